Background: an optimization exercise with open tools, aiming at a short achievable clock period and few clock cycles per item. Do not read the settings as production practice. Function was checked by simulation only, so behaviour that the tests miss may differ from the original. Order is by start time. A run may have started before the one above it ended, and the first run may already hold edits. Not every run is shown, and edits may drop behaviour that the tests do not exercise. The clock port is modelled as an ideal driver; clocking choices that lean on that would not hold on a real chip. No activity file was given, so power comes from the tool's default toggle rates.

## config.mk

```make
export PLATFORM = sky130hd
export DESIGN_NAME = cpu_top
export DESIGN_NICKNAME = cpu_top
export VERILOG_FILES = /design/flow/design.v
export SDC_FILE = /design/flow/constraint.sdc
export NUM_CORES = 4
export LEC_CHECK = 0
export CAP_MARGIN = 20
export CELL_PAD_IN_SITES_DETAIL_PLACEMENT = 1
export CELL_PAD_IN_SITES_GLOBAL_PLACEMENT = 2
export CORE_MARGIN = 2
export CORE_UTILIZATION = 30
export PLACE_DENSITY = 0.5
export SLEW_MARGIN = 20
export SYNTH_HIERARCHICAL = 1
```

## constraint.sdc

```tcl
create_clock -name core_clock -period 16.0 [get_ports {aclk}]
set_input_delay 3.2000 -clock core_clock [delete_from_list [all_inputs] [get_ports {aclk}]]
set_output_delay 3.2000 -clock core_clock [all_outputs]
set_load 0.01 [all_outputs]
```

## design.v

```verilog
`timescale 1ns/1ps
package cpu_pkg;
	localparam int xlen = 32;
	localparam int reg_addr_w = 5;
	localparam logic [5:0] op_special = 6'h00;
	localparam logic [5:0] op_regimm  = 6'h01;
	localparam logic [5:0] op_j       = 6'h02;
	localparam logic [5:0] op_jal     = 6'h03;
	localparam logic [5:0] op_beq     = 6'h04;
	localparam logic [5:0] op_bne     = 6'h05;
	localparam logic [5:0] op_blez    = 6'h06;
	localparam logic [5:0] op_bgtz    = 6'h07;
	localparam logic [5:0] op_addiu   = 6'h09;
	localparam logic [5:0] op_slti    = 6'h0a;
	localparam logic [5:0] op_sltiu   = 6'h0b;
	localparam logic [5:0] op_andi    = 6'h0c;
	localparam logic [5:0] op_ori     = 6'h0d;
	localparam logic [5:0] op_xori    = 6'h0e;
	localparam logic [5:0] op_lui     = 6'h0f;
	localparam logic [5:0] op_lb      = 6'h20;
	localparam logic [5:0] op_lh      = 6'h21;
	localparam logic [5:0] op_lw      = 6'h23;
	localparam logic [5:0] op_lbu     = 6'h24;
	localparam logic [5:0] op_lhu     = 6'h25;
	localparam logic [5:0] op_sb      = 6'h28;
	localparam logic [5:0] op_sh      = 6'h29;
	localparam logic [5:0] op_sw      = 6'h2b;
	localparam logic [5:0] fn_sll  = 6'h00;
	localparam logic [5:0] fn_srl  = 6'h02;
	localparam logic [5:0] fn_sra  = 6'h03;
	localparam logic [5:0] fn_sllv = 6'h04;
	localparam logic [5:0] fn_srlv = 6'h06;
	localparam logic [5:0] fn_srav = 6'h07;
	localparam logic [5:0] fn_addu = 6'h21;
	localparam logic [5:0] fn_subu = 6'h23;
	localparam logic [5:0] fn_and  = 6'h24;
	localparam logic [5:0] fn_or   = 6'h25;
	localparam logic [5:0] fn_xor  = 6'h26;
	localparam logic [5:0] fn_nor  = 6'h27;
	localparam logic [5:0] fn_slt  = 6'h2a;
	localparam logic [5:0] fn_sltu = 6'h2b;
	localparam logic [4:0] rt_bltz = 5'd0;  
	localparam logic [4:0] rt_bgez = 5'd1;
	localparam logic [3:0] alu_add  = 4'd0;
	localparam logic [3:0] alu_sub  = 4'd1;
	localparam logic [3:0] alu_slt  = 4'd2;
	localparam logic [3:0] alu_sltu = 4'd3;
	localparam logic [3:0] alu_and  = 4'd4;
	localparam logic [3:0] alu_or   = 4'd5;
	localparam logic [3:0] alu_xor  = 4'd6;
	localparam logic [3:0] alu_nor  = 4'd7;
	localparam logic [3:0] alu_sll  = 4'd8;
	localparam logic [3:0] alu_srl  = 4'd9;
	localparam logic [3:0] alu_sra  = 4'd10;
	localparam logic [3:0] alu_lui  = 4'd11;
	localparam logic [1:0] wb_alu  = 2'd0;
	localparam logic [1:0] wb_mem  = 2'd1;
	localparam logic [1:0] wb_link = 2'd2;
	localparam logic [1:0] size_byte = 2'd0;
	localparam logic [1:0] size_half = 2'd1;
	localparam logic [1:0] size_word = 2'd2;
	localparam logic [2:0] br_none = 3'd0;
	localparam logic [2:0] br_eq   = 3'd1;
	localparam logic [2:0] br_ne   = 3'd2;
	localparam logic [2:0] br_gez  = 3'd3;
	localparam logic [2:0] br_gtz  = 3'd4;
	localparam logic [2:0] br_lez  = 3'd5;
	localparam logic [2:0] br_ltz  = 3'd6;
	localparam logic [2:0] br_jump = 3'd7;
endpackage
`timescale 1ns/1ps
module reg_file (
	input  logic        aclk,
	input  logic [31:0] rsel0,
	input  logic [31:0] rsel1,
	output logic [31:0] rdata0,
	output logic [31:0] rdata1,
	input  logic [31:0] we,
	input  logic [31:0] wdata
);
	logic [31:0] regs [1:31];
	always_ff @(posedge aclk)
	begin
		for (int i = 1; i < 32; i++)
			if (we[i])
				regs[i] <= wdata;
	end
	always_comb
	begin
		rdata0 = 32'd0;
		rdata1 = 32'd0;
		for (int i = 1; i < 32; i++)
		begin
			rdata0 = rdata0 | (regs[i] & {32{rsel0[i]}});
			rdata1 = rdata1 | (regs[i] & {32{rsel1[i]}});
		end
	end
endmodule
`timescale 1ns/1ps
module alu (
	input  logic [12:0] cls,
	input  logic        shamt_var,
	input  logic [31:0] rs_val,
	input  logic [31:0] rt_val,
	input  logic [31:0] op_b,        
	input  logic [15:0] imm,
	input  logic [4:0]  shamt,
	input  logic [31:0] link,
	output logic [31:0] sum,
	output logic [31:0] result
);
	logic [32:0] diff;
	logic        lt_signed;
	logic        lt_unsigned;
	logic [4:0]  sa;
	logic [31:0] sll_r;
	logic [31:0] srl_r;
	logic [31:0] sra_r;
	fast_add i_sum (
		.a    (rs_val),
		.b    (op_b),
		.cin  (1'b0),
		.s    (sum),
		.cout ()
	);
	fast_add i_diff (
		.a    (rs_val),
		.b    (~op_b),
		.cin  (1'b1),
		.s    (diff[31:0]),
		.cout (diff[32])
	);
	assign lt_unsigned = !diff[32];
	assign lt_signed   = (rs_val[31] != op_b[31]) ? rs_val[31] : diff[31];
	assign sa    = shamt_var ? rs_val[4:0] : shamt;
	assign sll_r = rt_val << sa;
	assign srl_r = rt_val >> sa;
	assign sra_r = srl_r | ({32{rt_val[31]}} & ~(32'hffffffff >> sa));
	always_comb
	begin
		result = ({32{cls[0]}} & sum)
			| ({32{cls[1]}} & diff[31:0])
			| ({32{cls[2]}} & {31'd0, lt_signed})
			| ({32{cls[3]}} & {31'd0, lt_unsigned})
			| ({32{cls[4]}} & (rs_val & op_b))
			| ({32{cls[5]}} & (rs_val | op_b))
			| ({32{cls[6]}} & (rs_val ^ op_b))
			| ({32{cls[7]}} & ~(rs_val | op_b))
			| ({32{cls[8]}} & {imm, 16'h0000})
			| ({32{cls[9]}} & sll_r)
			| ({32{cls[10]}} & srl_r)
			| ({32{cls[11]}} & sra_r)
			| ({32{cls[12]}} & link);
	end
endmodule
module fast_add #(
	parameter int W = 32,
	parameter int L = 5      
) (
	input  logic [W-1:0] a,
	input  logic [W-1:0] b,
	input  logic         cin,
	output logic [W-1:0] s,
	output logic         cout
);
	logic [W-1:0] g [0:L];
	logic [W-1:0] p [0:L];
	logic [W:0]   c;
	assign g[0] = a & b;
	assign p[0] = a ^ b;
	for (genvar l = 0; l < L; l++)
	begin : g_lvl
		for (genvar i = 0; i < W; i++)
		begin : g_bit
			if (i >= (1 << l))
			begin : g_op
				assign g[l+1][i] = g[l][i] | (p[l][i] & g[l][i-(1<<l)]);
				assign p[l+1][i] = p[l][i] & p[l][i-(1<<l)];
			end
			else
			begin : g_pass
				assign g[l+1][i] = g[l][i];
				assign p[l+1][i] = p[l][i];
			end
		end
	end
	assign c[0] = cin;
	for (genvar i = 0; i < W; i++)
	begin : g_c
		assign c[i+1] = g[L][i] | (p[L][i] & cin);
	end
	assign s    = p[0] ^ c[W-1:0];
	assign cout = c[W];
endmodule
`timescale 1ns/1ps
import cpu_pkg::*;
module mem_lane (
	input  logic [1:0]  mem_size,
	input  logic        load_unsigned,
	input  logic [1:0]  addr_low,
	input  logic [31:0] rt_val,
	input  logic [31:0] data_rdata,
	output logic [3:0]  data_be,
	output logic [31:0] data_wdata,
	output logic [31:0] load_value
);
	logic [7:0]  byte_sel;
	logic [15:0] half_sel;
	always_comb
	begin
		case (mem_size)
			size_byte:
			begin
				data_be    = 4'b0001 << addr_low;
				data_wdata = {4{rt_val[7:0]}};
			end
			size_half:
			begin
				data_be    = addr_low[1] ? 4'b1100 : 4'b0011;  
				data_wdata = {2{rt_val[15:0]}};
			end
			default:
			begin
				data_be    = 4'b1111;
				data_wdata = rt_val;
			end
		endcase
	end
	assign byte_sel = data_rdata[8*addr_low +: 8];
	assign half_sel = addr_low[1] ? data_rdata[31:16] : data_rdata[15:0];
	always_comb
	begin
		case (mem_size)
			size_byte: load_value = {{24{!load_unsigned & byte_sel[7]}}, byte_sel};
			size_half: load_value = {{16{!load_unsigned & half_sel[15]}}, half_sel};
			default:   load_value = data_rdata;
		endcase
	end
endmodule
`timescale 1ns/1ps
import cpu_pkg::*;
module inst_decode_core (
	input  logic [31:0] inst,
	output logic [31:0] rs_oh,       
	output logic [31:0] rt_oh,
	output logic        uses_rs,
	output logic        uses_rt,
	output logic [31:0] dst_oh,      
	output logic [4:0]  dest,
	output logic        wen,
	output logic [12:0] cls,         
	output logic        use_imm,
	output logic        imm_zext,
	output logic        shamt_var,
	output logic        is_load,
	output logic        is_store,
	output logic [1:0]  mem_size,
	output logic        load_unsigned,
	output logic [5:0]  br,          
	output logic        is_cbr
);
	logic [5:0] opcode;
	logic [5:0] funct;
	logic [4:0] rs;
	logic [4:0] rt;
	logic [4:0] rd;
	logic       imm_alu;
	logic       write;
	assign opcode = inst[31:26];
	assign rs     = inst[25:21];
	assign rt     = inst[20:16];
	assign rd     = inst[15:11];
	assign funct  = inst[5:0];
	assign imm_alu = opcode == op_addiu || opcode == op_slti || opcode == op_sltiu
		|| opcode == op_andi || opcode == op_ori || opcode == op_xori || opcode == op_lui;
	assign is_load  = opcode == op_lb || opcode == op_lbu || opcode == op_lh
		|| opcode == op_lhu || opcode == op_lw;
	assign is_store = opcode == op_sb || opcode == op_sh || opcode == op_sw;
	localparam int c_add = 0, c_sub = 1, c_slt = 2, c_sltu = 3, c_and = 4, c_or = 5,
		c_xor = 6, c_nor = 7, c_lui = 8, c_sll = 9, c_srl = 10, c_sra = 11, c_link = 12;
	always_comb
	begin
		cls     = 13'd0;
		write   = 1'b0;
		dest    = rd;
		br      = 6'd0;
		uses_rs = 1'b0;
		uses_rt = 1'b0;
		case (opcode)
			op_special:
			begin
				write   = 1'b1;
				uses_rs = 1'b1;
				uses_rt = 1'b1;
				case (funct)
					fn_sll:  begin cls[c_sll] = 1'b1; uses_rs = 1'b0; end
					fn_srl:  begin cls[c_srl] = 1'b1; uses_rs = 1'b0; end
					fn_sra:  begin cls[c_sra] = 1'b1; uses_rs = 1'b0; end
					fn_sllv: cls[c_sll]  = 1'b1;
					fn_srlv: cls[c_srl]  = 1'b1;
					fn_srav: cls[c_sra]  = 1'b1;
					fn_addu: cls[c_add]  = 1'b1;
					fn_subu: cls[c_sub]  = 1'b1;
					fn_and:  cls[c_and]  = 1'b1;
					fn_or:   cls[c_or]   = 1'b1;
					fn_xor:  cls[c_xor]  = 1'b1;
					fn_nor:  cls[c_nor]  = 1'b1;
					fn_slt:  cls[c_slt]  = 1'b1;
					fn_sltu: cls[c_sltu] = 1'b1;
					default:
					begin
						write   = 1'b0;
						uses_rs = 1'b0;
						uses_rt = 1'b0;
					end
				endcase
			end
			op_regimm:
			begin
				if (rt == rt_bltz)
					br[4] = 1'b1;
				else if (rt == rt_bgez)
					br[5] = 1'b1;
				uses_rs = br[4] | br[5];
			end
			op_jal:
			begin
				write       = 1'b1;
				dest        = 5'd31;
				cls[c_link] = 1'b1;
			end
			op_beq:   begin br[0] = 1'b1; uses_rs = 1'b1; uses_rt = 1'b1; end
			op_bne:   begin br[1] = 1'b1; uses_rs = 1'b1; uses_rt = 1'b1; end
			op_blez:  begin br[2] = 1'b1; uses_rs = 1'b1; end
			op_bgtz:  begin br[3] = 1'b1; uses_rs = 1'b1; end
			op_addiu: cls[c_add]  = 1'b1;
			op_slti:  cls[c_slt]  = 1'b1;
			op_sltiu: cls[c_sltu] = 1'b1;
			op_andi:  cls[c_and]  = 1'b1;
			op_ori:   cls[c_or]   = 1'b1;
			op_xori:  cls[c_xor]  = 1'b1;
			op_lui:   cls[c_lui]  = 1'b1;
			default: ;
		endcase
		if (imm_alu || is_load)
		begin
			write = 1'b1;
			dest  = rt;
		end
		if ((imm_alu && opcode != op_lui) || is_load || is_store)
			uses_rs = 1'b1;
		if (is_store)
			uses_rt = 1'b1;
	end
	assign is_cbr        = |br;
	assign use_imm       = imm_alu | is_load | is_store;
	assign imm_zext      = opcode == op_andi || opcode == op_ori || opcode == op_xori;
	assign shamt_var     = funct[2];  
	assign wen           = write && dest != 5'd0;
	assign mem_size      = opcode[1] ? size_word : (opcode[0] ? size_half : size_byte);
	assign load_unsigned = opcode[2];
	always_comb
	begin
		for (int i = 0; i < 32; i++)
		begin
			rs_oh[i]  = (i != 0) && rs == 5'(i);
			rt_oh[i]  = (i != 0) && rt == 5'(i);
			dst_oh[i] = wen && dest == 5'(i);
		end
	end
endmodule
module inst_decoder (
	input  logic        sel_a,
	input  logic [31:0] inst_a,
	input  logic [31:0] inst_b,
	output logic [31:0] rs_oh,
	output logic [31:0] rt_oh,
	output logic        uses_rs,
	output logic        uses_rt,
	output logic [31:0] dst_oh,
	output logic [4:0]  dest,
	output logic        wen,
	output logic [12:0] cls,
	output logic        use_imm,
	output logic        imm_zext,
	output logic        shamt_var,
	output logic        is_load,
	output logic        is_store,
	output logic [1:0]  mem_size,
	output logic        load_unsigned,
	output logic [5:0]  br,
	output logic        is_cbr
);
	localparam int dw = 32 * 3 + 2 + 5 + 1 + 13 + 3 + 2 + 2 + 1 + 6 + 1;
	logic [dw-1:0] da;
	logic [dw-1:0] db;
	inst_decode_core i_a (
		.inst (inst_a),
		.rs_oh (da[31:0]), .rt_oh (da[63:32]), .uses_rs (da[64]), .uses_rt (da[65]),
		.dst_oh (da[97:66]), .dest (da[102:98]), .wen (da[103]), .cls (da[116:104]),
		.use_imm (da[117]), .imm_zext (da[118]), .shamt_var (da[119]), .is_load (da[120]),
		.is_store (da[121]), .mem_size (da[123:122]), .load_unsigned (da[124]),
		.br (da[130:125]), .is_cbr (da[131])
	);
	inst_decode_core i_b (
		.inst (inst_b),
		.rs_oh (db[31:0]), .rt_oh (db[63:32]), .uses_rs (db[64]), .uses_rt (db[65]),
		.dst_oh (db[97:66]), .dest (db[102:98]), .wen (db[103]), .cls (db[116:104]),
		.use_imm (db[117]), .imm_zext (db[118]), .shamt_var (db[119]), .is_load (db[120]),
		.is_store (db[121]), .mem_size (db[123:122]), .load_unsigned (db[124]),
		.br (db[130:125]), .is_cbr (db[131])
	);
	assign {is_cbr, br, load_unsigned, mem_size, is_store, is_load, shamt_var, imm_zext,
		use_imm, cls, wen, dest, dst_oh, uses_rt, uses_rs, rt_oh, rs_oh} = sel_a ? da : db;
endmodule
`timescale 1ns/1ps
import cpu_pkg::*;
module pc_sequencer #(
	parameter logic [31:0] reset_pc = 32'hbfc00000
) (
	input  logic        aclk,
	input  logic        areset_n,
	output logic [31:0] inst_addr,
	input  logic [31:0] inst_rdata,
	input  logic        fire,         
	input  logic        x_redirect,   
	input  logic [31:0] x_target,
	output logic        head_valid,
	output logic        head_load,    
	output logic [31:0] nh_word,
	output logic        nh_from_bus,  
	output logic [31:0] q1_w,
	output logic [31:0] nh_pc,
	output logic [31:0] nh_pc4,
	output logic [31:0] nh_bt,        
	output logic        nh_pred,
	output logic        nh_btb,       
	output logic [1:0]  nh_btb_idx,
	input  logic        bt_install,   
	input  logic [31:0] bt_pc,
	input  logic [31:0] bt_target,
	input  logic        bt_drop,      
	input  logic [1:0]  bt_idx
);
	logic [31:0] fa;
	logic        fa_live;
	logic        f2_v;
	logic [31:0] f2_pc;
	logic [31:0] f2_pc4;
	logic [13:0] f2_hi_m1;
	logic [13:0] f2_hi_p1;
	logic [1:0]  cnt;
	logic [31:0] q1_word, q2_word;
	logic [31:0] q1_pc, q2_pc;
	logic [31:0] q1_pc4;
	logic [31:0] q1_bt;
	logic        q1_pred, q2_pred;
	logic        q1_btb, q2_btb;
	logic [1:0]  q1_bidx, q2_bidx;
	logic        f2_btb;
	logic [1:0]  f2_bidx;
	logic [3:0]  bt_v;
	logic [29:0] bt_tag [0:3];
	logic [29:0] bt_tgt [0:3];
	logic [1:0]  bt_ptr;
	logic        bu_install;
	logic        bu_drop;
	logic [29:0] bu_pc;
	logic [29:0] bu_tgt;
	logic [1:0]  bu_idx;
	logic [3:0]  bt_hitv;
	logic        bt_hit;
	logic [29:0] bt_hit_tgt;
	logic [1:0]  bt_hit_idx;
	logic        pred_s;
	logic [31:0] fa4;
	logic [31:0] w;
	logic [5:0]  op;
	logic        is_j;
	logic        is_cbr;
	logic        sure_t;
	logic        sure_n;
	logic        pred;
	logic        f2_redir;
	logic [31:0] jt;
	logic [16:0] bt_lo;
	logic [13:0] bt_hi;
	logic [31:0] bt;
	logic        enq;
	logic [1:0]  rem;
	logic [1:0]  cnt_n;
	logic        f2_v_n;
	logic        live_nr;
	logic [31:0] fa_n;
	assign inst_addr = fa;
	assign fa4       = fa + 32'd4;
	assign w      = inst_rdata;
	assign op     = w[31:26];
	assign is_j   = op == op_j || op == op_jal;
	assign is_cbr = (op == op_regimm && w[20:17] == 4'd0) || op == op_beq || op == op_bne
		|| op == op_blez || op == op_bgtz;
	assign sure_t = (op == op_beq && w[25:21] == w[20:16])
		|| ((op == op_blez || (op == op_regimm && w[16])) && w[25:21] == 5'd0);
	assign sure_n = (op == op_bne && w[25:21] == w[20:16])
		|| ((op == op_bgtz || (op == op_regimm && !w[16])) && w[25:21] == 5'd0);
	assign pred_s = is_cbr && (sure_t || (!sure_n && w[15]));
	assign pred   = f2_btb || pred_s;
	always_comb
	begin
		bt_hit_tgt = 30'd0;
		bt_hit_idx = 2'd0;
		for (int i = 0; i < 4; i++)
		begin
			bt_hitv[i] = bt_v[i] && bt_tag[i] == fa[31:2];
			bt_hit_tgt = bt_hit_tgt | (bt_tgt[i] & {30{bt_hitv[i]}});
			bt_hit_idx = bt_hit_idx | (2'(i) & {2{bt_hitv[i]}});
		end
		bt_hit = |bt_hitv;
	end
	assign jt    = {f2_pc4[31:28], w[25:0], 2'b00};
	fast_add #(
		.W (16),
		.L (4)
	) i_bt_lo (
		.a    (f2_pc4[17:2]),
		.b    (w[15:0]),
		.cin  (1'b0),
		.s    (bt_lo[15:0]),
		.cout (bt_lo[16])
	);
	assign bt_hi = w[15] ? (bt_lo[16] ? f2_pc4[31:18] : f2_hi_m1)
	                     : (bt_lo[16] ? f2_hi_p1 : f2_pc4[31:18]);
	assign bt    = {bt_hi, bt_lo[15:0], 2'b00};
	assign f2_redir = f2_v && !f2_btb && (is_j || pred_s);
	assign head_valid = cnt != 2'd0;
	assign enq        = f2_v && !x_redirect;
	assign rem        = cnt - {1'b0, fire};
	assign cnt_n      = x_redirect ? 2'd0 : rem + {1'b0, enq};
	assign f2_v_n     = fa_live && !x_redirect && !f2_redir;
	assign live_nr    = ({1'b0, rem} + {2'b00, f2_v} + {2'b00, fa_live && !f2_redir}) <= 3'd2;
	assign head_load = (fire && cnt[1]) || (rem == 2'd0 && f2_v);
	assign nh_word   = (rem == 2'd0) ? w : q1_word;
	assign nh_from_bus = rem == 2'd0;
	assign q1_w      = q1_word;
	assign nh_pc     = (rem == 2'd0) ? f2_pc : q1_pc;
	assign q1_pc4    = q1_pc + 32'd4;
	assign q1_bt     = q1_pc4 + {{14{q1_word[15]}}, q1_word[15:0], 2'b00};
	assign nh_pc4    = (rem == 2'd0) ? f2_pc4 : q1_pc4;
	assign nh_bt     = (rem == 2'd0) ? bt : q1_bt;
	assign nh_pred   = (rem == 2'd0) ? pred : q1_pred;
	assign nh_btb    = (rem == 2'd0) ? f2_btb : q1_btb;
	assign nh_btb_idx = (rem == 2'd0) ? f2_bidx : q1_bidx;
	always_comb
	begin
		if (x_redirect)
			fa_n = x_target;
		else if (f2_redir)
			fa_n = is_j ? jt : bt;
		else if (fa_live)
			fa_n = bt_hit ? {bt_hit_tgt, 2'b00} : fa4;
		else
			fa_n = fa;
	end
	always_ff @(posedge aclk)
	begin
		f2_pc    <= fa;
		f2_pc4   <= fa4;
		f2_hi_m1 <= fa4[31:18] - 14'd1;
		f2_hi_p1 <= fa4[31:18] + 14'd1;
		if (fire)
		begin
			q1_word <= q2_word;
			q1_pc   <= q2_pc;
			q1_pred <= q2_pred;
			q1_btb  <= q2_btb;
			q1_bidx <= q2_bidx;
		end
		if (rem == 2'd1)
		begin
			q1_word <= w;
			q1_pc   <= f2_pc;
			q1_pred <= pred;
			q1_btb  <= f2_btb;
			q1_bidx <= f2_bidx;
		end
		if (rem == 2'd2)
		begin
			q2_word <= w;
			q2_pc   <= f2_pc;
			q2_pred <= pred;
			q2_btb  <= f2_btb;
			q2_bidx <= f2_bidx;
		end
		f2_bidx <= bt_hit_idx;
		bu_pc  <= bt_pc[31:2];
		bu_tgt <= bt_target[31:2];
		bu_idx <= bt_idx;
		if (bu_install)
		begin
			bt_tag[bt_ptr] <= bu_pc;
			bt_tgt[bt_ptr] <= bu_tgt;
		end
		if (!areset_n)
		begin
			fa      <= reset_pc;
			fa_live <= 1'b1;
			f2_v    <= 1'b0;
			cnt     <= 2'd0;
			f2_btb  <= 1'b0;
			bt_v    <= 4'd0;
			bu_install <= 1'b0;
			bu_drop <= 1'b0;
			bt_ptr  <= 2'd0;
		end
		else
		begin
			fa      <= fa_n;
			fa_live <= x_redirect || live_nr;
			f2_v    <= f2_v_n;
			cnt     <= cnt_n;
			f2_btb  <= fa_live && bt_hit && !x_redirect && !f2_redir;
			bu_install <= bt_install;
			bu_drop    <= bt_drop;
			if (bu_drop)
				bt_v[bu_idx] <= 1'b0;
			if (bu_install)
			begin
				bt_v[bt_ptr] <= 1'b1;
				bt_ptr       <= bt_ptr + 2'd1;
			end
		end
	end
endmodule
`timescale 1ns/1ps
import cpu_pkg::*;
module cpu_top #(
	parameter logic [31:0] reset_pc = 32'hbfc00000
) (
	input  logic        aclk,
	input  logic        areset_n,
	output logic [31:0] inst_addr,
	input  logic [31:0] inst_rdata,
	output logic        data_en,
	output logic        data_we,
	output logic [3:0]  data_be,
	output logic [31:0] data_addr,
	output logic [31:0] data_wdata,
	input  logic [31:0] data_rdata,
	output logic        retire_valid,
	output logic [31:0] retire_pc,
	output logic        wb_en,
	output logic [4:0]  wb_addr,
	output logic [31:0] wb_data
);
	logic        head_valid;
	logic        head_load;
	logic [31:0] nh_word;
	logic        nh_from_bus;
	logic [31:0] q1_w;
	logic [31:0] nh_pc;
	logic [31:0] nh_pc4;
	logic [31:0] nh_bt;
	logic [31:0] h_bt;
	logic        nh_pred;
	logic        nh_btb;
	logic [1:0]  nh_btb_idx;
	logic        h_btb;
	logic [1:0]  h_btb_idx;
	logic        h_is_j;
	logic        bt_install;
	logic        bt_drop;
	logic [31:0] bt_target;
	logic [31:0] x_wmask;
	logic        fire;
	logic        x_redirect;
	logic [31:0] x_target;
	logic [31:0] d_rs_oh, d_rt_oh, d_dst_oh;
	logic        d_uses_rs, d_uses_rt;
	logic [4:0]  d_dest;
	logic        d_wen;
	logic [12:0] d_cls;
	logic        d_use_imm, d_imm_zext, d_shamt_var;
	logic        d_is_load, d_is_store;
	logic [1:0]  d_size;
	logic        d_ld_unsigned;
	logic [5:0]  d_br;
	logic        d_is_cbr;
	logic [31:0] h_word;
	logic [31:0] h_pc;
	logic [31:0] h_pc4;
	logic        h_pred;
	logic [31:0] h_rs_oh, h_rt_oh, h_dst_oh;
	logic        h_uses_rs, h_uses_rt;
	logic [4:0]  h_dest;
	logic        h_wen;
	logic [12:0] h_cls;
	logic        h_use_imm, h_imm_zext, h_shamt_var;
	logic        h_is_load, h_is_store;
	logic [1:0]  h_size;
	logic        h_ld_unsigned;
	logic [5:0]  h_br;
	logic        h_is_cbr;
	logic [31:0] rs_val, rt_val;
	logic [31:0] rsel0, rsel1;
	logic [31:0] rf_rs, rf_rt;
	logic [31:0] op_rs, op_rt;
	logic [31:0] ld_q;
	logic        nu_imm;
	logic        xm_ok;
	logic        a_m, a_w, a_r, b_m, b_w, b_r;
	logic        sa_m, sa_w, sa_r, sa_o;
	logic        st_m, st_w, st_r, st_o;
	logic        sb_m, sb_w, sb_r, sb_o, sb_i;
	logic [31:0] ext_imm;
	logic [31:0] op_b;
	logic [31:0] m_wmask;
	logic [31:0] w_wmask;
	logic [31:0] w_we;
	logic [31:0] w_wdata;
	logic [31:0] sum, result;
	logic [3:0]  st_be;
	logic [31:0] st_wdata;
	logic [31:0] unused_lv;
	logic [31:0] pend;
	logic        stall;
	logic [31:0] pend_a;
	logic        stall_a, stall_b, stall_c;
	logic        eq, neg, zero, taken;
	logic [31:0] btarget;
	logic        m_valid;
	logic [31:0] m_pc;
	logic        m_wen;
	logic [4:0]  m_dest;
	logic [31:0] m_result;
	logic        m_is_load;
	logic [1:0]  m_size;
	logic        m_ld_unsigned;
	logic [1:0]  m_alow;
	logic [31:0] m_ld_oh;
	logic        w_valid;
	logic [31:0] w_pc;
	logic        w_wen;
	logic [4:0]  w_dest;
	logic [31:0] w_result;
	logic        w_is_load;
	logic [1:0]  w_size;
	logic        w_ld_unsigned;
	logic [1:0]  w_alow;
	logic [31:0] w_ld_oh;
	logic [31:0] load_value;
	logic [3:0]  unused_be;
	logic [31:0] unused_wd;
	pc_sequencer #(
		.reset_pc (reset_pc)
	) i_pc_sequencer (
		.aclk       (aclk),
		.areset_n   (areset_n),
		.inst_addr  (inst_addr),
		.inst_rdata (inst_rdata),
		.fire       (fire),
		.x_redirect (x_redirect),
		.x_target   (x_target),
		.head_valid (head_valid),
		.head_load  (head_load),
		.nh_word    (nh_word),
		.nh_from_bus (nh_from_bus),
		.q1_w       (q1_w),
		.nh_pc      (nh_pc),
		.nh_pc4     (nh_pc4),
		.nh_bt      (nh_bt),
		.nh_pred    (nh_pred),
		.nh_btb     (nh_btb),
		.nh_btb_idx (nh_btb_idx),
		.bt_install (bt_install),
		.bt_pc      (h_pc),
		.bt_target  (bt_target),
		.bt_drop    (bt_drop),
		.bt_idx     (h_btb_idx)
	);
	inst_decoder i_inst_decoder (
		.sel_a         (nh_from_bus),
		.inst_a        (inst_rdata),
		.inst_b        (q1_w),
		.rs_oh         (d_rs_oh),
		.rt_oh         (d_rt_oh),
		.uses_rs       (d_uses_rs),
		.uses_rt       (d_uses_rt),
		.dst_oh        (d_dst_oh),
		.dest          (d_dest),
		.wen           (d_wen),
		.cls           (d_cls),
		.use_imm       (d_use_imm),
		.imm_zext      (d_imm_zext),
		.shamt_var     (d_shamt_var),
		.is_load       (d_is_load),
		.is_store      (d_is_store),
		.mem_size      (d_size),
		.load_unsigned (d_ld_unsigned),
		.br            (d_br),
		.is_cbr        (d_is_cbr)
	);
	always_ff @(posedge aclk)
	begin
		if (head_load)
		begin
			h_word        <= nh_word;
			h_pc          <= nh_pc;
			h_pc4         <= nh_pc4;
			h_bt          <= nh_bt;
			h_pred        <= nh_pred;
			h_btb         <= nh_btb;
			h_btb_idx     <= nh_btb_idx;
			h_is_j        <= nh_word[31:27] == 5'b00001;
			h_rs_oh       <= d_rs_oh;
			h_rt_oh       <= d_rt_oh;
			h_dst_oh      <= d_dst_oh;
			h_uses_rs     <= d_uses_rs;
			h_uses_rt     <= d_uses_rt;
			h_dest        <= d_dest;
			h_wen         <= d_wen;
			h_cls         <= d_cls;
			h_use_imm     <= d_use_imm;
			h_imm_zext    <= d_imm_zext;
			h_shamt_var   <= d_shamt_var;
			h_is_load     <= d_is_load;
			h_is_store    <= d_is_store;
			h_size        <= d_size;
			h_ld_unsigned <= d_ld_unsigned;
			h_br          <= d_br;
			h_is_cbr      <= d_is_cbr;
		end
	end
	assign rsel0  = d_rs_oh;
	assign rsel1  = d_rt_oh;
	assign nu_imm = head_load ? d_use_imm : h_use_imm;
	assign xm_ok  = fire && !h_is_load;
	assign a_m = head_load && xm_ok && |(d_rs_oh & h_dst_oh);
	assign a_w = head_load ? |(d_rs_oh & m_wmask) : |(h_rs_oh & m_wmask);
	assign a_r = head_load ? |(d_rs_oh & w_we) : |(h_rs_oh & w_we);
	assign b_m = head_load && xm_ok && |(d_rt_oh & h_dst_oh);
	assign b_w = head_load ? |(d_rt_oh & m_wmask) : |(h_rt_oh & m_wmask);
	assign b_r = head_load ? |(d_rt_oh & w_we) : |(h_rt_oh & w_we);
	always_ff @(posedge aclk)
	begin
		op_rs <= head_load ? rf_rs : rs_val;
		op_rt <= head_load ? rf_rt : rt_val;
		ld_q  <= w_wdata;
		sa_m  <= a_m;
		sa_w  <= !a_m && a_w;
		sa_r  <= !a_m && !a_w && a_r;
		sa_o  <= !a_m && !a_w && !a_r;
		st_m  <= b_m;
		st_w  <= !b_m && b_w;
		st_r  <= !b_m && !b_w && b_r;
		st_o  <= !b_m && !b_w && !b_r;
		sb_m  <= !nu_imm && b_m;
		sb_w  <= !nu_imm && !b_m && b_w;
		sb_r  <= !nu_imm && !b_m && !b_w && b_r;
		sb_o  <= !nu_imm && !b_m && !b_w && !b_r;
		sb_i  <= nu_imm;
	end
	assign ext_imm = {{16{!h_imm_zext & h_word[15]}}, h_word[15:0]};
	assign rs_val = ({32{sa_m}} & m_result) | ({32{sa_w}} & w_result)
		| ({32{sa_r}} & ld_q) | ({32{sa_o}} & op_rs);
	assign rt_val = ({32{st_m}} & m_result) | ({32{st_w}} & w_result)
		| ({32{st_r}} & ld_q) | ({32{st_o}} & op_rt);
	assign op_b   = ({32{sb_m}} & m_result) | ({32{sb_w}} & w_result)
		| ({32{sb_r}} & ld_q) | ({32{sb_o}} & op_rt) | ({32{sb_i}} & ext_imm);
	reg_file i_reg_file (
		.aclk    (aclk),
		.rsel0   (rsel0),
		.rsel1   (rsel1),
		.rdata0  (rf_rs),
		.rdata1  (rf_rt),
		.we      (w_we),
		.wdata   (w_wdata)
	);
	alu i_alu (
		.cls       (h_cls),
		.shamt_var (h_shamt_var),
		.rs_val    (rs_val),
		.rt_val    (rt_val),
		.op_b      (op_b),
		.imm       (h_word[15:0]),
		.shamt     (h_word[10:6]),
		.link      (h_pc4),
		.sum       (sum),
		.result    (result)
	);
	assign pend  = m_ld_oh | w_ld_oh;
	assign x_wmask = h_dst_oh & {32{fire && !h_is_load}};
	assign pend_a  = (h_is_load ? h_dst_oh : 32'd0) | (m_ld_oh & (h_is_load ? 32'hffffffff : ~h_dst_oh));
	assign stall_a = (d_uses_rs && |(d_rs_oh & pend_a)) || (d_uses_rt && |(d_rt_oh & pend_a));
	assign stall_b = (d_uses_rs && |(d_rs_oh & m_ld_oh)) || (d_uses_rt && |(d_rt_oh & m_ld_oh));
	assign stall_c = (h_uses_rs && |(h_rs_oh & m_ld_oh)) || (h_uses_rt && |(h_rt_oh & m_ld_oh));
	always_ff @(posedge aclk)
	begin
		if (head_load)
			stall <= fire ? stall_a : stall_b;
		else
			stall <= stall_c;
	end
	assign fire  = head_valid && !stall;
	assign eq    = rs_val == rt_val;
	assign neg   = rs_val[31];
	assign zero  = rs_val == 32'd0;
	assign taken = (h_br[0] && eq) || (h_br[1] && !eq) || (h_br[2] && (neg || zero))
		|| (h_br[3] && !neg && !zero) || (h_br[4] && neg) || (h_br[5] && !neg);
	assign btarget    = h_bt;
	assign x_redirect = fire && h_is_cbr && (taken != h_pred);
	assign x_target   = taken ? btarget : h_pc4;
	assign bt_target  = h_is_j ? {h_pc4[31:28], h_word[25:0], 2'b00} : btarget;
	assign bt_install = fire && !h_btb && (h_is_j || (h_is_cbr && taken));
	assign bt_drop    = fire && h_btb && h_is_cbr && !taken;
	mem_lane i_st_lane (
		.mem_size      (h_size),
		.load_unsigned (h_ld_unsigned),
		.addr_low      (sum[1:0]),
		.rt_val        (rt_val),
		.data_rdata    (32'd0),
		.data_be       (st_be),
		.data_wdata    (st_wdata),
		.load_value    (unused_lv)
	);
	always_ff @(posedge aclk)
	begin
		m_pc          <= h_pc;
		m_wen         <= h_wen;
		m_dest        <= h_dest;
		m_result      <= result;
		m_is_load     <= h_is_load;
		m_size        <= h_size;
		m_ld_unsigned <= h_ld_unsigned;
		m_alow        <= sum[1:0];
		data_addr     <= {sum[31:2], 2'b00};
		data_be       <= st_be;
		data_wdata    <= st_wdata;
		if (!areset_n)
		begin
			m_valid <= 1'b0;
			m_ld_oh <= 32'd0;
			m_wmask <= 32'd0;
			data_en <= 1'b0;
			data_we <= 1'b0;
		end
		else
		begin
			m_valid <= fire;
			m_ld_oh <= (fire && h_is_load) ? h_dst_oh : 32'd0;
			m_wmask <= x_wmask;
			data_en <= fire && (h_is_load || h_is_store);
			data_we <= fire && h_is_store;
		end
	end
	always_ff @(posedge aclk)
	begin
		w_pc          <= m_pc;
		w_wen         <= m_wen;
		w_dest        <= m_dest;
		w_result      <= m_result;
		w_is_load     <= m_is_load;
		w_size        <= m_size;
		w_ld_unsigned <= m_ld_unsigned;
		w_alow        <= m_alow;
		if (!areset_n)
		begin
			w_valid <= 1'b0;
			w_ld_oh <= 32'd0;
			w_wmask <= 32'd0;
		end
		else
		begin
			w_valid <= m_valid;
			w_ld_oh <= m_ld_oh & ~x_wmask;
			w_wmask <= m_wmask;
		end
	end
	mem_lane i_ld_lane (
		.mem_size      (w_size),
		.load_unsigned (w_ld_unsigned),
		.addr_low      (w_alow),
		.rt_val        (32'd0),
		.data_rdata    (data_rdata),
		.data_be       (unused_be),
		.data_wdata    (unused_wd),
		.load_value    (load_value)
	);
	assign w_we    = w_wmask | w_ld_oh;
	assign w_wdata = w_is_load ? load_value : w_result;
	always_ff @(posedge aclk)
	begin
		retire_pc <= w_pc;
		wb_addr   <= w_dest;
		wb_data   <= w_wdata;
		if (!areset_n)
		begin
			retire_valid <= 1'b0;
			wb_en        <= 1'b0;
		end
		else
		begin
			retire_valid <= w_valid;
			wb_en        <= w_valid && w_wen;
		end
	end
endmodule
```

## flow/run.sh

```bash
#!/bin/bash
set -euo pipefail
source flow/knobs.sh
RT=$PWD/flow/rt.tcl
bash standard.sh SETUP_SLACK_MARGIN=$MARGIN TNS_END_PERCENT=$TNS RT_MAX_ITER=$MAXIT \
  PRE_FLOORPLAN_TCL=$RT PRE_CTS_TCL=$RT PRE_GLOBAL_ROUTE_TCL=$RT \
  "BUFFER_PORTS_ARGS=-buffer_cell $PORTBUF" $EXTRA finish > standard.log 2>&1
```

## flow/knobs.sh

```bash
MARGIN=11.5
TNS=10
MAXIT=400
PORTBUF=sky130_fd_sc_hd__buf_6
EXTRA=""
```

## flow/rt.tcl

```tcl
# Sourced by ORFS's PRE_FLOORPLAN, PRE_CTS and PRE_GLOBAL_ROUTE hooks: the same
# repair_timing_helper as ORFS's util.tcl, with a cap on repair_timing's
# iterations, since the setup margin the flow asks for may not be reachable.
proc repair_timing_helper { args } {
  set additional_args {}
  append_env_var additional_args SETUP_SLACK_MARGIN -setup_margin 1
  append_env_var additional_args HOLD_SLACK_MARGIN -hold_margin 1
  append_env_var additional_args SETUP_MOVE_SEQUENCE -sequence 1
  append_env_var additional_args TNS_END_PERCENT -repair_tns 1
  append_env_var additional_args SKIP_PIN_SWAP -skip_pin_swap 0
  append_env_var additional_args SKIP_GATE_CLONING -skip_gate_cloning 0
  append_env_var additional_args SKIP_BUFFER_REMOVAL -skip_buffer_removal 0
  append_env_var additional_args SKIP_LAST_GASP -skip_last_gasp 0
  append_env_var additional_args SKIP_VT_SWAP -skip_vt_swap 0
  append_env_var additional_args SKIP_CRIT_VT_SWAP -skip_crit_vt_swap 0
  append_env_var additional_args MATCH_CELL_FOOTPRINT -match_cell_footprint 0
  append_env_var additional_args RT_MAX_ITER -max_iterations 1
  lappend additional_args {*}$args -verbose

  log_cmd repair_timing {*}$additional_args
}
```

## standard.sh

```bash
#!/bin/bash
# synth_recipe.tcl (not shown) runs the flow's synth.tcl, then flattens the netlist and writes it again
# the make line also repeats each setting of config.mk as NAME=value (left out here)
make -C /OpenROAD-flow-scripts/flow DESIGN_CONFIG=/design/flow/config.mk WORK_HOME=/design/flow/orfs CLKGATE_MAP_FILE= SYNTH_SCRIPT=/design/flow/synth_recipe.tcl "${@:-finish}"
```

==> impl_metrics.env, run 1 <==
export IMPL_status="finished clean"
export IMPL_ctsHoldBuffers=0
export IMPL_fin_crit_ns=5.22
export IMPL_grt_usage=0.299
export IMPL_slew_viol_final=0
export IMPL_nNetsFinal=9555
export IMPL_clock_skew_final_ns=0.0714
export IMPL_num_vias=87868
export IMPL_largest_register="i_reg_file.regs"
export IMPL_period_share=0.326
export IMPL_grt_pass1_wl_um=774000
export IMPL_setup_slack_ns=10.78
export IMPL_start_util=0.301
export IMPL_worstPathRequired_ns=16.81
export IMPL_drv_cap=0
export IMPL_drtIter0Drc=11174
export IMPL_p_leak_nw=45.8
export IMPL_gr_total_overflow=0
export IMPL_core_area_um2=368000
export IMPL_design_area_um2=131000
export IMPL_synth_area_per_cell_um2=12.2
export IMPL_grt_setup_unrepaired="true"
export IMPL_cts_sinks=2323
export IMPL_die_y_um=611
export IMPL_top_regs="i_reg_file.regs: 992 flops, i_pc_sequencer.bt_tag: 120 flops, i_pc_sequencer.bt_tgt: 120 flops"
export IMPL_postRouteAntennaNets=0
export IMPL_grt_max_degree=105
export IMPL_max_slew_margin=0.238
export IMPL_cts_tree="done"
export IMPL_peakVddDrop_mv=0.319
export IMPL_hold_path_class="reg2reg"
export IMPL_wl_per_cell_um=40.6
export IMPL_drt_wl_total_um=584000
export IMPL_power_density_nw_per_um2=277
export IMPL_grt_use_met2=0.456
export IMPL_placed_cell_area_um2=118000
export IMPL_final_setup_viol_count=0
export IMPL_clkLatencyLatePin_ns=0.93
export IMPL_drc=0
export IMPL_nFillCells=38700
export IMPL_power_total_mw=36.4
export IMPL_drive_gt1_frac=0.209
export IMPL_placementRows=223
export IMPL_synth_area_um2=111000
export IMPL_use_met1=0.427
export IMPL_worst_pin_slew_ns=1.14
export IMPL_clk_pin_slew_ns=0.06
export IMPL_via_per_inst=6.11
export IMPL_fin_tns_setup_ns=0
export IMPL_numCtsBuffers=284
export IMPL_grt_pass1_vias=87309
export IMPL_syn2layout_area_growth_pct=18.6
export IMPL_dieArea_um2=374000
export IMPL_gp_congestion=0.941
export IMPL_synth_cells=9038
export IMPL_hold_viol=0
export IMPL_die_w_um=611
export IMPL_drt_first_pass_iters=9
export IMPL_yosys_warnings=19
export IMPL_dpl_worst_slack_ns=9.18
export IMPL_ioPinCount=239
export IMPL_io_buffers=236
export IMPL_use_met3=0.0496
export IMPL_crit_type="in2reg"
export IMPL_cp_max_fo=15
export IMPL_place_detailed_hpwl_um=374000
export IMPL_busiest_layer="met2"
export IMPL_worstPathArrival_ns=6.03
export IMPL_fmax_ghz=0.192
export IMPL_largest_register_ffs=992
export IMPL_start_kind="input port"
export IMPL_cp_end_kind="flip-flop"
export IMPL_antenna_found_initial=50
==> report_power, final <==
group | leakage (nW) | internal [mW] | switching [mW]
Combinational | 20.8 | 6.45 | 12.8
Sequential | 20.5 | 8.93 | 1.69
Clock | 4.49 | 3.77 | 2.73
Total | 45.8 | 19.2 | 17.2
==> layout make-up <==
type	count	area, µm²	share of cell area
antenna	13	32.5	0.000248
clock buffer	388	7920	0.0603
clock inverter	129	1270	0.00967
inverter	150	588	0.00448
multi-input combinational	5963	46100	0.351
sequential	2323	62800	0.478
tap	4837	6050	0.0461
timing repair buffer	572	6540	0.0498
==> worst paths after layout <==
check        slack, ns            from           end  cells past startpoint
min               0.31         w_pc[1]  retire_pc[1]                      0
max              10.78  inst_rdata[22]          sa_r                      9
min reg2reg       0.31         w_pc[1]  retire_pc[1]                      0
max reg2reg      10.93            sb_m  m_result[30]                     16
==> placed cells by master, fill, tap and decap left out, drive strengths merged, types with 20 or more instances in the layout <==
cell type	n
ha	190
a21o	48
a2111oi	20
o21ai	164
clkbuf	397
a22oi	1116
mux2	442
nor2	435
o21bai	21
nand4	251
nand2	662
or3	25
a211oi	75
a222oi	107
inv	160
nor3	117
a31oi	42
clkinv	93
a221o	42
nor2b	71
mux4	46
a21oi	249
a221oi	126
and3	48
and2	137
edfxtp	1626
mux2i	128
o211ai	63
xnor2	221
or2	80
dfxtp	697
buf	558
or4	77
o22ai	42
xor2	76
o211a	20
nand2b	41
nand3	292
nor4	55
a22o	205
==> stage by stage <==
step | instances | hold slack, ns | utilization
2_1_floorplan | 9047 | 0.310 | -
3_3_place_gp | 13719 | 0.312 | 0.321
3_5_place_dp | 13720 | 0.313 | 0.321
4_1_cts | 14292 | 0.296 | 0.352
5_1_grt | 14367 | 0.295 | 0.357
6_report | 14375 | 0.308 | 0.357
==> critical path: stages <==
cell and delay [ns]:
buf_6 0.15, nand2b_2 0.26, nor3_4 0.50, mux2_2 0.79, a22oi_1 0.26, nand4_1 0.17
o311a_1 0.34, a21oi_2 0.09, and3_1 0.20
==> routing by layer <==
metal | vias up | share of wire
met5 | - | 0.00011
met4 | 10 | 0.040
met3 | 988 | 0.077
met2 | 4255 | 0.43
met1 | 46431 | 0.45
li1 | 36184 | -
==> what timing repair did <==
action,in CTS,in global routing
endpoints found under the setup margin,921,1072
gates cloned,11,15
pin swaps,39,65
setup buffers,44,53
resized for setup,317,167
Testbench counts, summed over its fixed seeds: cycles 41,212, instrs 35,347.
==> run 2, diff against run 1 <==
--- a/design.v
+++ b/design.v
@@ -371,6 +371,7 @@
 endmodule
 module inst_decoder (
 	input  logic        sel_a,
+	input  logic        en,          
 	input  logic [31:0] inst_a,
 	input  logic [31:0] inst_b,
 	output logic [31:0] rs_oh,
@@ -410,8 +411,21 @@
 		.is_store (db[121]), .mem_size (db[123:122]), .load_unsigned (db[124]),
 		.br (db[130:125]), .is_cbr (db[131])
 	);
+	logic [63:0] unused_oh;
+	logic [4:0]  rs_f;
+	logic [4:0]  rt_f;
 	assign {is_cbr, br, load_unsigned, mem_size, is_store, is_load, shamt_var, imm_zext,
-		use_imm, cls, wen, dest, dst_oh, uses_rt, uses_rs, rt_oh, rs_oh} = sel_a ? da : db;
+		use_imm, cls, wen, dest, dst_oh, uses_rt, uses_rs, unused_oh} = sel_a ? da : db;
+	assign rs_f = sel_a ? inst_a[25:21] : inst_b[25:21];
+	assign rt_f = sel_a ? inst_a[20:16] : inst_b[20:16];
+	always_comb
+	begin
+		for (int i = 0; i < 32; i++)
+		begin
+			rs_oh[i] = en && (i != 0) && rs_f == 5'(i);
+			rt_oh[i] = en && (i != 0) && rt_f == 5'(i);
+		end
+	end
 endmodule
 `timescale 1ns/1ps
 import cpu_pkg::*;
@@ -779,6 +793,7 @@
 	);
 	inst_decoder i_inst_decoder (
 		.sel_a         (nh_from_bus),
+		.en            (head_load),
 		.inst_a        (inst_rdata),
 		.inst_b        (q1_w),
 		.rs_oh         (d_rs_oh),
@@ -842,8 +857,8 @@
 	assign b_r = head_load ? |(d_rt_oh & w_we) : |(h_rt_oh & w_we);
 	always_ff @(posedge aclk)
 	begin
-		op_rs <= head_load ? rf_rs : rs_val;
-		op_rt <= head_load ? rf_rt : rt_val;
+		op_rs <= rf_rs | (rs_val & {32{!head_load}});
+		op_rt <= rf_rt | (rt_val & {32{!head_load}});
 		ld_q  <= w_wdata;
 		sa_m  <= a_m;
 		sa_w  <= !a_m && a_w;
@@ -991,7 +1006,8 @@
 	begin
 		retire_pc <= w_pc;
 		wb_addr   <= w_dest;
-		wb_data   <= w_wdata;
+		if (w_valid && w_wen)
+			wb_data <= w_wdata;
 		if (!areset_n)
 		begin
 			retire_valid <= 1'b0;
==> config.mk (replaced) <==
export PLATFORM = sky130hd
export DESIGN_NAME = cpu_top
export DESIGN_NICKNAME = cpu_top
export VERILOG_FILES = /design/flow/design.v
export SDC_FILE = /design/flow/constraint.sdc
export NUM_CORES = 4
export LEC_CHECK = 0
export CAP_MARGIN = 20
export CORE_MARGIN = 2
export CORE_UTILIZATION = 30
export GPL_ROUTABILITY_DRIVEN = 1
export PLACE_DENSITY = 0.42
export SLEW_MARGIN = 20
export SYNTH_HIERARCHICAL = 1
==> impl_metrics.env, run 2 <==
export IMPL_wl_per_cell_um=38.1
export IMPL_fin_tns_setup_ns=0
export IMPL_ff_latch_area_um2=63800
export IMPL_min_from="m_ld_unsigned"
export IMPL_synth_cells=8904
export IMPL_top_regs="i_reg_file.regs: 992 flops, i_pc_sequencer.bt_tag: 120 flops, i_pc_sequencer.bt_tgt: 120 flops"
export IMPL_m1WireLength_um=225000
export IMPL_hold_path_class="reg2reg"
export IMPL_layout_commonest_cell="edfxtp_1"
export IMPL_syn2layout_area_growth_pct=18.6
export IMPL_period_share=0.323
export IMPL_via_per_inst=6.12
export IMPL_p_leak_nw=45.8
export IMPL_start_util=0.301
export IMPL_routed_wl_met2_um=239000
export IMPL_max_slew_margin=0.161
export IMPL_path_cells="buf_16 -> mux2_4 -> o211ai_1 -> buf_4 -> nor2_4 -> buf_12 -> buf_4 -> a22oi_1 -> nand4_1 -> or4_1 -> a21o_1"
export IMPL_status="finished clean"
export IMPL_grt_setup_unrepaired="true"
export IMPL_worstPathArrival_ns=5.97
export IMPL_cts_sinks=2355
export IMPL_grt_pass1_vias=82242
export IMPL_r2r_start="sa_r"
export IMPL_die_w_um=609
export IMPL_start_kind="input port"
export IMPL_fmax_ghz=0.193
export IMPL_cts_tree="done"
export IMPL_ioPinCount=239
export IMPL_drt_first_pass_iters=7
export IMPL_crit_slowest_cell="or4_1"
export IMPL_largest_register="i_reg_file.regs"
export IMPL_max_stage_delay_ns=0.68
export IMPL_fin_crit_ns=5.17
export IMPL_postRouteAntennaNets=0
export IMPL_io_buffers=236
export IMPL_hold_viol=0
export IMPL_dieArea_um2=371000
export IMPL_final_setup_viol_count=0
export IMPL_grt_pass1_wl_um=724000
export IMPL_peakVddDrop_mv=0.159
export IMPL_top_layer="met5"
export IMPL_worstPathRequired_ns=16.80
export IMPL_hold_slack_ns=0.321
export IMPL_synth_area_per_cell_um2=12.3
export IMPL_clkLatencyLatePin_ns=0.95
export IMPL_nNetsFinal=9445
export IMPL_nFillCells=35323
export IMPL_antenna_found_initial=53
export IMPL_largest_register_ffs=992
export IMPL_cp_num_buf_inv=4
export IMPL_cp_end_kind="flip-flop"
export IMPL_dp_cells=13588
export IMPL_cpMostUsedCell="buf_4"
export IMPL_clk_pin_slew_ns=0.06
export IMPL_synth_area_um2=110000
export IMPL_gr_total_overflow=0
export IMPL_drc=0
export IMPL_drt_wl_total_um=542000
export IMPL_core_area_um2=365000
export IMPL_num_vias=87136
export IMPL_rr_endpoint="m_result[30]"
export IMPL_power_density_nw_per_um2=261
export IMPL_numCtsBuffers=276
export IMPL_r2r_cells=16
export IMPL_fin_cells=14245
export IMPL_clock_skew_final_ns=0.0963
export IMPL_worst_pin_slew_ns=1.26
export IMPL_drive_gt1_frac=0.201
export IMPL_ctsHoldBuffers=0
export IMPL_crit_type="in2reg"
export IMPL_gp_congestion=0.944
export IMPL_critPathTopFamily="simple AND/OR/NAND/NOR gates"
export IMPL_drv_cap=0
export IMPL_die_y_um=609
export IMPL_grt_max_degree=117
export IMPL_placementRows=222
export IMPL_cp_max_fo=11
export IMPL_hold_path_depth=0
export IMPL_multi_input_area_um2=44600
export IMPL_met3_wirelength_um=48700
export IMPL_r2r_setup_slack_ns=10.87
export IMPL_drtIter0Drc=11918
export IMPL_place_detailed_hpwl_um=353000
export IMPL_final_cell_mix="edfxtp_1, a22oi_1, dfxtp_1, nand2_1, nor2_1"
export IMPL_yosys_warnings=20
export IMPL_grt_usage=0.280
export IMPL_slew_viol_final=0
export IMPL_hold_end="w_ld_unsigned"
## run 2: per-layer routing
layer	global-route usage	vias up
met1	0.376	44904
li1	-	35956
met4	0.122	20
met3	0.0618	1207
met2	0.432	5049
met5	0	-
## run 2: worst max-delay path by stage
stage	startpoint	end	slack (ns)	depth (start not counted)
finish	inst_rdata[20]	op_rt[2]	10.83	11
global route	inst_rdata[16]	op_rt[15]	10.83	10
CTS	inst_rdata[24]	op_rs[25]	11.02	9
detailed placement	inst_rdata[25]	sa_r	8.98	12
global placement	inst_rdata[25]	sa_o	9.03	12
floorplan	i_pc_sequencer.cnt[1]	sa_o	7.71	20
## run 2: final cells by class
type / instances / share of cell area
diodes: 22 / 0.000422
multi-input cells: 5807 / 0.343
clock inverters: 117 / 0.00757
well taps: 4816 / 0.0462
flip-flops and latches: 2355 / 0.489
repair buffers: 588 / 0.0494
clock buffers: 384 / 0.0597
inverters: 156 / 0.00465
## run 2: metrics by stage
| step | setup slack (ns) | utilization | total power, mW | cell area (µm²) |
|---|---|---|---|---|
| 2_1_floorplan | 7.71 | - | 19.5 | 110000 |
| 3_3_place_gp | 9.03 | 0.324 | 26.8 | 118000 |
| 3_5_place_dp | 8.98 | 0.324 | 26.7 | 118000 |
| 4_1_cts | 11.02 | 0.354 | 33.5 | 129000 |
| 5_1_grt | 10.83 | 0.357 | 35.2 | 130000 |
| 6_report | 10.83 | 0.357 | 34.0 | 130000 |
## run 2: worst reg2reg max path, cell delays in order, from the launching register on
cell and delay [ns]:
dfxtp_1 0.31, clkbuf_8 0.25, a22oi_2 0.47, nand2_4 0.17, buf_4 0.23, ha_1 0.36
a21o_1 0.24, a221oi_4 0.43, or3_4 0.24, nand4_4 0.16, a31o_1 0.26, o211a_1 0.23
a22o_1 0.28, a221oi_2 0.22, o2111ai_2 0.28, a311o_1 0.41, a221o_1 0.39
## run 2: what timing repair did
item	in CTS	in global routing
setup buffers	66	49
gates resized for setup	298	114
setup endpoints to repair	954	1052
cloned	11	7
pin swaps	53	40
endpoints found under the hold margin	0	0
## run 2: power breakdown
part / switching (mW) / total, mW / internal (mW)
clock network: 2.68 / 6.24 / 3.57
logic: 11.5 / 17.1 / 5.66
registers: 1.65 / 10.6 / 8.99
Testbench counts for the RTL of run 2, summed over its fixed seeds: cycles 41,212, instrs 35,347.
==> run 3, diff against run 2 <==
--- a/config.mk
+++ b/config.mk
@@ -6,9 +6,11 @@
 export NUM_CORES = 4
 export LEC_CHECK = 0
 export CAP_MARGIN = 20
+export CELL_PAD_IN_SITES_DETAIL_PLACEMENT = 1
+export CELL_PAD_IN_SITES_GLOBAL_PLACEMENT = 1
 export CORE_MARGIN = 2
-export CORE_UTILIZATION = 30
+export CORE_UTILIZATION = 40
 export GPL_ROUTABILITY_DRIVEN = 1
-export PLACE_DENSITY = 0.42
+export PLACE_DENSITY = 0.5
 export SLEW_MARGIN = 20
 export SYNTH_HIERARCHICAL = 1
==> impl_metrics.env, run 3 <==
export IMPL_nNetsFinal=9505
export IMPL_worstPathRequired_ns=16.79
export IMPL_grt_pass1_wl_um=727000
export IMPL_cts_sinks=2355
export IMPL_cts_tree="done"
export IMPL_status="finished clean"
export IMPL_worstPathArrival_ns=5.96
export IMPL_final_cell_mix="edfxtp_1, a22oi_1, dfxtp_1, nand2_1, nor2_1"
export IMPL_yosys_warnings=20
export IMPL_cp_end_kind="flip-flop"
export IMPL_gr_total_overflow=0
export IMPL_crit_type="in2reg"
export IMPL_numCtsBuffers=272
export IMPL_nFillCells=27557
export IMPL_power_density_nw_per_um2=265
export IMPL_p_leak_nw=46.3
export IMPL_drtIter0Drc=11807
export IMPL_via_per_inst=6.79
export IMPL_worst_pin_slew_ns=1.12
export IMPL_largest_register="i_reg_file.regs"
export IMPL_fin_tns_setup_ns=0
export IMPL_layout_commonest_cell="edfxtp_1"
export IMPL_die_w_um=528
export IMPL_final_setup_viol_count=0
export IMPL_period_share=0.323
export IMPL_io_buffers=236
export IMPL_critPathTopFamily="simple AND/OR/NAND/NOR gates"
export IMPL_wl_per_cell_um=41.4
export IMPL_die_y_um=528
export IMPL_gp_congestion=0.978
export IMPL_max_slew_margin=0.253
export IMPL_place_detailed_hpwl_um=348000
export IMPL_crit_slowest_cell="or4_1"
export IMPL_drc=0
export IMPL_grt_pass1_vias=87016
export IMPL_grt_usage=0.372
export IMPL_drt_first_pass_iters=9
export IMPL_ioPinCount=239
export IMPL_max_stage_delay_ns=0.70
export IMPL_synth_cells=8904
export IMPL_slew_viol_final=0
export IMPL_start_kind="input port"
export IMPL_cp_max_fo=33
export IMPL_cp_num_buf_inv=3
export IMPL_dieArea_um2=279000
export IMPL_hold_path_class="reg2reg"
export IMPL_clkLatencyLatePin_ns=0.92
export IMPL_peakVddDrop_mv=0.253
export IMPL_fin_crit_ns=5.18
export IMPL_clk_pin_slew_ns=0.06
export IMPL_num_vias=88862
export IMPL_syn2layout_area_growth_pct=18.4
export IMPL_fmax_ghz=0.193
export IMPL_path_cells="buf_8 -> and3b_2 -> buf_4 -> nor2_4 -> nor3_4 -> buf_6 -> a22oi_1 -> nand4_1 -> or4_1 -> a21o_1"
export IMPL_hold_slack_ns=0.323
export IMPL_postRouteAntennaNets=0
export IMPL_drt_wl_total_um=542000
export IMPL_hold_viol=0
export IMPL_grt_setup_unrepaired="true"
export IMPL_drive_gt1_frac=0.208
export IMPL_synth_area_um2=110000
export IMPL_core_area_um2=273000
export IMPL_synth_area_per_cell_um2=12.3
export IMPL_start_util=0.402
export IMPL_top_regs="i_reg_file.regs: 992 flops, i_pc_sequencer.bt_tag: 120 flops, i_pc_sequencer.bt_tgt: 120 flops"
export IMPL_clock_skew_final_ns=0.0623
export IMPL_largest_register_ffs=992
export IMPL_drv_cap=0
export IMPL_placementRows=192
export IMPL_antenna_found_initial=64
export IMPL_grt_max_degree=148
==> run 3: area by class of cell <==
class / instances / area (µm²) / share of cell area
sequential: 2355 / 63800 / 0.490
clock buffer: 379 / 7930 / 0.0609
timing repair inverter: 1 / 8.76 / 0.0000673
timing repair buffer: 653 / 7190 / 0.0553
clock inverter: 119 / 1360 / 0.0104
inverter: 156 / 606 / 0.00465
tap: 3589 / 4490 / 0.0345
multi-input combinational: 5805 / 44700 / 0.343
antenna: 28 / 70.1 / 0.000538
==> run 3: path summary, 6_finish.rpt <==
| check | start | to | slack, ns | cells after the start |
|---|---|---|---|---|
| min | m_pc[3] | w_pc[3] | 0.32 | 0 |
| max reg2reg | sb_o | m_result[31] | 10.94 | 17 |
| min reg2reg | m_pc[3] | w_pc[3] | 0.32 | 0 |
| max | inst_rdata[19] | op_rt[24] | 10.82 | 10 |
==> run 3: power breakdown <==
part           total (mW)  leakage [nW]  switching [mW]  internal (mW)
logic                17.4          21.0            11.6           5.74
registers            10.6          20.8            1.61           8.99
clock network        6.50          4.51            2.71           3.79
==> run 3: timing repair <==
item,CTS,global route
hold buffers,0,0
cloned,10,13
pin swaps,56,74
setup endpoints to repair,932,1123
gates resized for setup,271,173
endpoints found under the hold margin,0,0
setup buffers,72,93
==> run 3: stage by stage <==
step / power [mW] / utilization / instances / worst slack [ns] / cell area [µm²]
after global placement: 26.5 / 0.427 / 12371 / 9.25 / 117000
final: 34.5 / 0.476 / 13085 / 10.82 / 130000
after detailed placement: 26.7 / 0.427 / 12371 / 9.15 / 117000
after global routing: 35.6 / 0.476 / 13068 / 10.85 / 130000
after floorplan: 19.5 / - / 8910 / 7.71 / 110000
after CTS: 33.7 / 0.469 / 12951 / 11.00 / 128000
==> run 3: per-layer routing <==
layer	vias to the layer above	wire, µm	GRT usage
met3	1228	53400	0.0851
met1	46249	220000	0.502
met5	-	192	0
met4	28	30800	0.171
met2	5315	237000	0.566
li1	36042	-	-
==> run 4, diff against run 3 <==
==> flow/knobs.sh (replaced) <==
MARGIN=11.5
TNS=10
MAXIT=3000
PORTBUF=sky130_fd_sc_hd__buf_6
EXTRA=""
==> impl_metrics.env, run 4 <==
export IMPL_status="finished clean"
export IMPL_period_share=0.326
export IMPL_core_area_um2=273000
export IMPL_ioPinCount=239
export IMPL_drtIter0Drc=12587
export IMPL_die_w_um=528
export IMPL_clk_pin_slew_ns=0.06
export IMPL_max_slew_margin=0.261
export IMPL_max_stage_delay_ns=0.67
export IMPL_drive_gt1_frac=0.263
export IMPL_r2r_setup_slack_ns=11.01
export IMPL_swShare=0.461
export IMPL_drt_first_pass_iters=9
export IMPL_largest_register="i_reg_file.regs"
export IMPL_via_per_inst=6.82
export IMPL_hold_path_class="reg2reg"
export IMPL_fin_crit_ns=5.21
export IMPL_start_kind="input port"
export IMPL_nFillCells=27125
export IMPL_nNetsFinal=9761
export IMPL_top_regs="i_reg_file.regs: 992 flops, i_pc_sequencer.bt_tag: 120 flops, i_pc_sequencer.bt_tgt: 120 flops"
export IMPL_comb_power_share=0.523
export IMPL_worstPathRequired_ns=16.79
export IMPL_grt_usage=0.394
export IMPL_largest_register_ffs=992
export IMPL_cp_num_buf_inv=6
export IMPL_internal_power_mw=19.1
export IMPL_placementRows=192
export IMPL_wl_per_cell_um=42.6
export IMPL_path_cells="buf_16 -> and3_4 -> o211ai_1 -> buf_4 -> buf_6 -> nor2_4 -> buf_12 -> buf_16 -> buf_12 -> a22oi_2 -> nand4_1 -> or4_4 -> a21o_1"
export IMPL_worst_pin_slew_ns=1.10
export IMPL_cts_sinks=2355
export IMPL_grt_setup_unrepaired="true"
export IMPL_clock_skew_final_ns=0.0889
export IMPL_syn2layout_area_growth_pct=24.1
export IMPL_yosys_warnings=20
export IMPL_die_y_um=528
export IMPL_grt_pass1_vias=89580
export IMPL_peakVddDrop_mv=0.221
export IMPL_place_detailed_hpwl_um=345000
export IMPL_postRouteAntennaNets=0
export IMPL_synth_cells=8904
export IMPL_gp_congestion=0.952
export IMPL_cp_end_kind="flip-flop"
export IMPL_cp_max_fo=7
export IMPL_grt_max_degree=123
export IMPL_fin_cells=13323
export IMPL_power_density_nw_per_um2=259
export IMPL_dp_cells=12373
export IMPL_clkLatencyLatePin_ns=0.94
export IMPL_num_vias=90927
export IMPL_antenna_found_initial=54
export IMPL_fmax_ghz=0.192
export IMPL_multi_input_area_um2=47000
export IMPL_power_total_mw=35.4
export IMPL_power_frac_seq=0.297
export IMPL_synth_area_um2=110000
export IMPL_crit_type="in2reg"
export IMPL_p_switching_mw=16.3
export IMPL_drv_cap=0
export IMPL_final_cell_mix="edfxtp_1, a22oi_1, dfxtp_1, nand2_1, buf_4"
export IMPL_hold_viol=0
export IMPL_io_buffers=236
export IMPL_worstPathArrival_ns=6.00
export IMPL_critPathTopFamily="simple AND/OR/NAND/NOR gates"
export IMPL_start_util=0.402
export IMPL_p_leak_nw=48.6
export IMPL_fin_tns_setup_ns=0
export IMPL_dieArea_um2=279000
export IMPL_crit_slowest_cell="or4_4"
export IMPL_drc=0
export IMPL_ctsHoldBuffers=0
export IMPL_post_route_util=0.499
export IMPL_final_setup_viol_count=0
export IMPL_gr_total_overflow=0
export IMPL_clockPowerShare=0.180
export IMPL_drt_wl_total_um=567000
export IMPL_ff_latch_area_um2=63800
export IMPL_numCtsBuffers=270
export IMPL_synth_area_per_cell_um2=12.3
export IMPL_grt_pass1_wl_um=765000
export IMPL_layout_commonest_cell="edfxtp_1"
export IMPL_slew_viol_final=0
export IMPL_cts_tree="done"
run 4: power groups by stage:
| stage | clock network, mW | logic [mW] | registers, mW |
|---|---|---|---|
| 5_1_grt | 6.64 | 19.2 | 10.6 |
| 3_3_place_gp | 0 | 15.9 | 10.5 |
| 6_report | 6.37 | 18.5 | 10.5 |
| 3_5_place_dp | 0 | 16.1 | 10.5 |
| 4_1_cts | 6.41 | 17.6 | 10.4 |
| 2_1_floorplan | 0 | 9.74 | 9.79 |
run 4: final timing paths:
kind / startpoint / endpoint / cells after the start
hold reg to reg: w_pc[1] / retire_pc[1] / 0
setup / recovery: inst_rdata[18] / op_rt[29] / 13
setup reg to reg: st_w / i_pc_sequencer.fa[11] / 17
hold / removal: w_pc[1] / retire_pc[1] / 0
run 4: per-layer routing:
metal | global-route usage | share of wire
met1 | 0.515 | 0.39
met2 | 0.600 | 0.44
met3 | 0.0826 | 0.094
met4 | 0.237 | 0.073
met5 | 0 | 0.00018
run 4: layout make-up:
class	count	area share
timing repair buffer	908	0.0843
multi-input combinational	5809	0.345
sequential	2355	0.468
clock buffer	361	0.0554
antenna	17	0.000312
clock inverter	128	0.0101
inverter	156	0.00444
tap	3589	0.0329
run 4: per-stage QoR:
step	setup slack (ns)	cell area, µm²	hold WS, ns
6_report	10.79	136000	0.322
3_3_place_gp	8.97	117000	0.310
2_1_floorplan	7.87	110000	0.310
3_5_place_dp	8.93	117000	0.313
4_1_cts	10.98	134000	0.314
5_1_grt	10.79	136000	0.327
run 4: repair_timing:
item / in CTS / in global routing
resized for setup: 829 / 278
cloned: 78 / 3
endpoints found under the setup margin: 998 / 1091
setup buffers: 285 / 76
hold endpoints to repair: 0 / 0
pin swaps: 295 / 194
==> run 5, diff against run 4 <==
--- a/design.v
+++ b/design.v
@@ -450,6 +450,7 @@
 	output logic        nh_pred,
 	output logic        nh_btb,       
 	output logic [1:0]  nh_btb_idx,
+	output logic [29:0] nh_ptgt,      
 	input  logic        bt_install,   
 	input  logic [31:0] bt_pc,
 	input  logic [31:0] bt_target,
@@ -473,6 +474,8 @@
 	logic [1:0]  q1_bidx, q2_bidx;
 	logic        f2_btb;
 	logic [1:0]  f2_bidx;
+	logic [29:0] f2_ptgt;
+	logic [29:0] q1_ptgt, q2_ptgt;
 	logic [3:0]  bt_v;
 	logic [29:0] bt_tag [0:3];
 	logic [29:0] bt_tgt [0:3];
@@ -564,6 +567,7 @@
 	assign nh_pred   = (rem == 2'd0) ? pred : q1_pred;
 	assign nh_btb    = (rem == 2'd0) ? f2_btb : q1_btb;
 	assign nh_btb_idx = (rem == 2'd0) ? f2_bidx : q1_bidx;
+	assign nh_ptgt   = (rem == 2'd0) ? f2_ptgt : q1_ptgt;
 	always_comb
 	begin
 		if (x_redirect)
@@ -588,6 +592,7 @@
 			q1_pred <= q2_pred;
 			q1_btb  <= q2_btb;
 			q1_bidx <= q2_bidx;
+			q1_ptgt <= q2_ptgt;
 		end
 		if (rem == 2'd1)
 		begin
@@ -596,6 +601,7 @@
 			q1_pred <= pred;
 			q1_btb  <= f2_btb;
 			q1_bidx <= f2_bidx;
+			q1_ptgt <= f2_ptgt;
 		end
 		if (rem == 2'd2)
 		begin
@@ -604,8 +610,10 @@
 			q2_pred <= pred;
 			q2_btb  <= f2_btb;
 			q2_bidx <= f2_bidx;
+			q2_ptgt <= f2_ptgt;
 		end
 		f2_bidx <= bt_hit_idx;
+		f2_ptgt <= bt_hit_tgt;
 		bu_pc  <= bt_pc[31:2];
 		bu_tgt <= bt_target[31:2];
 		bu_idx <= bt_idx;
@@ -678,6 +686,12 @@
 	logic        nh_pred;
 	logic        nh_btb;
 	logic [1:0]  nh_btb_idx;
+	logic [29:0] nh_ptgt;
+	logic [29:0] h_ptgt;
+	logic [31:0] jtarget;
+	logic [31:0] tgt_sel;
+	logic        act_taken;
+	logic        tgt_mis;
 	logic        h_btb;
 	logic [1:0]  h_btb_idx;
 	logic        h_is_j;
@@ -785,6 +799,7 @@
 		.nh_pred    (nh_pred),
 		.nh_btb     (nh_btb),
 		.nh_btb_idx (nh_btb_idx),
+		.nh_ptgt    (nh_ptgt),
 		.bt_install (bt_install),
 		.bt_pc      (h_pc),
 		.bt_target  (bt_target),
@@ -825,6 +840,7 @@
 			h_pred        <= nh_pred;
 			h_btb         <= nh_btb;
 			h_btb_idx     <= nh_btb_idx;
+			h_ptgt        <= nh_ptgt;
 			h_is_j        <= nh_word[31:27] == 5'b00001;
 			h_rs_oh       <= d_rs_oh;
 			h_rt_oh       <= d_rt_oh;
@@ -922,11 +938,15 @@
 	assign taken = (h_br[0] && eq) || (h_br[1] && !eq) || (h_br[2] && (neg || zero))
 		|| (h_br[3] && !neg && !zero) || (h_br[4] && neg) || (h_br[5] && !neg);
 	assign btarget    = h_bt;
-	assign x_redirect = fire && h_is_cbr && (taken != h_pred);
-	assign x_target   = taken ? btarget : h_pc4;
-	assign bt_target  = h_is_j ? {h_pc4[31:28], h_word[25:0], 2'b00} : btarget;
-	assign bt_install = fire && !h_btb && (h_is_j || (h_is_cbr && taken));
-	assign bt_drop    = fire && h_btb && h_is_cbr && !taken;
+	assign jtarget    = {h_pc4[31:28], h_word[25:0], 2'b00};
+	assign tgt_sel    = h_is_j ? jtarget : btarget;
+	assign act_taken  = h_is_j || (h_is_cbr && taken);
+	assign tgt_mis    = tgt_sel[31:2] != h_ptgt;
+	assign x_redirect = fire && (h_btb ? (!act_taken || tgt_mis) : (h_is_cbr && (taken != h_pred)));
+	assign x_target   = act_taken ? tgt_sel : h_pc4;
+	assign bt_target  = tgt_sel;
+	assign bt_install = fire && act_taken && (!h_btb || tgt_mis);
+	assign bt_drop    = fire && h_btb && (!act_taken || tgt_mis);
 	mem_lane i_st_lane (
 		.mem_size      (h_size),
 		.load_unsigned (h_ld_unsigned),
==> impl_metrics.env, run 5 <==
export IMPL_numCtsBuffers=283
export IMPL_power_density_nw_per_um2=260
export IMPL_p_leak_nw=51.1
export IMPL_ioPinCount=239
export IMPL_final_setup_viol_count=0
export IMPL_internal_power_mw=20.1
export IMPL_status="finished clean"
export IMPL_power_frac_seq=0.297
export IMPL_slew_viol_final=0
export IMPL_fin_tns_setup_ns=0
export IMPL_place_detailed_hpwl_um=374000
export IMPL_clk_pin_slew_ns=0.06
export IMPL_top_regs="i_reg_file.regs: 992 flops, i_pc_sequencer.bt_tag: 120 flops, i_pc_sequencer.bt_tgt: 120 flops"
export IMPL_grt_pass1_wl_um=807000
export IMPL_die_w_um=542
export IMPL_grt_setup_unrepaired="true"
export IMPL_die_y_um=542
export IMPL_core_area_um2=288000
export IMPL_synth_cells=9460
export IMPL_clkLatencyLatePin_ns=0.95
export IMPL_fmax_ghz=0.186
export IMPL_r2r_setup_slack_ns=11.01
export IMPL_cp_max_fo=38
export IMPL_endpoint="stall"
export IMPL_max_slew_margin=0.218
export IMPL_max_stage_delay_ns=0.46
export IMPL_dieArea_um2=294000
export IMPL_grt_usage=0.396
export IMPL_num_vias=97027
export IMPL_drv_cap=0
export IMPL_dp_cells=13072
export IMPL_final_cell_mix="edfxtp_1, a22oi_1, dfxtp_1, nand2_1, buf_4"
export IMPL_antenna_found_initial=68
export IMPL_grt_max_degree=133
export IMPL_gr_total_overflow=0
export IMPL_drt_wl_total_um=606000
export IMPL_synth_area_per_cell_um2=12.2
export IMPL_clockPowerShare=0.182
export IMPL_crit_slowest_cell="o41ai_4"
export IMPL_worst_pin_slew_ns=1.16
export IMPL_hold_path_class="reg2reg"
export IMPL_r2r_start="i_pc_sequencer.cnt[1]"
export IMPL_start_util=0.402
export IMPL_worstPathRequired_ns=16.67
export IMPL_syn2layout_area_growth_pct=23.5
export IMPL_cp_end_kind="flip-flop"
export IMPL_largest_register="i_reg_file.regs"
export IMPL_drt_first_pass_iters=9
export IMPL_layout_commonest_cell="edfxtp_1"
export IMPL_hold_viol=0
export IMPL_cts_tree="done"
export IMPL_path_cells="buf_16 -> mux2_4 -> o211ai_1 -> buf_4 -> nor2_4 -> buf_8 -> a22oi_2 -> nand4_1 -> o41ai_4 -> nand3_2 -> a21oi_4 -> a31oi_4"
export IMPL_cts_sinks=2475
export IMPL_grt_pass1_vias=93932
export IMPL_period_share=0.337
export IMPL_crit_path_start="inst_rdata[25]"
export IMPL_peakVddDrop_mv=0.175
export IMPL_swShare=0.460
export IMPL_crit_type="in2reg"
export IMPL_clock_skew_final_ns=0.0725
export IMPL_nNetsFinal=10335
export IMPL_postRouteAntennaNets=0
export IMPL_gp_congestion=0.972
export IMPL_drive_gt1_frac=0.262
export IMPL_drtIter0Drc=15046
export IMPL_synth_area_um2=116000
export IMPL_p_switching_mw=17.1
export IMPL_fin_crit_ns=5.38
export IMPL_placementRows=197
export IMPL_start_kind="input port"
export IMPL_r2r_cells=20
export IMPL_via_per_inst=6.88
export IMPL_fin_cells=14099
export IMPL_worstPathArrival_ns=6.06
export IMPL_comb_power_share=0.520
export IMPL_drc=0
export IMPL_yosys_warnings=20
export IMPL_wl_per_cell_um=43.0
export IMPL_rr_endpoint="stall"
export IMPL_largest_register_ffs=992
export IMPL_io_buffers=236
-- run 5: final cells by class --
| cell class | instances | area [µm²] |
|---|---|---|
| diodes | 15 | 37.5 |
| clock buffers | 382 | 7890 |
| clock inverters | 132 | 1680 |
| fillers | 28709 | 145000 |
| inverters | 154 | 618 |
| multi-input cells | 6183 | 49300 |
| flip-flops and latches | 2475 | 67100 |
| well taps | 3781 | 4730 |
| repair buffers | 974 | 11800 |
| repair inverters | 3 | 26.3 |
-- run 5: stage by stage --
stage	hold slack [ns]	power, mW	cell area (µm²)	utilization	setup slack (ns)
floorplan	0.310	20.3	116000	-	7.38
global placement	0.310	27.6	123000	0.426	7.64
detailed placement	0.313	27.8	123000	0.427	7.99
CTS	0.304	35.6	139000	0.484	10.93
global route	0.309	38.3	143000	0.496	10.74
finish	0.310	37.2	143000	0.497	10.62
-- run 5: metal layers --
metal  global-route usage  vias up  share of wire
li1                     -    38596              -
met1                0.531    50394           0.40
met2                0.589     6463           0.43
met3               0.0975     1562           0.11
met4                0.208       12          0.065
met5                    0        -        0.00011
-- run 5: what timing repair did --
item,CTS,global route
pin swaps,238,268
cloned,55,13
endpoints found under the setup margin,853,1144
setup buffers,271,158
resized for setup,658,467
hold buffers,0,0
-- run 5: how the worst min path moves through the flow --
stage | start | to | depth (start not counted)
finish | w_pc[14] | retire_pc[14] | 0
detailed placement | w_pc[14] | retire_pc[14] | 0
floorplan | w_pc[0] | retire_pc[0] | 0
global placement | w_pc[28] | retire_pc[28] | 0
CTS | w_pc[14] | retire_pc[14] | 0
global route | w_pc[14] | retire_pc[14] | 0
-- run 5: worst max-delay path: cells and delay by family --
kind	cells	cell delay [ns]
compound gates	5	1.41
simple gates	3	0.49
buf+inv	3	0.60
mux	1	0.30
-- run 5: power by group through the flow --
stage               clock network, mW  registers [mW]  logic [mW]
finish                           6.79            11.1        19.4
global route                     7.07            11.2        20.1
CTS                              6.84            11.0        17.8
detailed placement                  0            11.2        16.6
global placement                    0            11.1        16.4
floorplan                           0            10.3        10.0
Testbench counts for the RTL of run 5, summed over its fixed seeds: cycles 41,212, instrs 35,347.
==> run 6, diff against run 5 <==
==> flow/knobs.sh (replaced) <==
MARGIN=11.5
TNS=10
MAXIT=400
PORTBUF=sky130_fd_sc_hd__buf_6
EXTRA=""
==> impl_metrics.env, run 6 <==
export IMPL_clock_skew_final_ns=0.0732
export IMPL_drc=0
export IMPL_drv_cap=0
export IMPL_synth_area_per_cell_um2=12.2
export IMPL_hold_viol=0
export IMPL_yosys_warnings=20
export IMPL_final_cell_mix="edfxtp_1, a22oi_1, dfxtp_1, nand2_1, nor2_1"
export IMPL_peakVddDrop_mv=0.230
export IMPL_crit_type="in2reg"
export IMPL_grt_setup_unrepaired="true"
export IMPL_slew_viol_final=0
export IMPL_hold_slack_ns=0.305
export IMPL_worst_pin_slew_ns=1.18
export IMPL_antenna_found_initial=54
export IMPL_setup_slack_ns=10.78
export IMPL_dpl_worst_slack_ns=8.98
export IMPL_crit_slowest_cell="or4_4"
export IMPL_synth_area_um2=116000
export IMPL_die_y_um=542
export IMPL_postRouteAntennaNets=0
export IMPL_period_share=0.326
export IMPL_gp_congestion=0.990
export IMPL_final_setup_viol_count=0
export IMPL_place_detailed_hpwl_um=370000
export IMPL_ctsHoldBuffers=0
export IMPL_max_stage_delay_ns=0.65
export IMPL_top_regs="i_reg_file.regs: 992 flops, i_pc_sequencer.bt_tag: 120 flops, i_pc_sequencer.bt_tgt: 120 flops"
export IMPL_drtIter0Drc=12631
export IMPL_drive_gt1_frac=0.210
export IMPL_status="finished clean"
export IMPL_ioPinCount=239
export IMPL_num_vias=93733
export IMPL_dieArea_um2=294000
export IMPL_core_area_um2=288000
export IMPL_placementRows=197
export IMPL_layout_commonest_cell="edfxtp_1"
export IMPL_fin_crit_ns=5.22
export IMPL_io_buffers=236
export IMPL_cp_max_fo=31
export IMPL_grt_max_degree=134
export IMPL_clkLatencyLatePin_ns=0.94
export IMPL_power_density_nw_per_um2=261
export IMPL_grt_usage=0.368
export IMPL_wl_per_cell_um=40.7
export IMPL_cts_tree="done"
export IMPL_fin_tns_setup_ns=0
export IMPL_nNetsFinal=10048
export IMPL_die_w_um=542
export IMPL_drt_first_pass_iters=9
export IMPL_start_util=0.402
export IMPL_cp_end_kind="flip-flop"
export IMPL_clk_pin_slew_ns=0.06
export IMPL_hold_path_class="reg2reg"
export IMPL_worstPathRequired_ns=16.80
export IMPL_largest_register_ffs=992
export IMPL_drt_wl_total_um=563000
export IMPL_syn2layout_area_growth_pct=17.9
export IMPL_cts_sinks=2475
export IMPL_synth_cells=9460
export IMPL_grt_pass1_vias=91907
export IMPL_p_leak_nw=48.5
export IMPL_max_slew_margin=0.204
export IMPL_via_per_inst=6.78
export IMPL_fmax_ghz=0.192
export IMPL_start_kind="input port"
export IMPL_path_cells="buf_16 -> and3b_2 -> o211ai_1 -> buf_4 -> buf_6 -> buf_12 -> nor2_4 -> buf_6 -> a22oi_1 -> nand3_1 -> or4_4 -> a21o_1"
export IMPL_gr_total_overflow=0
export IMPL_grt_pass1_wl_um=760000
export IMPL_largest_register="i_reg_file.regs"
export IMPL_cpMostUsedCell="buf_6"
export IMPL_numCtsBuffers=286
export IMPL_worstPathArrival_ns=6.03
run 6: timing repair:
action | CTS | global route
gates cloned | 9 | 14
setup buffers | 112 | 54
gates resized for setup | 264 | 196
pin swaps | 65 | 61
setup endpoints to repair | 707 | 1038
run 6: area by class of cell:
cell class	count	area, µm²
antenna	25	62.6
clock buffer	388	8140
clock inverter	132	1430
fill	29107	151000
inverter	154	612
multi-input combinational	6184	47300
sequential	2475	67100
tap	3781	4730
timing repair buffer	685	7330
timing repair inverter	1	8.76
run 6: worst max-delay path: cells and delay by family:
kind | cells | cell delay, ns
AO/OA/AOI/OAI | 3 | 0.73
AND/OR/NAND/NOR | 4 | 1.20
buffers and inverters | 5 | 0.75
run 6: path summary, 6_finish.rpt:
path	start	end	slack (ns)	cells after the start
setup reg to reg	i_pc_sequencer.cnt[1]	op_rs[2]	10.87	18
hold reg to reg	w_pc[3]	retire_pc[3]	0.30	0
hold / removal	w_pc[3]	retire_pc[3]	0.30	0
setup / recovery	inst_rdata[18]	op_rt[31]	10.78	12
run 6: per-layer routing:
metal / routed length [µm] / part of all wire / track usage / vias to the layer above
met1: 229000 / 0.41 / 0.501 / 48729
met2: 246000 / 0.44 / 0.557 / 5645
li1: - / - / - / 37995
met3: 55800 / 0.099 / 0.0776 / 1338
met4: 32200 / 0.057 / 0.176 / 26
met5: 158 / 0.00028 / 0.00148 / -
run 6: stage by stage:
stage / cell area [µm²] / power, mW / util / instances
floorplan: 116000 / 20.3 / - / 9466
global placement: 123000 / 27.6 / 0.427 / 13089
detailed placement: 123000 / 27.7 / 0.427 / 13090
CTS: 135000 / 35.1 / 0.468 / 13731
global route: 137000 / 36.8 / 0.474 / 13802
finish: 137000 / 35.7 / 0.474 / 13825
run 6: power by group:
| group | leakage, nW | total, mW | switching (mW) | internal, mW |
|---|---|---|---|---|
| Clock | 4.68 | 6.77 | 2.88 | 3.88 |
| Combinational | 22.0 | 17.9 | 12.0 | 5.87 |
| Sequential | 21.9 | 11.0 | 1.51 | 9.48 |
| Total | 48.5 | 35.7 | 16.4 | 19.2 |
==> run 7, diff against run 6 <==
==> config.mk (replaced) <==
export PLATFORM = sky130hd
export DESIGN_NAME = cpu_top
export DESIGN_NICKNAME = cpu_top
export VERILOG_FILES = /design/flow/design.v
export SDC_FILE = /design/flow/constraint.sdc
export NUM_CORES = 4
export LEC_CHECK = 0
export CAP_MARGIN = 20
export CORE_MARGIN = 2
export CORE_UTILIZATION = 30
export GPL_ROUTABILITY_DRIVEN = 1
export PLACE_DENSITY = 0.42
export SLEW_MARGIN = 20
export SYNTH_HIERARCHICAL = 1
==> impl_metrics.env, run 7 <==
export IMPL_status="finished clean"
export IMPL_critPathTopFamily="simple AND/OR/NAND/NOR gates"
export IMPL_die_w_um=625
export IMPL_crit_slowest_cell="or4_1"
export IMPL_largest_register="i_reg_file.regs"
export IMPL_worstPathArrival_ns=6.09
export IMPL_p_switching_mw=16.8
export IMPL_drt_first_pass_iters=12
export IMPL_placementRows=228
export IMPL_setup_slack_ns=10.69
export IMPL_dieArea_um2=391000
export IMPL_design_area_um2=138000
export IMPL_clkLatencyLatePin_ns=0.93
export IMPL_peakVddDrop_mv=0.175
export IMPL_hold_viol=0
export IMPL_cp_end_kind="flip-flop"
export IMPL_gp_congestion=0.938
export IMPL_power_density_nw_per_um2=261
export IMPL_cts_sinks=2475
export IMPL_cts_tree="done"
export IMPL_io_buffers=236
export IMPL_grt_pass1_wl_um=762000
export IMPL_largest_register_ffs=992
export IMPL_grt_usage=0.279
export IMPL_numCtsBuffers=294
export IMPL_hold_slack_ns=0.310
export IMPL_die_y_um=625
export IMPL_power_frac_seq=0.305
export IMPL_clockPowerShare=0.189
export IMPL_via_per_inst=6.10
export IMPL_drtIter0Drc=12963
export IMPL_max_slew_margin=0.156
export IMPL_clock_skew_final_ns=0.0653
export IMPL_p_leak_nw=48.5
export IMPL_path_cells="buf_6 -> nor2_1 -> a21oi_4 -> buf_12 -> buf_4 -> nor3_4 -> buf_8 -> a22oi_1 -> nand4_1 -> or4_1 -> a21o_1"
export IMPL_synth_cells=9460
export IMPL_hold_path_class="reg2reg"
export IMPL_cp_max_fo=38
export IMPL_synth_area_um2=116000
export IMPL_drive_gt1_frac=0.210
export IMPL_final_setup_viol_count=0
export IMPL_fin_tns_setup_ns=0
export IMPL_crit_type="in2reg"
export IMPL_worst_pin_slew_ns=1.25
export IMPL_layout_commonest_cell="edfxtp_1"
export IMPL_synth_area_per_cell_um2=12.2
export IMPL_grt_pass1_vias=87997
export IMPL_postRouteAntennaNets=0
export IMPL_period_share=0.332
export IMPL_yosys_warnings=20
export IMPL_gr_total_overflow=0
export IMPL_fin_cells=15114
export IMPL_start_kind="input port"
export IMPL_final_cell_mix="edfxtp_1, a22oi_1, dfxtp_1, nand2_1, nor2_1"
export IMPL_wl_per_cell_um=37.9
export IMPL_core_area_um2=385000
export IMPL_comb_power_share=0.506
export IMPL_dp_cells=14366
export IMPL_grt_setup_unrepaired="true"
export IMPL_max_stage_delay_ns=0.73
export IMPL_grt_max_degree=159
export IMPL_worstPathRequired_ns=16.78
export IMPL_nNetsFinal=10042
export IMPL_swShare=0.465
export IMPL_syn2layout_area_growth_pct=19.4
export IMPL_antenna_found_initial=55
export IMPL_num_vias=92158
export IMPL_drv_cap=0
export IMPL_drc=0
export IMPL_ioPinCount=239
export IMPL_fmax_ghz=0.188
export IMPL_slew_viol_final=0
export IMPL_place_detailed_hpwl_um=372000
export IMPL_top_regs="i_reg_file.regs: 992 flops, i_pc_sequencer.bt_tag: 120 flops, i_pc_sequencer.bt_tgt: 120 flops"
export IMPL_drt_wl_total_um=573000
export IMPL_internal_power_mw=19.3
export IMPL_dpl_worst_slack_ns=8.58
export IMPL_start_util=0.301
export IMPL_ctsHoldBuffers=0
export IMPL_clk_pin_slew_ns=0.06
export IMPL_cp_num_buf_inv=4
export IMPL_placed_cell_area_um2=125000
export IMPL_fin_crit_ns=5.31
[run 7: routing by layer]
metal,share of wire,global-route usage
met1,0.41,0.370
met2,0.44,0.431
met3,0.085,0.0540
met4,0.063,0.147
met5,0.00053,0
[run 7: path summary, 6_finish.rpt]
path | slack, ns | start | cells past startpoint | to
setup reg to reg | 10.83 | sb_m | 15 | m_result[31]
setup / recovery | 10.69 | inst_rdata[17] | 11 | op_rt[9]
hold reg to reg | 0.31 | m_pc[21] | 0 | w_pc[21]
hold / removal | 0.31 | m_pc[21] | 0 | w_pc[21]
[run 7: worst reg2reg max path, delay by kind of cell (launching register included)]
family / cells / cell delay [ns]
AND/OR/NAND/NOR: 4 / 0.99
AO/OA/AOI/OAI: 8 / 2.73
adder cells (fa/ha/maj): 1 / 0.46
buffers and inverters: 2 / 0.45
flip-flops: 1 / 0.31
[run 7: per-stage QoR]
step / total power, mW / utilization
after floorplan: 20.3 / -
after global placement: 28.2 / 0.324
after detailed placement: 28.2 / 0.324
after CTS: 35.5 / 0.354
after global routing: 37.4 / 0.359
final: 36.1 / 0.359
[run 7: area by class of cell]
type	instances	area (µm²)
fill	37361	247000
sequential	2475	67100
multi-input combinational	6181	47300
clock buffer	413	8340
timing repair buffer	673	7340
tap	5060	6330
clock inverter	122	1290
inverter	154	612
antenna	34	85.1
timing repair inverter	2	17.5
[run 7: power groups by stage]
| stage | clock [mW] | combinational, mW | sequential (mW) |
|---|---|---|---|
| after floorplan | 0 | 10.0 | 10.3 |
| after global placement | 0 | 17.1 | 11.1 |
| after detailed placement | 0 | 17.1 | 11.1 |
| after CTS | 6.93 | 17.6 | 11.0 |
| after global routing | 7.16 | 19.1 | 11.1 |
| final | 6.81 | 18.3 | 11.0 |
[run 7: timing repair]
action                      CTS  global route
setup buffers                76            72
gates resized for setup     262           214
pin swaps                    74            90
gates cloned                 15            13
hold endpoints to repair      0             0
setup endpoints to repair  1203          1246

-- separate check: timing with driven ports --
Ports are ideal in the flow. The routed layouts listed here were re-timed in OpenROAD. Step 1: set_driving_cell puts a clkbuf_16 on aclk and a buf_2 on each other input, an assumption about the parent block. Step 2 moves the port delays by t, midway between the first and last clock arrival at a register: inputs arrive t later, outputs are due t later. That takes back most of the time a late clock gives input paths. a / b / c = ideal ports / drivers / drivers and shift; a / b = the first two.
run | t, ns | setup WS [ns] | hold slack, ns | worst setup path after step 2
run 1 | 1.006 | 10.782 / 10.834 / 9.828 | 0.308 / 0.308 / 0.308 | input to register
run 2 | 1.004 | 10.826 / 10.865 / 9.861 | 0.321 / 0.321 / 0.321 | input to register
run 3 | 0.992 | 10.824 / 10.857 / 9.865 | 0.323 / 0.323 / 0.323 | input to register
run 4 | 1.011 | 10.788 / 10.831 / 9.820 | 0.322 / 0.322 / 0.322 | input to register
run 5 | 1.014 | 10.615 / 10.566 / 9.552 | 0.310 / 0.310 / 0.310 | input to register
run 6 | 1.005 | 10.779 / 10.625 / 9.620 | 0.305 / 0.305 / 0.305 | input to register
run 7 | 1.010 | 10.687 / 10.685 / 9.675 | 0.310 / 0.310 / 0.310 | input to register
After both steps every run listed still meets setup and hold. For run 6, which loses most, drivers alone change the setup slack by -0.154 ns; drivers and shift together by -1.159 ns.
